This design comes from an exercise in tuning for small area, a short achievable clock period and few clock cycles on the open sky130 flow, not from production work. In this exercise RTL edits were held to simulation tests only and were not proved equivalent to the original. Runs are listed by start time; runs that overlapped did not see each other's results, and the first one shown may already differ from the original design. Some runs may be left out. An edit can pass the tests and still lose a function that they never use. Power figures rest on the tool's default switching activity, not on a simulated workload.

--- flow/design.v ---
module work_stealing_deque_top #(
    parameter int DEPTH  = 64,
    parameter int TASK_W = 32,    
    parameter int ACT_W  = 3      
) (
    input  logic                       i_clk,
    input  logic                       i_rst_n,
    input  logic                       i_valid,
    output logic                       o_ready,
    input  logic [ACT_W-1:0]  i_action,
    input  logic [TASK_W-1:0] i_task_req,
    output logic                       o_valid,
    input  logic                       i_ready,
    output logic                       o_ok,
    output logic [TASK_W-1:0] o_task_out,
    output logic [$clog2(DEPTH):0]     o_count,
    output logic                       o_is_empty,
    output logic                       o_is_full
);
    localparam logic [ACT_W-1:0] ACT_PUSH  = 3'd0;
    localparam logic [ACT_W-1:0] ACT_POP   = 3'd1;
    localparam logic [ACT_W-1:0] ACT_STEAL = 3'd2;
    localparam logic [ACT_W-1:0] ACT_PEEK  = 3'd3;
    localparam logic [ACT_W-1:0] ACT_CLEAR = 3'd4;
    localparam int AW = $clog2(DEPTH);
    localparam int PW = AW + 1;
    localparam logic [PW-1:0] DEPTH_P = PW'(DEPTH);
    logic [TASK_W-1:0] r_mem [DEPTH];
    logic [TASK_W-1:0] r_rd_data;
    logic [PW-1:0] r_front, n_front;
    logic [PW-1:0] r_back,  n_back;
    logic          r_s1_v;
    logic          r_s1_ok;
    logic          r_s1_rd;     
    logic [PW-1:0] r_s1_cnt;
    logic              r_o_v;
    logic              r_o_ok;
    logic [TASK_W-1:0] r_o_task;
    logic [PW-1:0]     r_o_cnt;
    logic              r_o_empty;
    logic              r_o_full;
    logic [ACT_W-1:0] w_act;
    logic          w_acc;
    logic          w_s1_adv;
    logic [PW-1:0] w_held;
    logic [PW-1:0] w_back_m1;
    logic          w_ok;
    logic          w_rd_en;
    logic          w_wr_en;
    logic [AW-1:0] w_rd_addr;
    logic [PW-1:0] w_cnt_next;
    assign w_act     = i_action;
    assign w_held    = r_back - r_front;
    assign w_back_m1 = r_back - PW'(1);
    assign w_s1_adv = r_s1_v & (~r_o_v | i_ready);
    assign o_ready  = ~r_s1_v | ~r_o_v | i_ready;
    assign w_acc    = i_valid & o_ready;
    always_comb begin
        n_front   = r_front;
        n_back    = r_back;
        w_ok      = 1'b0;
        w_rd_en   = 1'b0;
        w_wr_en   = 1'b0;
        w_rd_addr = r_front[AW-1:0];
        unique case (w_act)
            ACT_PUSH: begin
                if (w_held != DEPTH_P) begin
                    w_wr_en = 1'b1;
                    n_back  = r_back + PW'(1);
                    w_ok    = 1'b1;
                end
            end
            ACT_POP: begin
                if (w_held != '0) begin
                    w_rd_en   = 1'b1;
                    w_rd_addr = w_back_m1[AW-1:0];
                    w_ok      = 1'b1;
                    if (w_held == PW'(1)) begin
                        n_front = r_front + PW'(1);
                        n_back  = r_front + PW'(1);
                    end else begin
                        n_back  = w_back_m1;
                    end
                end
            end
            ACT_STEAL: begin
                if (w_held != '0) begin
                    w_rd_en = 1'b1;
                    n_front = r_front + PW'(1);
                    w_ok    = 1'b1;
                end
            end
            ACT_PEEK: begin
                if (w_held != '0) begin
                    w_rd_en = 1'b1;
                    w_ok    = 1'b1;
                end
            end
            ACT_CLEAR: begin
                n_front = '0;
                n_back  = '0;
                w_ok    = 1'b1;
            end
            default: begin
            end
        endcase
    end
    assign w_cnt_next = n_back - n_front;
    always_ff @(posedge i_clk) begin
        if (w_acc && w_wr_en) begin
            r_mem[r_back[AW-1:0]] <= i_task_req;
        end
        if (w_acc && w_rd_en) begin
            r_rd_data <= r_mem[w_rd_addr];
        end
    end
    always_ff @(posedge i_clk) begin
        if (!i_rst_n) begin
            r_front <= '0;
            r_back  <= '0;
            r_s1_v  <= 1'b0;
            r_o_v   <= 1'b0;
        end else begin
            if (w_acc) begin
                r_front <= n_front;
                r_back  <= n_back;
            end
            if (w_acc) begin
                r_s1_v <= 1'b1;
            end else if (w_s1_adv) begin
                r_s1_v <= 1'b0;
            end
            if (w_s1_adv) begin
                r_o_v <= 1'b1;
            end else if (i_ready) begin
                r_o_v <= 1'b0;
            end
        end
    end
    always_ff @(posedge i_clk) begin
        if (w_acc) begin
            r_s1_ok  <= w_ok;
            r_s1_rd  <= w_rd_en;
            r_s1_cnt <= w_cnt_next;
        end
        if (w_s1_adv) begin
            r_o_ok    <= r_s1_ok;
            r_o_task  <= r_s1_rd ? r_rd_data : '0;
            r_o_cnt   <= r_s1_cnt;
            r_o_empty <= (r_s1_cnt == '0);
            r_o_full  <= (r_s1_cnt == DEPTH_P);
        end
    end
    assign o_valid    = r_o_v;
    assign o_ok       = r_o_ok;
    assign o_task_out = r_o_task;
    assign o_count    = r_o_cnt;
    assign o_is_empty = r_o_empty;
    assign o_is_full  = r_o_full;
endmodule
--- flow/run.sh ---
#!/bin/bash
# synth_recipe.tcl (not shown) runs the flow's synth.tcl, then flattens the netlist and writes it again
# the make line also repeats each setting of config.mk as NAME=value (left out here)
make -C /OpenROAD-flow-scripts/flow DESIGN_CONFIG=/design/flow/config.mk WORK_HOME=/design/flow/orfs CLKGATE_MAP_FILE= SYNTH_SCRIPT=/design/flow/synth_recipe.tcl finish
--- flow/config.mk ---
export PLATFORM = sky130hd
export DESIGN_NAME = work_stealing_deque_top
export DESIGN_NICKNAME = work_stealing_deque_top
export VERILOG_FILES = /design/flow/design.v
export SDC_FILE = /design/flow/constraint.sdc
export NUM_CORES = 4
export LEC_CHECK = 0
export CAP_MARGIN = 20
export CORE_MARGIN = 2
export CORE_UTILIZATION = 40
export SLEW_MARGIN = 20
--- flow/constraint.sdc ---
create_clock -name core_clock -period 5.5 [get_ports {i_clk}]
set_input_delay 1.1000 -clock core_clock [delete_from_list [all_inputs] [get_ports {i_clk}]]
set_output_delay 1.1000 -clock core_clock [all_outputs]
set_load 0.01 [all_outputs]
==> results of run 1 <==
registers in the layout, summed over array words and instances, names as in the netlist, 7 cells and up:
| name | cells |
|---|---|
| r_mem | 2048 |
| r_o_task | 32 |
| r_rd_data | 32 |
| r_back | 7 |
| r_front | 7 |
| r_o_cnt | 7 |
| r_s1_cnt | 7 |
logic make-up after synthesis:
logic type / Yosys count / share of synthesized area
flip-flops: 2147 / 0.748
AND/OR/NAND/NOR: 1568 / 0.0844
AO/OA/AOI/OAI: 1036 / 0.0829
multiplexers: 485 / 0.0592
buffers and inverters: 405 / 0.0212
XOR/XNOR: 20 / 0.00204
adder cells (fa/ha/maj): 17 / 0.00265
how the worst max path moves through the flow:
stage,to,slack [ns],start
3_3_place_gp,r_rd_data[0],-0.14,i_action[1]
3_5_place_dp,r_rd_data[0],-0.17,i_action[1]
4_1_cts,r_rd_data[0],0.16,r_back[0]
2_1_floorplan,r_mem[63][0],0.07,r_back[0]
6_report,r_rd_data[18],0.12,r_back[0]
5_1_grt,r_rd_data[28],0.04,r_back[0]
through the flow:
stage               area (µm²)  hold slack, ns
finish                   99900           0.425
detailed placement       93100           0.412
global placement         93000           0.423
CTS                      99900           0.430
floorplan                86000           0.400
global route             99900           0.441
final cells by class:
type	instances	area (µm²)
fillers	18200	114000
flip-flops and latches	2147	64300
multi-input cells	3126	20600
clock buffers	255	5530
repair buffers	466	4640
well taps	2838	3550
clock inverters	127	1240
inverters	17	63.8
diodes	8	20.0
per-layer routing:
layer	vias to the layer above	track usage	part of all wire
met2	2506	0.376	0.47
met5	-	0	0.000027
met3	390	0.0366	0.082
met4	2	0.0758	0.032
met1	27700	0.329	0.42
li1	22800	-	-
repair_timing:
item,in CTS,in global routing
hold buffers,0,0
pin swaps,1,2
endpoints found under the setup margin,1,8
resized for setup,0,2
setup buffers,2,0
power breakdown:
part	internal (mW)	total, mW	switching [mW]
combinational	1.33	3.85	2.52
sequential	18.1	18.2	0.0448
clock	8.04	14.3	6.21
critical path: cells and delay by family (launching register included):
kind,cells,cell delay [ns]
AO/OA/AOI/OAI,6,2.11
AND/OR/NAND/NOR,4,1.17
buffers and inverters,4,0.79
adder cells (fa/ha/maj),2,0.61
flip-flops,1,0.34
cells in the final DEF (no fill, tap or decap), types with 41 or more instances in the layout:
cell type / netlist / final
nor3_1: 86 / 83
nand2_1: 850 / 848
edfxtp_1: 2131 / 2131
buf_4: 26 / 300
clkbuf_16: 0 / 215
mux2_2: 189 / 187
nor2_1: 109 / 48
a221oi_1: 88 / 87
o21ai_0: 184 / 184
a21oi_1: 138 / 135
buf_12: 0 / 87
and3_1: 328 / 328
a211oi_1: 142 / 142
nand3_1: 71 / 71
o221ai_1: 143 / 143
and2_1: 41 / 41
clkdlybuf4s50_1: 0 / 50
mux2i_1: 294 / 291
o22ai_1: 73 / 73
clkinv_1: 0 / 54
a31oi_1: 151 / 150
nor2_4: 1 / 63
==> run_summary.xml, run 1 <==
<?xml version="1.0" encoding="UTF-8"?>
<metrics>
  <group name="routing">
    <metric name="detailroute.via_count" unit="">53500</metric>
    <metric name="antenna_violating_nets_post_route" unit="">0</metric>
    <metric name="viasPerCell" unit="">5.95</metric>
    <metric name="drt_pre_antenna_iters" unit="">5</metric>
    <metric name="avgRoutedWirePerCell" unit="µm">29.2</metric>
    <metric name="detail_route.drc_violations" unit="">0</metric>
    <metric name="initialDrtViolationCount" unit="">6257</metric>
    <metric name="finalWirelength" unit="mm">263</metric>
  </group>
  <group name="finish">
    <metric name="finalCoreUtilization" unit="">0.466</metric>
    <metric name="finish.net_count" unit="">6028</metric>
    <metric name="fin_cells" unit="">8984</metric>
    <metric name="synthToLayoutAreaGrowth" unit="%">16.1</metric>
    <metric name="layout-drive-gt1-share" unit="">0.161</metric>
  </group>
  <group name="yosys">
    <metric name="synthCells" unit="">5678</metric>
    <metric name="synth_top_area_frac" unit="">0.744</metric>
    <metric name="synth.lib_cells_used.distinct" unit="">73</metric>
    <metric name="synthesis.yosys.warnings" unit="">1</metric>
    <metric name="syn-mean-instance-area" unit="µm²">15.2</metric>
    <metric name="yosysSeqAreaShare" unit="">0.748</metric>
    <metric name="synth_enable_flop_cells" unit="">2131</metric>
    <metric name="total_nets_after_synthesis" unit="">5734</metric>
    <metric name="yosysMostFrequentCell" unit="">edfxtp_1</metric>
    <metric name="netlist.top_cell.by_area" unit="">edfxtp_1</metric>
    <metric name="synth_top_cells_by_count" unit="">edfxtp_1, nand2_1, and3_1, mux2i_1, mux2_2</metric>
    <metric name="ys_async_sr_fraction" unit="">0</metric>
    <metric name="yosys_register_bits" unit="">2147</metric>
    <metric name="syn_area" unit="µm²">86000</metric>
    <metric name="yosys-top-cells-area" unit="">edfxtp_1, nand2_1, mux2i_1</metric>
    <metric name="synthFlopType" unit="">edfxtp_1</metric>
  </group>
  <group name="sta">
    <metric name="setup-tns-final" unit="ns">0</metric>
    <metric name="unrepaired_setup_endpoints_after_global_routing" unit="">no</metric>
    <metric name="final.period_utilization" unit="">0.979</metric>
    <metric name="worst_pin_slew" unit="ns">1.21</metric>
    <metric name="achievable-frequency" unit="GHz">0.186</metric>
    <metric name="max-slew-margin-rel" unit="">0.186</metric>
    <metric name="final_hold_viols" unit="">0</metric>
    <metric name="finalSetupViolCount" unit="">0</metric>
    <metric name="drv_slew" unit="">0</metric>
    <metric name="timing.final.crit_period" unit="ns">5.38</metric>
    <metric name="finClkSkew" unit="ns">0.0644</metric>
    <metric name="postLayoutSetupSlackWorst" unit="ns">0.118</metric>
  </group>
  <group name="die">
    <metric name="die_w" unit="µm">468</metric>
    <metric name="die_area" unit="µm²">219000</metric>
    <metric name="core_area" unit="µm²">214000</metric>
    <metric name="placement_rows" unit="">170</metric>
    <metric name="io-pin-count" unit="">83</metric>
    <metric name="initial_utilization" unit="">0.402</metric>
    <metric name="fp.dieH" unit="µm">468</metric>
  </group>
  <group name="worst_hold_path">
    <metric name="holdCritPathClass" unit="">flop to flop</metric>
    <metric name="holdPathStages" unit="">0</metric>
    <metric name="hp-start" unit="">r_s1_ok</metric>
    <metric name="holdPathEnd" unit="">r_o_ok</metric>
  </group>
  <group name="power">
    <metric name="maximum_resistive_drop_on_vdd" unit="µV">378</metric>
    <metric name="power-per-cell-area" unit="nW/µm²">363</metric>
    <metric name="static-leakage-power" unit="nW">34.6</metric>
    <metric name="total_power" unit="mW">36.2</metric>
  </group>
  <group name="worst_setup_path">
    <metric name="slowest_delay" unit="ns">0.99</metric>
    <metric name="worstReg2RegStart" unit="">r_back[0]</metric>
    <metric name="timing.critical_path.to_type" unit="">flop</metric>
    <metric name="cp_cell_sequence" unit="">inv_1, ha_1, fa_1, and2b_1, o31ai_1, or4b_4, a311oi_4, a21boi_1, nor2_4, buf_4, buf_12, buf_12, a32o_1, nor3_1, o41ai_1, a311oi_1</metric>
    <metric name="path_common_cell" unit="">buf_12</metric>
    <metric name="timing.reg2reg.setup_slack" unit="ns">0.12</metric>
    <metric name="setup_cp_type" unit="">flop to flop</metric>
    <metric name="critPathArrivalTime" unit="ns">5.95</metric>
    <metric name="critical_path.reg2reg.endpoint" unit="">r_rd_data[18]</metric>
    <metric name="worstSetupStartpointType" unit="">flop</metric>
    <metric name="critPathMaxFanout" unit="">33</metric>
    <metric name="worst_r2r_path_depth" unit="">16</metric>
    <metric name="critical_path_required" unit="ns">6.07</metric>
    <metric name="cpMaxStageDelayCell" unit="">o41ai_1</metric>
  </group>
  <group name="placement">
    <metric name="pre_cts_ws" unit="ns">-0.168</metric>
    <metric name="place.detailed.hpwl" unit="mm">149</metric>
    <metric name="numPlacedInstances" unit="">8592</metric>
    <metric name="gp_routability_congestion" unit="">0.876</metric>
    <metric name="port_buf_inserts" unit="">82</metric>
  </group>
  <group name="clock_network">
    <metric name="clk_pin_slew" unit="ns">0.07</metric>
    <metric name="cts.path.max_buffers" unit="">3</metric>
    <metric name="cts-buffers-inserted" unit="">214</metric>
    <metric name="cts.root.buffer_cell" unit="">clkbuf_16</metric>
    <metric name="cts.htree.levels" unit="">4</metric>
    <metric name="worst_skew_pair.late_latency" unit="ns">0.88</metric>
    <metric name="clock-sinks" unit="">2147</metric>
    <metric name="cts_tree" unit="">done</metric>
  </group>
  <group name="grt">
    <metric name="global_route.usage.total" unit="">0.235</metric>
    <metric name="grt_pass1_wl" unit="mm">371</metric>
    <metric name="gr-total-overflow" unit="">0</metric>
    <metric name="largest_net_degree_at_the_start_of_global_routing" unit="">135</metric>
    <metric name="initial_antenna_violation_count" unit="">12</metric>
    <metric name="vias_in_the_first_global_route" unit="">50400</metric>
  </group>
  <group name="run_status">
    <metric name="outcome" unit="">finished clean</metric>
  </group>
  <group name="job">
    <metric name="drv_cap" unit="">0</metric>
  </group>
</metrics>
Testbench counts, summed over its fixed seeds: cycles 18,419.
==> run 2: changes to the inputs <==
==> flow/design.v (replaced) <==
module work_stealing_deque_top #(
    parameter int DEPTH  = 64,
    parameter int TASK_W = 32,    
    parameter int ACT_W  = 3      
) (
    input  logic                       i_clk,
    input  logic                       i_rst_n,
    input  logic                       i_valid,
    output logic                       o_ready,
    input  logic [ACT_W-1:0]  i_action,
    input  logic [TASK_W-1:0] i_task_req,
    output logic                       o_valid,
    input  logic                       i_ready,
    output logic                       o_ok,
    output logic [TASK_W-1:0] o_task_out,
    output logic [$clog2(DEPTH):0]     o_count,
    output logic                       o_is_empty,
    output logic                       o_is_full
);
    localparam logic [ACT_W-1:0] ACT_PUSH  = 3'd0;
    localparam logic [ACT_W-1:0] ACT_POP   = 3'd1;
    localparam logic [ACT_W-1:0] ACT_STEAL = 3'd2;
    localparam logic [ACT_W-1:0] ACT_PEEK  = 3'd3;
    localparam logic [ACT_W-1:0] ACT_CLEAR = 3'd4;
    localparam int AW = $clog2(DEPTH);
    localparam int PW = AW + 1;
    localparam int RW = 1 + TASK_W + PW + 2;    
    logic [TASK_W-1:0] r_mem [DEPTH];
    logic [AW-1:0] r_front, r_back, r_bm1;
    logic [PW-1:0] r_cnt;
    logic          r_empty, r_full;
    logic          r_ov, r_sv, r_rdy;
    logic [RW-1:0] r_o, r_s;
    logic          w_acc, w_free;
    logic          w_push, w_pop, w_steal, w_peek, w_clear;
    logic          w_ok, w_rd_back, w_rd_front;
    logic [TASK_W-1:0] w_front_data, w_back_data, w_task;
    logic [PW-1:0] w_cnt;
    logic [RW-1:0] w_res;
    assign o_ready = r_rdy;
    assign w_acc   = i_valid & r_rdy;
    assign w_free  = ~r_ov | i_ready;
    assign w_push  = (i_action == ACT_PUSH) & ~r_full;
    assign w_pop   = (i_action == ACT_POP) & ~r_empty;
    assign w_steal = (i_action == ACT_STEAL) & ~r_empty;
    assign w_peek  = (i_action == ACT_PEEK) & ~r_empty;
    assign w_clear = (i_action == ACT_CLEAR);
    assign w_ok       = w_push | w_pop | w_steal | w_peek | w_clear;
    assign w_rd_back  = w_pop;
    assign w_rd_front = w_steal | w_peek;
    assign w_front_data = r_mem[r_front];
    assign w_back_data  = r_mem[r_bm1];
    assign w_task = ({TASK_W{w_rd_back}} & w_back_data) |
                    ({TASK_W{w_rd_front}} & w_front_data);
    always_comb begin
        if (w_clear)                w_cnt = '0;
        else if (w_push)            w_cnt = r_cnt + PW'(1);
        else if (w_pop | w_steal)   w_cnt = r_cnt - PW'(1);
        else                        w_cnt = r_cnt;
    end
    assign w_res = {w_ok, w_task, w_cnt, (w_cnt == '0), (w_cnt == PW'(DEPTH))};
    always_ff @(posedge i_clk) begin
        if (!r_full) begin
            r_mem[r_back] <= i_task_req;
        end
    end
    always_ff @(posedge i_clk) begin
        if (!i_rst_n) begin
            r_front <= '0;
            r_back  <= '0;
            r_bm1   <= '1;
            r_cnt   <= '0;
            r_empty <= 1'b1;
            r_full  <= 1'b0;
        end else if (w_acc) begin
            if (w_clear) begin
                r_front <= '0;
                r_back  <= '0;
                r_bm1   <= '1;
            end else if (w_push) begin
                r_back  <= r_back + AW'(1);
                r_bm1   <= r_bm1 + AW'(1);
            end else if (w_pop) begin
                r_back  <= r_back - AW'(1);
                r_bm1   <= r_bm1 - AW'(1);
            end else if (w_steal) begin
                r_front <= r_front + AW'(1);
            end
            r_cnt   <= w_cnt;
            r_empty <= (w_cnt == '0);
            r_full  <= (w_cnt == PW'(DEPTH));
        end
    end
    always_ff @(posedge i_clk) begin
        if (!i_rst_n) begin
            r_ov  <= 1'b0;
            r_sv  <= 1'b0;
            r_rdy <= 1'b1;
        end else if (r_sv) begin
            if (i_ready) begin
                r_sv  <= 1'b0;
                r_rdy <= 1'b1;
            end
        end else if (w_acc) begin
            if (w_free) begin
                r_ov <= 1'b1;
            end else begin
                r_sv  <= 1'b1;
                r_rdy <= 1'b0;
            end
        end else if (i_ready) begin
            r_ov <= 1'b0;
        end
    end
    always_ff @(posedge i_clk) begin
        if (r_sv) begin
            if (i_ready) r_o <= r_s;
        end else if (w_acc) begin
            if (w_free) r_o <= w_res;
            else        r_s <= w_res;
        end
    end
    assign o_valid = r_ov;
    assign {o_ok, o_task_out, o_count, o_is_empty, o_is_full} = r_o;
endmodule
--- a/flow/config.mk
+++ b/flow/config.mk
@@ -7,5 +7,6 @@
 export LEC_CHECK = 0
 export CAP_MARGIN = 20
 export CORE_MARGIN = 2
-export CORE_UTILIZATION = 40
+export CORE_UTILIZATION = 50
+export SETUP_SLACK_MARGIN = 2.0
 export SLEW_MARGIN = 20
==> run 2 against run 1 <==
Net effect:
- still clean
- clock power increased by 4%
- die area decreased by 5.9%
- first-iteration DRC count increased by 81%
- utilization increased by 9.8 points
- power decreased by 0.65%
- sequential share of layout area decreased by 7.4 points
- sequential power increased by 2%
- non-clock buffer count decreased by 21
- critical endpoint is now r_o[18]
- highest routed layer unchanged
==> run_summary.xml, run 2 <==
<?xml version="1.0" encoding="UTF-8"?>
<metrics>
  <group name="worst_setup_path">
    <metric name="worstSetupStartpointType" unit="">flop</metric>
    <metric name="path_common_cell" unit="">o221ai_1</metric>
    <metric name="worst_r2r_path_depth" unit="">9</metric>
    <metric name="timing.reg2reg.setup_slack" unit="ns">1.85</metric>
    <metric name="critPathMaxFanout" unit="">27</metric>
    <metric name="slowest_delay" unit="ns">0.59</metric>
    <metric name="cpMaxStageDelayCell" unit="">nor4_1</metric>
    <metric name="timing.critical_path.to_type" unit="">flop</metric>
    <metric name="cp_cell_sequence" unit="">buf_12, nor2_2, buf_4, o221ai_1, o221ai_1, nor2_1, nor4_1, a31o_1, mux2_2</metric>
    <metric name="critPathTopFamily" unit="">simple AND/OR/NAND/NOR gates</metric>
    <metric name="critPathArrivalTime" unit="ns">4.43</metric>
    <metric name="critical_path.reg2reg.endpoint" unit="">r_o[18]</metric>
    <metric name="setup_cp_type" unit="">flop to flop</metric>
    <metric name="path_buf_inv" unit="">2</metric>
    <metric name="critical_path_required" unit="ns">6.28</metric>
  </group>
  <group name="yosys">
    <metric name="yosysSeqAreaShare" unit="">0.641</metric>
    <metric name="synth_enable_flop_cells" unit="">2132</metric>
    <metric name="yosys-top-cells-area" unit="">edfxtp_1, mux4_2, mux2i_1</metric>
    <metric name="yosys_register_bits" unit="">2174</metric>
    <metric name="synthFlopType" unit="">edfxtp_1</metric>
    <metric name="synth.lib_cells_used.distinct" unit="">85</metric>
    <metric name="ys_async_sr_fraction" unit="">0</metric>
    <metric name="synthesis.yosys.warnings" unit="">1</metric>
    <metric name="synthCells" unit="">5415</metric>
    <metric name="syn-mean-instance-area" unit="µm²">18.7</metric>
    <metric name="netlist.top_cell.by_area" unit="">edfxtp_1</metric>
    <metric name="yosysMostFrequentCell" unit="">edfxtp_1</metric>
    <metric name="synth_top_area_frac" unit="">0.633</metric>
    <metric name="synth_top_cells_by_count" unit="">edfxtp_1, mux4_2, mux2i_1, nand2_1, nor2_1</metric>
    <metric name="total_nets_after_synthesis" unit="">5467</metric>
    <metric name="syn_area" unit="µm²">101000</metric>
  </group>
  <group name="sta">
    <metric name="timing.final.crit_period" unit="ns">3.65</metric>
    <metric name="finClkSkew" unit="ns">0.0379</metric>
    <metric name="final_hold_viols" unit="">0</metric>
    <metric name="final.period_utilization" unit="">0.663</metric>
    <metric name="max-slew-margin-rel" unit="">0.180</metric>
    <metric name="drv_slew" unit="">0</metric>
    <metric name="setup-tns-final" unit="ns">0</metric>
    <metric name="worst_pin_slew" unit="ns">1.23</metric>
    <metric name="achievable-frequency" unit="GHz">0.274</metric>
    <metric name="unrepaired_setup_endpoints_after_global_routing" unit="">yes</metric>
    <metric name="finalSetupViolCount" unit="">0</metric>
  </group>
  <group name="power">
    <metric name="pwr-share-seq" unit="">0.516</metric>
    <metric name="clockPowerShare" unit="">0.414</metric>
    <metric name="netSwitchingFraction" unit="">0.234</metric>
    <metric name="power-per-cell-area" unit="nW/µm²">316</metric>
    <metric name="total_switching_power" unit="mW">8.44</metric>
    <metric name="maximum_resistive_drop_on_vdd" unit="µV">379</metric>
    <metric name="comb_power_share" unit="">0.071</metric>
    <metric name="static-leakage-power" unit="nW">36.7</metric>
    <metric name="internal_power_component" unit="mW">27.6</metric>
  </group>
  <group name="grt">
    <metric name="gr-total-overflow" unit="">0</metric>
    <metric name="vias_in_the_first_global_route" unit="">61400</metric>
    <metric name="global_route.usage.total" unit="">0.377</metric>
    <metric name="grt_pass1_wl" unit="mm">523</metric>
    <metric name="initial_antenna_violation_count" unit="">28</metric>
    <metric name="largest_net_degree_at_the_start_of_global_routing" unit="">74</metric>
  </group>
  <group name="placement">
    <metric name="port_buf_inserts" unit="">82</metric>
    <metric name="dpl_cell_area" unit="µm²">106000</metric>
    <metric name="gp_routability_congestion" unit="">0.973</metric>
    <metric name="place.detailed.hpwl" unit="mm">240</metric>
  </group>
  <group name="finish">
    <metric name="layout-drive-gt1-share" unit="">0.310</metric>
    <metric name="design_area" unit="µm²">114000</metric>
    <metric name="layout_common_cells" unit="">edfxtp_1, mux4_2, mux2i_1</metric>
    <metric name="synthToLayoutAreaGrowth" unit="%">12.6</metric>
    <metric name="fillcell_total" unit="">15200</metric>
    <metric name="layout.cells.most_common" unit="">edfxtp_1</metric>
    <metric name="area_taken_by_multi_input_logic_gates" unit="µm²">34300</metric>
    <metric name="sequential_cell_area" unit="µm²">64900</metric>
    <metric name="finish.net_count" unit="">5733</metric>
    <metric name="largest_register_ffs" unit="">2048</metric>
  </group>
  <group name="die">
    <metric name="die_w" unit="µm">454</metric>
    <metric name="fp.dieH" unit="µm">454</metric>
    <metric name="die_area" unit="µm²">206000</metric>
    <metric name="initial_utilization" unit="">0.501</metric>
    <metric name="core_area" unit="µm²">202000</metric>
    <metric name="placement_rows" unit="">165</metric>
    <metric name="io-pin-count" unit="">83</metric>
  </group>
  <group name="clock_network">
    <metric name="cts-buffers-inserted" unit="">229</metric>
    <metric name="clock-sinks" unit="">2174</metric>
    <metric name="worst_skew_pair.late_latency" unit="ns">0.92</metric>
    <metric name="cts_tree" unit="">done</metric>
    <metric name="cts.path.max_buffers" unit="">3</metric>
    <metric name="cts-hold-fix-buffers" unit="">0</metric>
    <metric name="cts.root.buffer_cell" unit="">clkbuf_16</metric>
    <metric name="cts.htree.levels" unit="">4</metric>
    <metric name="clk_pin_slew" unit="ns">0.06</metric>
  </group>
  <group name="routing">
    <metric name="detailroute.via_count" unit="">63900</metric>
    <metric name="avgRoutedWirePerCell" unit="µm">45.3</metric>
    <metric name="detail_route.drc_violations" unit="">0</metric>
    <metric name="initialDrtViolationCount" unit="">11300</metric>
    <metric name="antenna_violating_nets_post_route" unit="">0</metric>
    <metric name="finalWirelength" unit="mm">388</metric>
    <metric name="viasPerCell" unit="">7.46</metric>
    <metric name="drt_pre_antenna_iters" unit="">6</metric>
  </group>
  <group name="worst_hold_path">
    <metric name="holdPathStages" unit="">2</metric>
    <metric name="hp-start" unit="">r_s[2]</metric>
    <metric name="holdPathEnd" unit="">r_o[2]</metric>
    <metric name="holdCritPathClass" unit="">flop to flop</metric>
  </group>
  <group name="job">
    <metric name="drv_cap" unit="">0</metric>
  </group>
  <group name="run_status">
    <metric name="outcome" unit="">finished clean</metric>
  </group>
</metrics>
-- run 2: changes by cell type in the layout (fill, tap and decap cells not counted), sizes merged, moves of 72 or more --
cell	delta
a221oi	-79
o21ai	-100
a31oi	-117
mux2	-117
mux2i	+72
and3	-315
mux4	+913
nand2	-604
a211oi	-98
-- run 2: how the worst max path moves through the flow --
stage | endpoint | slack [ns] | depth (start not counted) | from
global route | r_o[11] | 1.97 | 9 | flop
detailed placement | r_o[21] | 0.71 | 9 | i_action[1]
global placement | r_o[21] | 0.81 | 9 | i_action[1]
floorplan | r_back[5] | 2.03 | 12 | i_action[1]
CTS | r_o[18] | 1.92 | 8 | flop
finish | r_o[18] | 1.85 | 9 | flop
-- run 2: layer usage --
metal	vias up	global-route usage	part of all wire
met3	1048	0.112	0.13
li1	23700	-	-
met4	26	0.242	0.075
met2	5215	0.544	0.44
met5	-	0	0.00045
met1	33800	0.501	0.35
-- run 2: power groups by stage --
stage,combinational (mW),clock [mW],sequential [mW]
after floorplan,1.39,0,18.8
after global placement,2.43,0,18.9
after detailed placement,2.45,0,18.9
after CTS,2.49,15.0,18.6
after global routing,2.62,15.6,18.6
final,2.55,14.9,18.6
-- run 2: area by class of cell --
class                      count  area share
clock inverter               135     0.00887
timing repair buffer         445      0.0370
antenna                       10    0.000220
inverter                      26     0.00110
clock buffer                 294      0.0532
sequential                  2174       0.570
tap                         2672      0.0293
multi-input combinational   2805       0.301
-- run 2: logic make-up after synthesis --
family,count (synthesis),synth area share
DFF,2174,0.641
xor gates and xnor gates,18,0.00156
adders and majority gates,13,0.00176
AOI/OAI and AO/OA,675,0.0461
buffers and inverters,436,0.0267
and+or+nand+nor,746,0.0347
muxes,1353,0.248
-- run 2: per-stage QoR --
stage / setup WS [ns] / util / hold slack (ns) / std cells / power [mW]
floorplan: 2.03 / - / 0.478 / 5415 / 20.2
finish: 1.85 / 0.565 / 0.523 / 8561 / 36.0
global placement: 0.811 / 0.526 / 0.492 / 8087 / 21.4
global route: 1.97 / 0.565 / 0.567 / 8554 / 36.8
detailed placement: 0.711 / 0.526 / 0.507 / 8089 / 21.4
CTS: 1.92 / 0.564 / 0.523 / 8537 / 36.0
-- run 2: timing repair --
item | in CTS | in global routing
hold endpoints to repair | 0 | 0
endpoints found under the setup margin | 56 | 43
pin swaps | 1 | 1
gates cloned | 2 | 0
setup buffers | 17 | 14
resized for setup | 28 | 17
-- run 2: tightest hold or removal path, cell delays in order (launching register included) --
cell and delay (ns):
edfxtp_1 0.32, nand2_1 0.05, o31ai_1 0.05
Testbench counts for the RTL of run 2, summed over its fixed seeds: cycles 12,008.
==> run 3: changes to the inputs <==
==> flow/design.v (replaced) <==
module work_stealing_deque_top #(
    parameter int DEPTH  = 64,
    parameter int TASK_W = 32,    
    parameter int ACT_W  = 3      
) (
    input  logic                       i_clk,
    input  logic                       i_rst_n,
    input  logic                       i_valid,
    output logic                       o_ready,
    input  logic [ACT_W-1:0]  i_action,
    input  logic [TASK_W-1:0] i_task_req,
    output logic                       o_valid,
    input  logic                       i_ready,
    output logic                       o_ok,
    output logic [TASK_W-1:0] o_task_out,
    output logic [$clog2(DEPTH):0]     o_count,
    output logic                       o_is_empty,
    output logic                       o_is_full
);
    localparam logic [ACT_W-1:0] ACT_PUSH  = 3'd0;
    localparam logic [ACT_W-1:0] ACT_POP   = 3'd1;
    localparam logic [ACT_W-1:0] ACT_STEAL = 3'd2;
    localparam logic [ACT_W-1:0] ACT_PEEK  = 3'd3;
    localparam logic [ACT_W-1:0] ACT_CLEAR = 3'd4;
    localparam int AW = $clog2(DEPTH);
    localparam int PW = AW + 1;
    localparam int LW = 8;               
    localparam int HW = DEPTH / LW;      
    logic [TASK_W-1:0] r_mem [DEPTH];
    logic [HW-1:0] r_f_hi, r_b_hi;       
    logic [LW-1:0] r_f_lo, r_b_lo;
    logic [HW-1:0] w_w_hi;               
    logic [LW-1:0] w_w_lo;
    logic [PW-1:0] r_cnt;
    logic          r_empty, r_full;
    logic              r_ov;
    logic              r_o_ok;
    logic [TASK_W-1:0] r_o_task;
    logic [PW-1:0]     r_o_cnt;
    logic              r_o_empty, r_o_full;
    logic          w_acc;
    logic          w_push, w_pop, w_steal, w_peek, w_clear;
    logic          w_ok, w_rd_back, w_rd_front;
    logic [DEPTH-1:0]  w_sel;
    logic [TASK_W-1:0] w_task;
    logic [PW-1:0] w_cnt;
    assign o_ready = ~r_ov | i_ready;
    assign w_acc   = i_valid & o_ready;
    assign w_push  = (i_action == ACT_PUSH) & ~r_full;
    assign w_pop   = (i_action == ACT_POP) & ~r_empty;
    assign w_steal = (i_action == ACT_STEAL) & ~r_empty;
    assign w_peek  = (i_action == ACT_PEEK) & ~r_empty;
    assign w_clear = (i_action == ACT_CLEAR);
    assign w_ok       = w_push | w_pop | w_steal | w_peek | w_clear;
    assign w_rd_back  = w_pop;
    assign w_rd_front = w_steal | w_peek;
    logic [DEPTH*TASK_W-1:0] w_mem_flat;
    always_comb begin
        for (int i = 0; i < DEPTH; i++) begin
            w_sel[i] = (w_rd_back  & r_b_hi[i / LW] & r_b_lo[i % LW]) |
                       (w_rd_front & r_f_hi[i / LW] & r_f_lo[i % LW]);
            w_mem_flat[i*TASK_W +: TASK_W] = r_mem[i];
        end
    end
    wsd_read_mux #(.N(DEPTH), .W(TASK_W)) u_rd (
        .i_sel  (w_sel),
        .i_data (w_mem_flat),
        .o_data (w_task)
    );
    always_comb begin
        if (w_clear)                w_cnt = '0;
        else if (w_push)            w_cnt = r_cnt + PW'(1);
        else if (w_pop | w_steal)   w_cnt = r_cnt - PW'(1);
        else                        w_cnt = r_cnt;
    end
    assign w_w_lo = {r_b_lo[LW-2:0], r_b_lo[LW-1]};
    assign w_w_hi = r_b_lo[LW-1] ? {r_b_hi[HW-2:0], r_b_hi[HW-1]} : r_b_hi;
    always_ff @(posedge i_clk) begin
        for (int i = 0; i < DEPTH; i++) begin
            if (!r_full && w_w_hi[i / LW] && w_w_lo[i % LW]) begin
                r_mem[i] <= i_task_req;
            end
        end
    end
    always_ff @(posedge i_clk) begin
        if (!i_rst_n) begin
            r_f_hi  <= HW'(1);
            r_f_lo  <= LW'(1);
            r_b_hi  <= {1'b1, {(HW-1){1'b0}}};
            r_b_lo  <= {1'b1, {(LW-1){1'b0}}};
            r_cnt   <= '0;
            r_empty <= 1'b1;
            r_full  <= 1'b0;
        end else if (w_acc) begin
            if (w_clear) begin
                r_f_hi  <= HW'(1);
                r_f_lo  <= LW'(1);
                r_b_hi  <= {1'b1, {(HW-1){1'b0}}};
                r_b_lo  <= {1'b1, {(LW-1){1'b0}}};
            end else if (w_push) begin
                r_b_lo <= {r_b_lo[LW-2:0], r_b_lo[LW-1]};
                if (r_b_lo[LW-1]) r_b_hi <= {r_b_hi[HW-2:0], r_b_hi[HW-1]};
            end else if (w_pop) begin
                r_b_lo <= {r_b_lo[0], r_b_lo[LW-1:1]};
                if (r_b_lo[0]) r_b_hi <= {r_b_hi[0], r_b_hi[HW-1:1]};
            end else if (w_steal) begin
                r_f_lo <= {r_f_lo[LW-2:0], r_f_lo[LW-1]};
                if (r_f_lo[LW-1]) r_f_hi <= {r_f_hi[HW-2:0], r_f_hi[HW-1]};
            end
            r_cnt   <= w_cnt;
            r_empty <= (w_cnt == '0);
            r_full  <= (w_cnt == PW'(DEPTH));
        end
    end
    always_ff @(posedge i_clk) begin
        if (!i_rst_n) begin
            r_ov <= 1'b0;
        end else if (w_acc) begin
            r_ov <= 1'b1;
        end else if (i_ready) begin
            r_ov <= 1'b0;
        end
    end
    always_ff @(posedge i_clk) begin
        if (w_acc) begin
            r_o_ok    <= w_ok;
            r_o_task  <= w_task;
            r_o_cnt   <= w_cnt;
            r_o_empty <= (w_cnt == '0);
            r_o_full  <= (w_cnt == PW'(DEPTH));
        end
    end
    assign o_valid    = r_ov;
    assign o_ok       = r_o_ok;
    assign o_task_out = r_o_task;
    assign o_count    = r_o_cnt;
    assign o_is_empty = r_o_empty;
    assign o_is_full  = r_o_full;
endmodule
module wsd_read_mux #(
    parameter int N = 64,
    parameter int W = 32
) (
    input  logic [N-1:0]   i_sel,
    input  logic [N*W-1:0] i_data,
    output logic [W-1:0]   o_data
);
    always_comb begin
        o_data = '0;
        for (int i = 0; i < N; i++) begin
            o_data = o_data | ({W{i_sel[i]}} & i_data[i*W +: W]);
        end
    end
endmodule
--- a/flow/config.mk
+++ b/flow/config.mk
@@ -5,8 +5,10 @@
 export SDC_FILE = /design/flow/constraint.sdc
 export NUM_CORES = 4
 export LEC_CHECK = 0
+export ABC_CLOCK_PERIOD_IN_PS = 2500
 export CAP_MARGIN = 20
 export CORE_MARGIN = 2
-export CORE_UTILIZATION = 50
-export SETUP_SLACK_MARGIN = 2.0
+export CORE_UTILIZATION = 60
+export SETUP_SLACK_MARGIN = 3.2
 export SLEW_MARGIN = 20
+export SYNTH_HIERARCHICAL = 1
==> run 3 against run 2 <==
Net effect:
- die area down 36%
- hold slack got worse by 0.027 ns
- combinational power is 74% lower
- synthesized area fell by 24%
- clock power is 13% lower
- first-iteration DRC count fell by 32%
- power down 12%
- utilization is 16 points higher
- clock skew decreased by 0.014 ns
- clock-buffer cell count shrank 45
- via count decreased by 27%
- critical path type unchanged
==> run_summary.xml, run 3 <==
<?xml version="1.0" encoding="UTF-8"?>
<metrics>
  <group name="run_status">
    <metric name="outcome" unit="">finished clean</metric>
  </group>
  <group name="finish">
    <metric name="largest_register_ffs" unit="">2048</metric>
    <metric name="layout.cells.most_common" unit="">edfxtp_1</metric>
    <metric name="synthToLayoutAreaGrowth" unit="%">20.5</metric>
    <metric name="finalCoreUtilization" unit="">0.730</metric>
    <metric name="finish.net_count" unit="">4522</metric>
    <metric name="layout_common_cells" unit="">edfxtp_1, a22o_1, buf_4</metric>
    <metric name="fillcell_total" unit="">7518</metric>
    <metric name="layout-drive-gt1-share" unit="">0.298</metric>
  </group>
  <group name="routing">
    <metric name="finalWirelength" unit="mm">263</metric>
    <metric name="avgRoutedWirePerCell" unit="µm">41.8</metric>
    <metric name="drt_pre_antenna_iters" unit="">6</metric>
    <metric name="antenna_violating_nets_post_route" unit="">0</metric>
    <metric name="initialDrtViolationCount" unit="">7717</metric>
    <metric name="detail_route.drc_violations" unit="">0</metric>
    <metric name="viasPerCell" unit="">7.41</metric>
    <metric name="detailroute.via_count" unit="">46700</metric>
  </group>
  <group name="grt">
    <metric name="grt_pass1_wl" unit="mm">347</metric>
    <metric name="gr-total-overflow" unit="">0</metric>
    <metric name="initial_antenna_violation_count" unit="">44</metric>
    <metric name="global_route.usage.total" unit="">0.387</metric>
    <metric name="largest_net_degree_at_the_start_of_global_routing" unit="">65</metric>
    <metric name="vias_in_the_first_global_route" unit="">43700</metric>
  </group>
  <group name="clock_network">
    <metric name="clk_pin_slew" unit="ns">0.07</metric>
    <metric name="cts.path.max_buffers" unit="">3</metric>
    <metric name="cts.htree.levels" unit="">4</metric>
    <metric name="cts.root.buffer_cell" unit="">clkbuf_16</metric>
    <metric name="cts_tree" unit="">done</metric>
    <metric name="cts-hold-fix-buffers" unit="">0</metric>
    <metric name="clock-sinks" unit="">2132</metric>
    <metric name="cts-buffers-inserted" unit="">201</metric>
    <metric name="worst_skew_pair.late_latency" unit="ns">0.85</metric>
  </group>
  <group name="worst_setup_path">
    <metric name="critPathArrivalTime" unit="ns">4.02</metric>
    <metric name="setup_cp_type" unit="">flop to flop</metric>
    <metric name="worst_r2r_path_depth" unit="">8</metric>
    <metric name="critical_path.reg2reg.endpoint" unit="">r_o_task[12]</metric>
    <metric name="timing.reg2reg.setup_slack" unit="ns">2.04</metric>
    <metric name="critPathTopFamily" unit="">simple AND/OR/NAND/NOR gates</metric>
    <metric name="cpMaxStageDelayCell" unit="">or4_4</metric>
    <metric name="critPathMaxFanout" unit="">16</metric>
    <metric name="worstReg2RegStart" unit="">r_b_lo[6]</metric>
    <metric name="worstSetupStartpointType" unit="">flop</metric>
    <metric name="timing.critical_path.to_type" unit="">flop</metric>
    <metric name="cp_cell_sequence" unit="">buf_6, a22o_4, buf_8, buf_4, a22o_1, a221oi_2, nand4_1, or4_4</metric>
    <metric name="slowest_delay" unit="ns">0.67</metric>
    <metric name="critical_path_required" unit="ns">6.06</metric>
    <metric name="path_buf_inv" unit="">3</metric>
  </group>
  <group name="worst_hold_path">
    <metric name="holdPathStages" unit="">2</metric>
    <metric name="holdPathEnd" unit="">r_cnt[6]</metric>
    <metric name="holdCritPathClass" unit="">flop to flop</metric>
    <metric name="hp-start" unit="">r_cnt[6]</metric>
  </group>
  <group name="sta">
    <metric name="final_hold_viols" unit="">0</metric>
    <metric name="drv_slew" unit="">0</metric>
    <metric name="max-slew-margin-rel" unit="">0.225</metric>
    <metric name="finalSetupViolCount" unit="">0</metric>
    <metric name="postLayoutSetupSlackWorst" unit="ns">2.04</metric>
    <metric name="setup-tns-final" unit="ns">0</metric>
    <metric name="final.period_utilization" unit="">0.628</metric>
    <metric name="timing.final.crit_period" unit="ns">3.46</metric>
    <metric name="worst_pin_slew" unit="ns">1.16</metric>
    <metric name="finClkSkew" unit="ns">0.0244</metric>
    <metric name="achievable-frequency" unit="GHz">0.289</metric>
    <metric name="unrepaired_setup_endpoints_after_global_routing" unit="">yes</metric>
  </group>
  <group name="job">
    <metric name="drv_cap" unit="">0</metric>
  </group>
  <group name="yosys">
    <metric name="total_nets_after_synthesis" unit="">3976</metric>
    <metric name="yosysMostFrequentCell" unit="">edfxtp_1</metric>
    <metric name="synth_enable_flop_cells" unit="">2090</metric>
    <metric name="synth_top_area_frac" unit="">0.812</metric>
    <metric name="synthCells" unit="">3935</metric>
    <metric name="synth_top_cells_by_count" unit="">edfxtp_1, a22o_1, a221oi_1, clkbuf_1, nand4_1</metric>
    <metric name="netlist.top_cell.by_area" unit="">edfxtp_1</metric>
    <metric name="yosysSeqAreaShare" unit="">0.823</metric>
    <metric name="yosys-top-cells-area" unit="">edfxtp_1, a22o_1, a221oi_1</metric>
    <metric name="syn_area" unit="µm²">77300</metric>
    <metric name="synthesis.yosys.warnings" unit="">9</metric>
    <metric name="syn-mean-instance-area" unit="µm²">19.6</metric>
    <metric name="yosys_register_bits" unit="">2132</metric>
    <metric name="synth.lib_cells_used.distinct" unit="">53</metric>
    <metric name="synthFlopType" unit="">edfxtp_1</metric>
    <metric name="ys_async_sr_fraction" unit="">0</metric>
  </group>
  <group name="power">
    <metric name="power-per-cell-area" unit="nW/µm²">340</metric>
    <metric name="total_power" unit="mW">31.7</metric>
    <metric name="maximum_resistive_drop_on_vdd" unit="µV">314</metric>
    <metric name="static-leakage-power" unit="nW">31.0</metric>
  </group>
  <group name="die">
    <metric name="fp.dieH" unit="µm">363</metric>
    <metric name="core_area" unit="µm²">128000</metric>
    <metric name="die_w" unit="µm">363</metric>
    <metric name="placement_rows" unit="">131</metric>
    <metric name="die_area" unit="µm²">132000</metric>
    <metric name="initial_utilization" unit="">0.605</metric>
    <metric name="io-pin-count" unit="">83</metric>
  </group>
  <group name="placement">
    <metric name="port_buf_inserts" unit="">82</metric>
    <metric name="gp_routability_congestion" unit="">0.909</metric>
    <metric name="pre_cts_ws" unit="ns">0.108</metric>
    <metric name="place.detailed.hpwl" unit="mm">128</metric>
  </group>
</metrics>
[run 3: cell count changes after synthesis, sizes merged, moves of 105 or more]
cell    change
nand4     +105
mux2i     -350
a22o      +569
buf       -218
a221oi    +503
nand2     -204
mux4      -913
nor2      -147
[run 3: logic make-up after synthesis]
logic type      after synthesis  synth area share
compound gates             1155             0.130
xor+xnor                      3          0.000340
fa+ha+maj                     2          0.000324
buf+inv                     258            0.0165
flops                      2132             0.823
mux                          17           0.00220
simple gates                368            0.0283
[run 3: metrics by stage]
| step | hold WS (ns) | std cells | cell area [µm²] |
|---|---|---|---|
| final | 0.496 | 6305 | 93200 |
| after global routing | 0.547 | 6299 | 93100 |
| after CTS | 0.498 | 6151 | 91400 |
| after detailed placement | 0.492 | 5579 | 82500 |
| after global placement | 0.466 | 5576 | 82400 |
| after floorplan | 0.452 | 3935 | 80000 |
[run 3: cell type report]
type	count	area, µm²	area share
Multi-Input combinational cell	1618	16600	0.178
Antenna cell	12	30.0	0.000322
Timing Repair Buffer	523	4690	0.0504
Clock inverter	104	805	0.00864
Sequential cell	2132	63600	0.683
Tap cell	1662	2080	0.0223
Inverter	5	45.0	0.000484
Clock buffer	249	5250	0.0564
[run 3: worst reg2reg max path, stage by stage, from the launching register on]
cell	delay, ns
dfxtp_2	0.49
buf_6	0.30
a22o_4	0.38
buf_8	0.18
buf_4	0.13
a22o_1	0.21
a221oi_2	0.19
nand4_1	0.61
or4_4	0.68
[run 3: metal layers]
layer,global-route usage,share of wire
met1,0.533,0.36
met3,0.110,0.14
met2,0.577,0.45
met4,0.186,0.055
met5,0,0.00073
[run 3: repair_timing]
action	CTS	global route
setup buffers	161	126
gates cloned	58	16
pin swaps	107	94
endpoints found under the setup margin	2175	737
endpoints found under the hold margin	0	0
gates resized for setup	493	109
[run 3: power by group]
part / internal [mW] / total [mW] / switching [mW] / leakage [nW]
clock: 7.17 / 13.0 / 5.88 / 2.95
combinational: 0.138 / 0.664 / 0.527 / 8.83
sequential: 17.9 / 18.0 / 0.0773 / 19.2
total: 25.2 / 31.7 / 6.48 / 31.0
[run 3: worst max-delay path by stage]
stage / start / to / slack (ns) / cells past startpoint
final: r_b_lo[6] / r_o_task[12] / 2.04 / 8
after CTS: r_empty / r_o_task[14] / 2.16 / 7
after global placement: i_action[1] / r_o_task[31] / 0.06 / 8
after floorplan: i_action[0] / r_o_task[10] / 2.25 / 10
after detailed placement: i_action[1] / r_o_task[26] / 0.11 / 9
after global routing: r_b_lo[6] / r_o_task[14] / 2.11 / 6
Testbench counts for the RTL of run 3, summed over its fixed seeds: cycles 12,008.
==> run 4: changes to the inputs <==
--- a/flow/config.mk
+++ b/flow/config.mk
@@ -5,10 +5,11 @@
 export SDC_FILE = /design/flow/constraint.sdc
 export NUM_CORES = 4
 export LEC_CHECK = 0
-export ABC_CLOCK_PERIOD_IN_PS = 2500
 export CAP_MARGIN = 20
 export CORE_MARGIN = 2
 export CORE_UTILIZATION = 60
+export CTS_CLUSTER_DIAMETER = 80
+export CTS_CLUSTER_SIZE = 30
 export SETUP_SLACK_MARGIN = 3.2
 export SLEW_MARGIN = 20
 export SYNTH_HIERARCHICAL = 1
==> run 4 against run 3 <==
Net effect:
- utilization is 2.4 points lower
- synthesized area unchanged
- hold slack lost 0.0093 ns
- synthesized cell count stayed put
- maximum frequency fell by 0.56%
- first-iteration DRC count rose by 5.1%
- critical endpoint is now r_o_task[2]
- clock power decreased by 37%
- still clean
- sequential power hardly changed
- final area shrank 3.3%
- clock skew rose by 0.0054 ns
==> run_summary.xml, run 4 <==
<?xml version="1.0" encoding="UTF-8"?>
<metrics>
  <group name="run_status">
    <metric name="outcome" unit="">finished clean</metric>
  </group>
  <group name="worst_setup_path">
    <metric name="cpMaxStageDelayCell" unit="">or4_1</metric>
    <metric name="cp_cell_sequence" unit="">nor2_4, and3_4, buf_4, a22o_4, buf_12, a221oi_2, nand4_1, or4_1</metric>
    <metric name="setup_cp_type" unit="">flop to flop</metric>
    <metric name="worstSetupStartpointType" unit="">flop</metric>
    <metric name="critPathMaxFanout" unit="">20</metric>
    <metric name="slowest_delay" unit="ns">0.73</metric>
    <metric name="timing.critical_path.to_type" unit="">flop</metric>
    <metric name="critical_path_required" unit="ns">5.98</metric>
    <metric name="critPathArrivalTime" unit="ns">3.96</metric>
  </group>
  <group name="yosys">
    <metric name="synth_top_area_frac" unit="">0.812</metric>
    <metric name="yosysSeqAreaShare" unit="">0.823</metric>
    <metric name="synthCells" unit="">3935</metric>
    <metric name="post_synth_xor_area_fraction" unit="">0.000340</metric>
    <metric name="synthesis.yosys.warnings" unit="">9</metric>
    <metric name="synth_simple_gate_area_frac" unit="">0.0283</metric>
    <metric name="synthFlopType" unit="">edfxtp_1</metric>
    <metric name="synth_compound_gate_area_share" unit="">0.130</metric>
    <metric name="muxShareOfSynthArea" unit="">0.00220</metric>
    <metric name="syn-mean-instance-area" unit="µm²">19.6</metric>
    <metric name="synth_top_cells_by_count" unit="">edfxtp_1, a22o_1, a221oi_1, clkbuf_1, nand4_1</metric>
    <metric name="netlist.top_cell.by_area" unit="">edfxtp_1</metric>
    <metric name="synth_comb_area_leader" unit="">compound AO/OA/AOI/OAI gates</metric>
    <metric name="ys_async_sr_fraction" unit="">0</metric>
    <metric name="synth_enable_flop_cells" unit="">2090</metric>
    <metric name="yosysMostFrequentCell" unit="">edfxtp_1</metric>
    <metric name="syn_area" unit="µm²">77300</metric>
    <metric name="synth_fa_ha_area_frac" unit="">0.000324</metric>
    <metric name="total_nets_after_synthesis" unit="">3976</metric>
    <metric name="synth.lib_cells_used.distinct" unit="">53</metric>
    <metric name="yosys-top-cells-area" unit="">edfxtp_1, a22o_1, a221oi_1</metric>
    <metric name="yosys_register_bits" unit="">2132</metric>
  </group>
  <group name="die">
    <metric name="io-pin-count" unit="">83</metric>
    <metric name="die_w" unit="µm">363</metric>
    <metric name="initial_utilization" unit="">0.605</metric>
    <metric name="die_area" unit="µm²">132000</metric>
    <metric name="fp.dieH" unit="µm">363</metric>
    <metric name="core_area" unit="µm²">128000</metric>
    <metric name="placement_rows" unit="">131</metric>
  </group>
  <group name="routing">
    <metric name="detail_route.drc_violations" unit="">0</metric>
    <metric name="viasPerCell" unit="">7.62</metric>
    <metric name="finalWirelength" unit="mm">265</metric>
    <metric name="initialDrtViolationCount" unit="">8114</metric>
    <metric name="avgRoutedWirePerCell" unit="µm">43.5</metric>
    <metric name="detailroute.via_count" unit="">46300</metric>
    <metric name="drt_pre_antenna_iters" unit="">5</metric>
    <metric name="antenna_violating_nets_post_route" unit="">0</metric>
  </group>
  <group name="finish">
    <metric name="layout_common_cells" unit="">edfxtp_1, a22o_1, a221oi_2</metric>
    <metric name="finish.net_count" unit="">4388</metric>
    <metric name="synthToLayoutAreaGrowth" unit="%">16.6</metric>
    <metric name="finalCoreUtilization" unit="">0.706</metric>
    <metric name="fin_cells" unit="">6083</metric>
    <metric name="layout.cells.most_common" unit="">edfxtp_1</metric>
    <metric name="layout-drive-gt1-share" unit="">0.284</metric>
    <metric name="largest_register_ffs" unit="">2048</metric>
  </group>
  <group name="sta">
    <metric name="achievable-frequency" unit="GHz">0.288</metric>
    <metric name="finalSetupViolCount" unit="">0</metric>
    <metric name="max-slew-margin-rel" unit="">0.187</metric>
    <metric name="setup-tns-final" unit="ns">0</metric>
    <metric name="timing.final.crit_period" unit="ns">3.48</metric>
    <metric name="finClkSkew" unit="ns">0.0298</metric>
    <metric name="final.period_utilization" unit="">0.632</metric>
    <metric name="final_hold_viols" unit="">0</metric>
    <metric name="unrepaired_setup_endpoints_after_global_routing" unit="">yes</metric>
    <metric name="fin_worst_hold_slack" unit="ns">0.487</metric>
    <metric name="worst_pin_slew" unit="ns">1.22</metric>
    <metric name="drv_slew" unit="">0</metric>
  </group>
  <group name="clock_network">
    <metric name="clock-sinks" unit="">2132</metric>
    <metric name="cts_tree" unit="">done</metric>
    <metric name="cts-hold-fix-buffers" unit="">0</metric>
    <metric name="worst_skew_pair.late_latency" unit="ns">0.74</metric>
    <metric name="cts-buffers-inserted" unit="">88</metric>
    <metric name="cts.root.buffer_cell" unit="">clkbuf_16</metric>
    <metric name="clk_pin_slew" unit="ns">0.12</metric>
    <metric name="cts.path.max_buffers" unit="">3</metric>
    <metric name="cts.htree.levels" unit="">3</metric>
  </group>
  <group name="placement">
    <metric name="gp_routability_congestion" unit="">0.909</metric>
    <metric name="numPlacedInstances" unit="">5579</metric>
    <metric name="port_buf_inserts" unit="">82</metric>
    <metric name="place.detailed.hpwl" unit="mm">128</metric>
  </group>
  <group name="worst_hold_path">
    <metric name="holdCritPathClass" unit="">flop to flop</metric>
  </group>
  <group name="grt">
    <metric name="grt_pass1_wl" unit="mm">346</metric>
    <metric name="gr-total-overflow" unit="">0</metric>
    <metric name="vias_in_the_first_global_route" unit="">42700</metric>
    <metric name="initial_antenna_violation_count" unit="">39</metric>
    <metric name="largest_net_degree_at_the_start_of_global_routing" unit="">65</metric>
    <metric name="global_route.usage.total" unit="">0.386</metric>
  </group>
  <group name="job">
    <metric name="drv_cap" unit="">0</metric>
  </group>
  <group name="power">
    <metric name="maximum_resistive_drop_on_vdd" unit="µV">378</metric>
    <metric name="static-leakage-power" unit="nW">29.4</metric>
    <metric name="power-per-cell-area" unit="nW/µm²">298</metric>
    <metric name="total_power" unit="mW">26.8</metric>
  </group>
</metrics>
-- run 4: cell types whose count changed in the layout (fill, tap and decap cells not counted), sizes merged, moves of 4 or more --
cell	change
bufinv	-9
a22o	+10
inv	+4
diode	+15
clkbuf	-143
buf	-36
clkinv	-69
-- run 4: stage by stage --
stage,instance area (µm²),setup WS [ns]
final,90100,2.03
after detailed placement,82500,0.108
after floorplan,80000,2.25
after CTS,88300,2.18
after global placement,82400,0.0628
after global routing,90000,2.08
-- run 4: final cells by class --
| cell class | count | area (µm²) |
|---|---|---|
| sequential | 2132 | 63600 |
| fill | 7828 | 37600 |
| multi-input combinational | 1632 | 16900 |
| timing repair buffer | 488 | 4640 |
| clock buffer | 105 | 2370 |
| tap | 1662 | 2080 |
| clock inverter | 32 | 333 |
| antenna | 27 | 67.6 |
| inverter | 5 | 45.0 |
-- run 4: repair_timing --
action,CTS,global route
pin swaps,122,123
gates resized for setup,507,130
gates cloned,63,25
setup buffers,164,88
setup endpoints to repair,2175,1011
-- run 4: report_power, final --
group | total (mW) | switching (mW) | internal [mW]
combinational | 0.669 | 0.528 | 0.141
clock | 8.18 | 4.98 | 3.20
sequential | 18.0 | 0.0786 | 17.9
total | 26.8 | 5.59 | 21.2
-- run 4: cells by family (layout without fill, tap and decap cells) --
group / after synthesis / count (layout)
xor gates and xnor gates: 3 / 3
other: 0 / 27
adders and majority gates: 2 / 2
buffers and inverters: 258 / 630
DFF: 2132 / 2132
AOI/OAI and AO/OA: 1155 / 1202
muxes: 17 / 17
and+or+nand+nor: 368 / 408
-- run 4: final timing paths --
check | startpoint | endpoint | slack (ns) | cells after the start
hold / removal | r_cnt[6] | r_cnt[6] | 0.49 | 2
setup reg to reg | r_empty | r_o_task[2] | 2.03 | 8
hold reg to reg | r_cnt[6] | r_cnt[6] | 0.49 | 2
setup / recovery | r_empty | r_o_task[2] | 2.03 | 8
-- run 4: critical path: cells and delay by family, from the launching register on --
kind | cells | cell delay [ns]
and+or+nand+nor | 4 | 1.72
AOI/OAI and AO/OA | 2 | 0.62
DFF | 1 | 0.47
buffers and inverters | 2 | 0.36
-- run 4: layer usage --
metal / wire [µm] / GRT usage / share of wire / up-vias
li1: - / - / - / 18100
met1: 94000 / 0.526 / 0.36 / 23900
met2: 119000 / 0.577 / 0.45 / 3670
met3: 37000 / 0.114 / 0.14 / 707
met4: 14600 / 0.189 / 0.055 / 20
met5: 114 / 0 / 0.00043 / -
==> run 5: changes to the inputs <==
--- a/flow/design.v
+++ b/flow/design.v
@@ -42,7 +42,7 @@
     logic          w_push, w_pop, w_steal, w_peek, w_clear;
     logic          w_ok, w_rd_back, w_rd_front;
     logic [DEPTH-1:0]  w_sel;
-    logic [TASK_W-1:0] w_task;
+    logic [TASK_W-1:0] w_rd_data, w_task;
     logic [PW-1:0] w_cnt;
     assign o_ready = ~r_ov | i_ready;
     assign w_acc   = i_valid & o_ready;
@@ -57,16 +57,17 @@
     logic [DEPTH*TASK_W-1:0] w_mem_flat;
     always_comb begin
         for (int i = 0; i < DEPTH; i++) begin
-            w_sel[i] = (w_rd_back  & r_b_hi[i / LW] & r_b_lo[i % LW]) |
-                       (w_rd_front & r_f_hi[i / LW] & r_f_lo[i % LW]);
+            w_sel[i] = i_action[1] ? (r_f_hi[i / LW] & r_f_lo[i % LW])
+                                   : (r_b_hi[i / LW] & r_b_lo[i % LW]);
             w_mem_flat[i*TASK_W +: TASK_W] = r_mem[i];
         end
     end
     wsd_read_mux #(.N(DEPTH), .W(TASK_W)) u_rd (
         .i_sel  (w_sel),
         .i_data (w_mem_flat),
-        .o_data (w_task)
+        .o_data (w_rd_data)
     );
+    assign w_task = {TASK_W{w_rd_back | w_rd_front}} & w_rd_data;
     always_comb begin
         if (w_clear)                w_cnt = '0;
         else if (w_push)            w_cnt = r_cnt + PW'(1);
@@ -145,10 +146,29 @@
     input  logic [N*W-1:0] i_data,
     output logic [W-1:0]   o_data
 );
-    always_comb begin
-        o_data = '0;
-        for (int i = 0; i < N; i++) begin
-            o_data = o_data | ({W{i_sel[i]}} & i_data[i*W +: W]);
+    for (genvar b = 0; b < W; b++) begin : g_bit
+        logic [N/8-1:0] w_l2;    
+        logic [N/16-1:0] w_l3;   
+        for (genvar k = 0; k < N/8; k++) begin : g_l2
+            wsd_ao8 u (.i_s(i_sel[8*k +: 8]),
+                       .i_d({i_data[(8*k+7)*W + b], i_data[(8*k+6)*W + b],
+                             i_data[(8*k+5)*W + b], i_data[(8*k+4)*W + b],
+                             i_data[(8*k+3)*W + b], i_data[(8*k+2)*W + b],
+                             i_data[(8*k+1)*W + b], i_data[(8*k)*W + b]}),
+                       .y(w_l2[k]));
         end
+        for (genvar k = 0; k < N/16; k++) begin : g_l3
+            wsd_nor2 u (.a(w_l2[2*k]), .b(w_l2[2*k+1]), .y(w_l3[k]));
+        end
+        wsd_nand4 u_l4 (.a(w_l3[0]), .b(w_l3[1]), .c(w_l3[2]), .d(w_l3[3]), .y(o_data[b]));
     end
 endmodule
+module wsd_ao8 (input logic [7:0] i_s, input logic [7:0] i_d, output logic y);
+    assign y = |(i_s & i_d);
+endmodule
+module wsd_nand4 (input logic a, b, c, d, output logic y);
+    assign y = ~(a & b & c & d);
+endmodule
+module wsd_nor2 (input logic a, b, output logic y);
+    assign y = ~(a | b);
+endmodule
--- a/flow/config.mk
+++ b/flow/config.mk
@@ -7,9 +7,9 @@
 export LEC_CHECK = 0
 export CAP_MARGIN = 20
 export CORE_MARGIN = 2
-export CORE_UTILIZATION = 60
+export CORE_UTILIZATION = 70
 export CTS_CLUSTER_DIAMETER = 80
-export CTS_CLUSTER_SIZE = 30
+export CTS_CLUSTER_SIZE = 24
 export SETUP_SLACK_MARGIN = 3.2
 export SLEW_MARGIN = 20
 export SYNTH_HIERARCHICAL = 1
==> run 5 against run 4 <==
Net effect:
- hold slack worse by 0.010 ns
- maximum frequency up 21%
- non-clock buffer count up 30
- clock power up 1%
- die area down 15%
- power up 1.3%
- register-to-register slack better by 0.60 ns
- final area up 0.52%
- clock-buffer cell count up 36
- critical path type unchanged
==> run_summary.xml, run 5 <==
<?xml version="1.0" encoding="UTF-8"?>
<metrics>
  <group name="run_status">
    <metric name="outcome" unit="">finished clean</metric>
  </group>
  <group name="yosys">
    <metric name="post_synth_xor_area_fraction" unit="">0.000554</metric>
    <metric name="synth_enable_flop_cells" unit="">2090</metric>
    <metric name="yosysMostFrequentCell" unit="">edfxtp_1</metric>
    <metric name="total_nets_after_synthesis" unit="">4201</metric>
    <metric name="yosys_register_bits" unit="">2132</metric>
    <metric name="synthesis.yosys.warnings" unit="">8</metric>
    <metric name="synth_compound_gate_area_share" unit="">0.111</metric>
    <metric name="syn-mean-instance-area" unit="µm²">18.4</metric>
    <metric name="synth_top_cells_by_count" unit="">edfxtp_1, a22oi_1, nand4_1, nor2_1, nand2_1</metric>
    <metric name="synth_simple_gate_area_frac" unit="">0.0530</metric>
    <metric name="syn_area" unit="µm²">76700</metric>
    <metric name="muxShareOfSynthArea" unit="">0.00209</metric>
    <metric name="synthCells" unit="">4160</metric>
    <metric name="ys_async_sr_fraction" unit="">0</metric>
    <metric name="synth_comb_area_leader" unit="">compound AO/OA/AOI/OAI gates</metric>
    <metric name="synth_fa_ha_area_frac" unit="">0.000326</metric>
    <metric name="synth_top_area_frac" unit="">0.818</metric>
    <metric name="synthFlopType" unit="">edfxtp_1</metric>
    <metric name="netlist.top_cell.by_area" unit="">edfxtp_1</metric>
    <metric name="synth.lib_cells_used.distinct" unit="">48</metric>
    <metric name="yosysSeqAreaShare" unit="">0.829</metric>
    <metric name="yosys-top-cells-area" unit="">edfxtp_1, a22oi_1, nand4_1</metric>
  </group>
  <group name="die">
    <metric name="io-pin-count" unit="">83</metric>
    <metric name="fp.dieH" unit="µm">335</metric>
    <metric name="initial_utilization" unit="">0.705</metric>
    <metric name="core_area" unit="µm²">109000</metric>
    <metric name="die_area" unit="µm²">112000</metric>
    <metric name="placement_rows" unit="">121</metric>
    <metric name="die_w" unit="µm">335</metric>
  </group>
  <group name="routing">
    <metric name="drt_pre_antenna_iters" unit="">9</metric>
    <metric name="finalWirelength" unit="mm">256</metric>
    <metric name="initialDrtViolationCount" unit="">9108</metric>
    <metric name="viasPerCell" unit="">7.94</metric>
    <metric name="detail_route.drc_violations" unit="">0</metric>
    <metric name="avgRoutedWirePerCell" unit="µm">41.2</metric>
    <metric name="detailroute.via_count" unit="">49300</metric>
    <metric name="antenna_violating_nets_post_route" unit="">0</metric>
  </group>
  <group name="worst_setup_path">
    <metric name="critical_path.reg2reg.endpoint" unit="">r_o_task[22]</metric>
    <metric name="critPathMaxFanout" unit="">16</metric>
    <metric name="timing.reg2reg.setup_slack" unit="ns">2.63</metric>
    <metric name="critPathArrivalTime" unit="ns">3.38</metric>
    <metric name="worstSetupStartpoint" unit="">r_b_lo[6]</metric>
    <metric name="critical_path_required" unit="ns">6.01</metric>
    <metric name="setup_cp_type" unit="">flop to flop</metric>
    <metric name="worst_r2r_path_depth" unit="">10</metric>
    <metric name="worstReg2RegStart" unit="">r_b_lo[6]</metric>
    <metric name="worstSetupStartpointType" unit="">flop</metric>
    <metric name="timing.critical_path.to_type" unit="">flop</metric>
  </group>
  <group name="power">
    <metric name="power-per-cell-area" unit="nW/µm²">300</metric>
    <metric name="static-leakage-power" unit="nW">27.9</metric>
    <metric name="maximum_resistive_drop_on_vdd" unit="µV">331</metric>
  </group>
  <group name="placement">
    <metric name="dpl_cell_area" unit="µm²">80900</metric>
    <metric name="gp_routability_congestion" unit="">0.901</metric>
    <metric name="port_buf_inserts" unit="">82</metric>
    <metric name="place.detailed.hpwl" unit="mm">123</metric>
  </group>
  <group name="worst_hold_path">
    <metric name="holdPathEnd" unit="">r_cnt[6]</metric>
    <metric name="holdCritPathClass" unit="">flop to flop</metric>
    <metric name="holdPathStages" unit="">2</metric>
    <metric name="hp-start" unit="">r_cnt[6]</metric>
  </group>
  <group name="finish">
    <metric name="layout_common_cells" unit="">edfxtp_1, a22oi_1, nand4_1</metric>
    <metric name="largest_register_ffs" unit="">2048</metric>
    <metric name="layout.cells.most_common" unit="">edfxtp_1</metric>
    <metric name="synthToLayoutAreaGrowth" unit="%">18.0</metric>
    <metric name="design_area" unit="µm²">90600</metric>
    <metric name="finish.net_count" unit="">4779</metric>
    <metric name="layout-drive-gt1-share" unit="">0.249</metric>
  </group>
  <group name="grt">
    <metric name="global_route.usage.total" unit="">0.441</metric>
    <metric name="gr-total-overflow" unit="">0</metric>
    <metric name="largest_net_degree_at_the_start_of_global_routing" unit="">65</metric>
    <metric name="vias_in_the_first_global_route" unit="">44900</metric>
    <metric name="initial_antenna_violation_count" unit="">18</metric>
    <metric name="grt_pass1_wl" unit="mm">341</metric>
  </group>
  <group name="sta">
    <metric name="fin_worst_hold_slack" unit="ns">0.477</metric>
    <metric name="finalSetupViolCount" unit="">0</metric>
    <metric name="drv_slew" unit="">0</metric>
    <metric name="unrepaired_setup_endpoints_after_global_routing" unit="">yes</metric>
    <metric name="timing.final.crit_period" unit="ns">2.87</metric>
    <metric name="finClkSkew" unit="ns">0.0429</metric>
    <metric name="achievable-frequency" unit="GHz">0.348</metric>
    <metric name="setup-tns-final" unit="ns">0</metric>
    <metric name="worst_pin_slew" unit="ns">1.01</metric>
    <metric name="final_hold_viols" unit="">0</metric>
    <metric name="max-slew-margin-rel" unit="">0.327</metric>
    <metric name="final.period_utilization" unit="">0.522</metric>
  </group>
  <group name="clock_network">
    <metric name="cts.htree.levels" unit="">3</metric>
    <metric name="clk_pin_slew" unit="ns">0.11</metric>
    <metric name="cts-hold-fix-buffers" unit="">0</metric>
    <metric name="cts-buffers-inserted" unit="">98</metric>
    <metric name="cts.path.max_buffers" unit="">3</metric>
    <metric name="clock-sinks" unit="">2132</metric>
    <metric name="cts.root.buffer_cell" unit="">clkbuf_16</metric>
    <metric name="cts_tree" unit="">done</metric>
    <metric name="worst_skew_pair.late_latency" unit="ns">0.75</metric>
  </group>
  <group name="job">
    <metric name="drv_cap" unit="">0</metric>
  </group>
</metrics>
run 5: changes by cell type after synthesis, sizes merged, moves of 59 or more:
| cell | before | now |
|---|---|---|
| a221oi | 512 | 1 |
| nor2 | 19 | 147 |
| o21ai | 10 | 76 |
| a22oi | 7 | 1032 |
| a22o | 576 | 0 |
| clkbuf | 180 | 64 |
| buf | 73 | 13 |
| nand4 | 131 | 292 |
| nand3 | 17 | 76 |
run 5: power breakdown:
group / internal [mW] / switching, mW / leakage (nW)
combinational: 0.235 / 0.733 / 7.33
sequential: 17.9 / 0.0641 / 19.2
clock: 3.47 / 4.80 / 1.32
total: 21.6 / 5.60 / 27.9
run 5: final cells by class:
class	instances	area (µm²)
multi-input combinational	1983	16300
inverter	5	23.8
antenna	9	22.5
clock buffer	141	2700
clock inverter	2	46.3
timing repair buffer	518	5990
tap	1414	1770
sequential	2132	63700
fill	4930	18300
run 5: timing repair:
item / CTS / global route
setup buffers: 208 / 64
endpoints found under the hold margin: 0 / 0
resized for setup: 850 / 193
pin swaps: 233 / 226
gates cloned: 57 / 18
setup endpoints to repair: 2163 / 874
run 5: logic make-up after synthesis:
kind of cell / Yosys count
simple gates: 762
flops: 2132
buf+inv: 82
compound gates: 1162
xor+xnor: 4
mux: 16
fa+ha+maj: 2
run 5: critical path: stages, from the launching register on:
cell and delay (ns):
dfxtp_2 0.44, buf_6 0.24, nand2_1 0.13, o21ai_4 0.19
buf_12 0.20, buf_4 0.13, a22oi_2 0.14, nand4_1 0.40
nor2_4 0.45, nand4_1 0.14, and2_1 0.17
run 5: through the flow:
step            util  worst slack (ns)  power [mW]  instances
2_1_floorplan      -              2.70        18.5       4160
3_3_place_gp   0.742             0.614        19.0       5701
3_5_place_dp   0.743             0.623        19.1       5705
4_1_cts        0.817              2.68        26.9       6113
5_1_grt        0.832              2.72        27.6       6195
6_report       0.832              2.63        27.2       6204
run 5: layer usage:
metal | track usage | vias to the layer above | share of wire
li1 | - | 18800 | -
met1 | 0.586 | 24600 | 0.32
met2 | 0.654 | 4821 | 0.44
met3 | 0.144 | 1061 | 0.16
met4 | 0.247 | 18 | 0.077
met5 | 0 | - | 0.00069
run 5: worst max path at each step:
stage / slack, ns / cells past startpoint / end
floorplan: 2.70 / 11 / r_o_task[0]
global placement: 0.61 / 9 / r_o_task[6]
detailed placement: 0.62 / 9 / r_o_task[6]
CTS: 2.68 / 1 / o_task_out[29]
global route: 2.72 / 1 / o_task_out[29]
finish: 2.63 / 10 / r_o_task[22]
run 5: per-module statistics from Yosys, one instance, submodules excluded, excerpt:
module                   area (µm²)  copies in the design  flip-flops and latches  cells
wsd_ao8                        36.3                   256                       0      5
wsd_nand4                      6.26                    32                       0      1
wsd_nor2                       3.75                   128                       0      1
work_stealing_deque_top       66800                     1                    2132   2720
Testbench counts for the RTL of run 5, summed over its fixed seeds: cycles 12,008.
==> run 6: changes to the inputs <==
--- a/flow/config.mk
+++ b/flow/config.mk
@@ -13,3 +13,4 @@
 export SETUP_SLACK_MARGIN = 3.2
 export SLEW_MARGIN = 20
 export SYNTH_HIERARCHICAL = 1
+export TNS_END_PERCENT = 5
==> run 6 against run 5 <==
Net effect:
- routed wire length fell by 4.8%
- worst setup slack gained 0.031 ns
- sequential share of layout area increased by 1.1 points
- critical path type is now flop to primary output
- highest routed layer unchanged
- non-clock buffer count fell by 49
- die area stayed put
- register-to-register slack gained 0.10 ns
- first-iteration DRC count down 1.7%
- clock power is 2% lower
- synthesized area did not move
- clock skew decreased by 0.0067 ns
- critical endpoint is now o_task_out[14]
==> run_summary.xml, run 6 <==
<?xml version="1.0" encoding="UTF-8"?>
<metrics>
  <group name="power">
    <metric name="netSwitchingFraction" unit="">0.206</metric>
    <metric name="power-per-cell-area" unit="nW/µm²">303</metric>
    <metric name="internal_power_component" unit="mW">21.4</metric>
    <metric name="clockPowerShare" unit="">0.300</metric>
    <metric name="total_power" unit="mW">27.0</metric>
    <metric name="total_switching_power" unit="mW">5.58</metric>
    <metric name="static-leakage-power" unit="nW">27.4</metric>
    <metric name="comb_power_share" unit="">0.036</metric>
    <metric name="maximum_resistive_drop_on_vdd" unit="µV">263</metric>
    <metric name="pwr-share-seq" unit="">0.664</metric>
  </group>
  <group name="clock_network">
    <metric name="cts.htree.levels" unit="">3</metric>
    <metric name="cts-buffers-inserted" unit="">98</metric>
    <metric name="clk_pin_slew" unit="ns">0.10</metric>
    <metric name="worst_skew_pair.late_latency" unit="ns">0.77</metric>
    <metric name="cts.root.buffer_cell" unit="">clkbuf_16</metric>
    <metric name="cts.path.max_buffers" unit="">3</metric>
    <metric name="cts-hold-fix-buffers" unit="">0</metric>
    <metric name="cts_tree" unit="">done</metric>
    <metric name="clock-sinks" unit="">2132</metric>
  </group>
  <group name="routing">
    <metric name="detailroute.via_count" unit="">47700</metric>
    <metric name="antenna_violating_nets_post_route" unit="">0</metric>
    <metric name="avgRoutedWirePerCell" unit="µm">39.7</metric>
    <metric name="finalWirelength" unit="mm">244</metric>
    <metric name="initialDrtViolationCount" unit="">8953</metric>
    <metric name="drt_pre_antenna_iters" unit="">9</metric>
    <metric name="viasPerCell" unit="">7.78</metric>
    <metric name="detail_route.drc_violations" unit="">0</metric>
  </group>
  <group name="sta">
    <metric name="drv_slew" unit="">0</metric>
    <metric name="unrepaired_setup_endpoints_after_global_routing" unit="">yes</metric>
    <metric name="achievable-frequency" unit="GHz">0.352</metric>
    <metric name="final_hold_viols" unit="">0</metric>
    <metric name="max-slew-margin-rel" unit="">0.215</metric>
    <metric name="final.period_utilization" unit="">0.517</metric>
    <metric name="setup-tns-final" unit="ns">0</metric>
    <metric name="postLayoutSetupSlackWorst" unit="ns">2.66</metric>
    <metric name="finalSetupViolCount" unit="">0</metric>
    <metric name="finClkSkew" unit="ns">0.0362</metric>
    <metric name="worst_pin_slew" unit="ns">1.18</metric>
    <metric name="timing.final.crit_period" unit="ns">2.84</metric>
  </group>
  <group name="grt">
    <metric name="grt_pass1_wl" unit="mm">336</metric>
    <metric name="vias_in_the_first_global_route" unit="">44400</metric>
    <metric name="largest_net_degree_at_the_start_of_global_routing" unit="">65</metric>
    <metric name="gr-total-overflow" unit="">0</metric>
    <metric name="global_route.usage.total" unit="">0.434</metric>
    <metric name="initial_antenna_violation_count" unit="">17</metric>
  </group>
  <group name="yosys">
    <metric name="synth.lib_cells_used.distinct" unit="">48</metric>
    <metric name="total_nets_after_synthesis" unit="">4201</metric>
    <metric name="ys_async_sr_fraction" unit="">0</metric>
    <metric name="netlist.top_cell.by_area" unit="">edfxtp_1</metric>
    <metric name="synth_top_area_frac" unit="">0.818</metric>
    <metric name="synth_top_cells_by_count" unit="">edfxtp_1, a22oi_1, nand4_1, nor2_1, nand2_1</metric>
    <metric name="yosysSeqAreaShare" unit="">0.829</metric>
    <metric name="yosys_register_bits" unit="">2132</metric>
    <metric name="syn_area" unit="µm²">76700</metric>
    <metric name="synthesis.yosys.warnings" unit="">8</metric>
    <metric name="synthFlopType" unit="">edfxtp_1</metric>
    <metric name="syn-mean-instance-area" unit="µm²">18.4</metric>
    <metric name="yosysMostFrequentCell" unit="">edfxtp_1</metric>
    <metric name="synthCells" unit="">4160</metric>
    <metric name="synth_enable_flop_cells" unit="">2090</metric>
    <metric name="yosys-top-cells-area" unit="">edfxtp_1, a22oi_1, nand4_1</metric>
  </group>
  <group name="worst_setup_path">
    <metric name="cp_cell_sequence" unit="">buf_2</metric>
    <metric name="path_buf_inv" unit="">1</metric>
    <metric name="critPathTopFamily" unit="">flip-flops</metric>
    <metric name="timing.critical_path.to_type" unit="">primary output</metric>
    <metric name="cpMaxStageDelayCell" unit="">edfxtp_1</metric>
    <metric name="critPathMaxFanout" unit="">1</metric>
    <metric name="setup_cp_type" unit="">flop to primary output</metric>
    <metric name="timing.critical_path.depth" unit="">1</metric>
    <metric name="critical_path_required" unit="ns">4.40</metric>
    <metric name="worstSetupStartpointType" unit="">flop</metric>
    <metric name="critPathArrivalTime" unit="ns">1.74</metric>
    <metric name="worst_r2r_path_depth" unit="">8</metric>
    <metric name="slowest_delay" unit="ns">0.75</metric>
  </group>
  <group name="finish">
    <metric name="largest_register_ffs" unit="">2048</metric>
    <metric name="finish.net_count" unit="">4726</metric>
    <metric name="layout_common_cells" unit="">edfxtp_1, a22oi_1, nand4_1</metric>
    <metric name="finalCoreUtilization" unit="">0.819</metric>
    <metric name="layout.cells.most_common" unit="">edfxtp_1</metric>
    <metric name="design_area" unit="µm²">89200</metric>
    <metric name="layout-drive-gt1-share" unit="">0.218</metric>
    <metric name="synthToLayoutAreaGrowth" unit="%">16.2</metric>
  </group>
  <group name="die">
    <metric name="fp.dieH" unit="µm">335</metric>
    <metric name="die_area" unit="µm²">112000</metric>
    <metric name="die_w" unit="µm">335</metric>
    <metric name="initial_utilization" unit="">0.705</metric>
    <metric name="placement_rows" unit="">121</metric>
    <metric name="io-pin-count" unit="">83</metric>
    <metric name="core_area" unit="µm²">109000</metric>
  </group>
  <group name="worst_hold_path">
    <metric name="holdPathStages" unit="">2</metric>
    <metric name="holdCritPathClass" unit="">flop to flop</metric>
  </group>
  <group name="placement">
    <metric name="dpl_cell_area" unit="µm²">80700</metric>
    <metric name="port_buf_inserts" unit="">82</metric>
    <metric name="place.detailed.hpwl" unit="mm">122</metric>
    <metric name="pre_cts_ws" unit="ns">0.771</metric>
    <metric name="gp_routability_congestion" unit="">0.902</metric>
  </group>
  <group name="job">
    <metric name="drv_cap" unit="">0</metric>
  </group>
  <group name="run_status">
    <metric name="outcome" unit="">finished clean</metric>
  </group>
</metrics>
## run 6: through the flow
step                      hold WS [ns]  cells
final                            0.486   6136
after global routing             0.520   6133
after CTS                        0.485   6127
after detailed placement         0.471   5706
after floorplan                  0.443   4160
after global placement           0.455   5706
## run 6: layout make-up
| type | count | area (µm²) |
|---|---|---|
| Multi-Input combinational cell | 1979 | 15700 |
| Sequential cell | 2132 | 63700 |
| Clock inverter | 7 | 72.6 |
| Inverter | 5 | 23.8 |
| Clock buffer | 127 | 2580 |
| Tap cell | 1414 | 1770 |
| Timing Repair Buffer | 469 | 5380 |
| Fill cell | 5220 | 19700 |
| Antenna cell | 3 | 7.51 |
## run 6: power by group through the flow
| stage | combinational [mW] | sequential (mW) | clock [mW] |
|---|---|---|---|
| detailed placement | 0.768 | 18.3 | 0 |
| global placement | 0.750 | 18.3 | 0 |
| floorplan | 0.221 | 18.3 | 0 |
| finish | 0.960 | 17.9 | 8.11 |
| global route | 0.967 | 17.9 | 8.51 |
| CTS | 0.907 | 17.9 | 8.01 |
## run 6: worst paths after layout
path / start / endpoint / slack (ns)
setup reg to reg: r_f_hi[4] / r_o_task[1] / 2.73
hold reg to reg: r_cnt[6] / r_cnt[6] / 0.49
setup / recovery: r_o_task[14] / o_task_out[14] / 2.66
hold / removal: r_cnt[6] / r_cnt[6] / 0.49
## run 6: Yosys stat by module (local to each module, per instance), a selection
module	area (µm²)	flops+latches	copies in the design	cells
wsd_nand4	6.26	0	32	1
wsd_ao8	36.3	0	256	5
wsd_nor2	3.75	0	128	1
work_stealing_deque_top	66800	2132	1	2720
## run 6: cell families (layout without fill, tap and decap cells)
logic type | after synthesis | after routing | synth area share
simple gates | 762 | 768 | 0.0530
xor+xnor | 4 | 4 | 0.000554
fa+ha+maj | 2 | 2 | 0.000326
mux | 16 | 16 | 0.00209
other cells | 0 | 3 | 0
compound gates | 1162 | 1189 | 0.111
buf+inv | 82 | 608 | 0.00422
flops | 2132 | 2132 | 0.829
## run 6: metal layers
| layer | GRT usage | share of wire | vias to the layer above |
|---|---|---|---|
| met5 | 0 | 0.00067 | - |
| met4 | 0.214 | 0.063 | 24 |
| met3 | 0.137 | 0.16 | 783 |
| met2 | 0.641 | 0.45 | 4235 |
| met1 | 0.597 | 0.33 | 24000 |
| li1 | - | - | 18700 |
## run 6: timing repair
action	4_1_cts	5_1_grt
setup buffers	224	0
gates resized for setup	812	10
pin swaps	213	6
setup endpoints to repair	2178	2095
gates cloned	63	6
==> run 7: changes to the inputs <==
--- a/flow/config.mk
+++ b/flow/config.mk
@@ -7,9 +7,9 @@
 export LEC_CHECK = 0
 export CAP_MARGIN = 20
 export CORE_MARGIN = 2
-export CORE_UTILIZATION = 70
-export CTS_CLUSTER_DIAMETER = 80
-export CTS_CLUSTER_SIZE = 24
+export CORE_UTILIZATION = 76
+export CTS_CLUSTER_DIAMETER = 60
+export CTS_CLUSTER_SIZE = 20
 export SETUP_SLACK_MARGIN = 3.2
 export SLEW_MARGIN = 20
 export SYNTH_HIERARCHICAL = 1
==> run 7 against run 6 <==
Net effect:
- still clean on timing, DRC and antenna
- hold slack got worse by 0.0090 ns
- global-route usage rose by 5.0 points
- non-clock buffer count fell by 81
- power rose by 8.0%
- clock-buffer cell count rose by 33
- final area fell by 0.47%
- largest power group unchanged
==> run_summary.xml, run 7 <==
<?xml version="1.0" encoding="UTF-8"?>
<metrics>
  <group name="finish">
    <metric name="layout_common_cells" unit="">edfxtp_1, a22oi_1, nand4_1</metric>
    <metric name="layout.cells.most_common" unit="">edfxtp_1</metric>
    <metric name="synthToLayoutAreaGrowth" unit="%">15.6</metric>
    <metric name="finish.net_count" unit="">4692</metric>
    <metric name="layout-drive-gt1-share" unit="">0.200</metric>
    <metric name="design_area" unit="µm²">88700</metric>
    <metric name="finalCoreUtilization" unit="">0.886</metric>
    <metric name="largest_register_ffs" unit="">2048</metric>
    <metric name="fin_cells" unit="">6038</metric>
  </group>
  <group name="power">
    <metric name="static-leakage-power" unit="nW">27.4</metric>
    <metric name="total_power" unit="mW">29.2</metric>
    <metric name="maximum_resistive_drop_on_vdd" unit="µV">388</metric>
    <metric name="power-per-cell-area" unit="nW/µm²">329</metric>
  </group>
  <group name="job">
    <metric name="drv_cap" unit="">0</metric>
  </group>
  <group name="die">
    <metric name="die_area" unit="µm²">104000</metric>
    <metric name="initial_utilization" unit="">0.766</metric>
    <metric name="placement_rows" unit="">116</metric>
    <metric name="fp.dieH" unit="µm">322</metric>
    <metric name="io-pin-count" unit="">83</metric>
    <metric name="die_w" unit="µm">322</metric>
    <metric name="core_area" unit="µm²">100000</metric>
  </group>
  <group name="sta">
    <metric name="achievable-frequency" unit="GHz">0.333</metric>
    <metric name="max-slew-margin-rel" unit="">0.273</metric>
    <metric name="finClkSkew" unit="ns">0.0410</metric>
    <metric name="postLayoutSetupSlackWorst" unit="ns">2.50</metric>
    <metric name="final_hold_viols" unit="">0</metric>
    <metric name="final.period_utilization" unit="">0.545</metric>
    <metric name="fin_worst_hold_slack" unit="ns">0.477</metric>
    <metric name="drv_slew" unit="">0</metric>
    <metric name="worst_pin_slew" unit="ns">1.09</metric>
    <metric name="setup-tns-final" unit="ns">0</metric>
    <metric name="timing.final.crit_period" unit="ns">3.00</metric>
    <metric name="unrepaired_setup_endpoints_after_global_routing" unit="">yes</metric>
    <metric name="finalSetupViolCount" unit="">0</metric>
  </group>
  <group name="clock_network">
    <metric name="cts_tree" unit="">done</metric>
    <metric name="clock-sinks" unit="">2132</metric>
    <metric name="worst_skew_pair.late_latency" unit="ns">0.82</metric>
    <metric name="cts.root.buffer_cell" unit="">clkbuf_16</metric>
    <metric name="cts.htree.levels" unit="">4</metric>
    <metric name="cts-hold-fix-buffers" unit="">0</metric>
    <metric name="clk_pin_slew" unit="ns">0.07</metric>
    <metric name="cts-buffers-inserted" unit="">136</metric>
    <metric name="cts.path.max_buffers" unit="">3</metric>
  </group>
  <group name="yosys">
    <metric name="yosysMostFrequentCell" unit="">edfxtp_1</metric>
    <metric name="ys_async_sr_fraction" unit="">0</metric>
    <metric name="synthFlopType" unit="">edfxtp_1</metric>
    <metric name="netlist.top_cell.by_area" unit="">edfxtp_1</metric>
    <metric name="synth_enable_flop_cells" unit="">2090</metric>
    <metric name="muxShareOfSynthArea" unit="">0.00209</metric>
    <metric name="post_synth_xor_area_fraction" unit="">0.000554</metric>
    <metric name="synthCells" unit="">4160</metric>
    <metric name="syn_area" unit="µm²">76700</metric>
    <metric name="synth_top_area_frac" unit="">0.818</metric>
    <metric name="yosys_register_bits" unit="">2132</metric>
    <metric name="synth_compound_gate_area_share" unit="">0.111</metric>
    <metric name="syn-mean-instance-area" unit="µm²">18.4</metric>
    <metric name="yosys-top-cells-area" unit="">edfxtp_1, a22oi_1, nand4_1</metric>
    <metric name="yosysSeqAreaShare" unit="">0.829</metric>
    <metric name="synth.lib_cells_used.distinct" unit="">48</metric>
    <metric name="synth_simple_gate_area_frac" unit="">0.0530</metric>
    <metric name="total_nets_after_synthesis" unit="">4201</metric>
    <metric name="synth_top_cells_by_count" unit="">edfxtp_1, a22oi_1, nand4_1, nor2_1, nand2_1</metric>
    <metric name="synthesis.yosys.warnings" unit="">8</metric>
    <metric name="synth_fa_ha_area_frac" unit="">0.000326</metric>
    <metric name="synth_comb_area_leader" unit="">compound AO/OA/AOI/OAI gates</metric>
  </group>
  <group name="placement">
    <metric name="gp_routability_congestion" unit="">0.964</metric>
    <metric name="port_buf_inserts" unit="">82</metric>
    <metric name="pre_cts_ws" unit="ns">0.603</metric>
    <metric name="dpl_cell_area" unit="µm²">80500</metric>
    <metric name="numPlacedInstances" unit="">5575</metric>
    <metric name="place.detailed.hpwl" unit="mm">122</metric>
  </group>
  <group name="routing">
    <metric name="detail_route.drc_violations" unit="">0</metric>
    <metric name="finalWirelength" unit="mm">253</metric>
    <metric name="drt_pre_antenna_iters" unit="">7</metric>
    <metric name="antenna_violating_nets_post_route" unit="">0</metric>
    <metric name="avgRoutedWirePerCell" unit="µm">41.9</metric>
    <metric name="detailroute.via_count" unit="">50000</metric>
    <metric name="initialDrtViolationCount" unit="">10900</metric>
    <metric name="viasPerCell" unit="">8.28</metric>
  </group>
  <group name="worst_setup_path">
    <metric name="slowest_delay" unit="ns">0.54</metric>
    <metric name="setup_cp_type" unit="">input pin to flop</metric>
    <metric name="critical_path_required" unit="ns">6.06</metric>
    <metric name="critPathArrivalTime" unit="ns">3.56</metric>
    <metric name="worstSetupStartpointType" unit="">input pin</metric>
    <metric name="timing.critical_path.to_type" unit="">flop</metric>
    <metric name="critPathMaxFanout" unit="">14</metric>
    <metric name="cpMaxStageDelayCell" unit="">nor2_4</metric>
    <metric name="cp_cell_sequence" unit="">buf_16, buf_12, buf_16, nand3_2, o21ai_4, buf_8, a22oi_1, nand4_1, nor2_4, nand4_1, and2_1</metric>
  </group>
  <group name="grt">
    <metric name="gr-total-overflow" unit="">0</metric>
    <metric name="largest_net_degree_at_the_start_of_global_routing" unit="">65</metric>
    <metric name="vias_in_the_first_global_route" unit="">46100</metric>
    <metric name="grt_pass1_wl" unit="mm">342</metric>
    <metric name="initial_antenna_violation_count" unit="">21</metric>
    <metric name="global_route.usage.total" unit="">0.484</metric>
  </group>
  <group name="run_status">
    <metric name="outcome" unit="">finished clean</metric>
  </group>
  <group name="worst_hold_path">
    <metric name="holdCritPathClass" unit="">flop to flop</metric>
  </group>
</metrics>
-- run 7: area by class of cell --
| cell class | count | area (µm²) |
|---|---|---|
| clock inverter | 52 | 477 |
| multi-input combinational | 1988 | 15400 |
| clock buffer | 160 | 3620 |
| inverter | 5 | 20.0 |
| antenna | 15 | 37.5 |
| tap | 1298 | 1620 |
| timing repair buffer | 388 | 3960 |
| fill | 3678 | 11400 |
| sequential | 2132 | 63600 |
-- run 7: kinds of logic after synthesis --
family,count (synthesis)
adder cells (fa/ha/maj),2
buffers and inverters,82
AND/OR/NAND/NOR,762
XOR/XNOR,4
AO/OA/AOI/OAI,1162
multiplexers,16
flip-flops,2132
-- run 7: final timing paths --
check / startpoint / to / slack, ns / depth (start not counted)
worst max-delay path: i_action[1] / r_o_task[19] / 2.50 / 11
worst min-delay path: r_cnt[6] / r_cnt[6] / 0.48 / 2
worst max register to register: r_b_lo[0] / r_o_task[19] / 2.55 / 9
worst min register to register: r_cnt[6] / r_cnt[6] / 0.48 / 2
-- run 7: critical path, delay by kind of cell --
| kind | cells | cell delay (ns) |
|---|---|---|
| AND/OR/NAND/NOR | 5 | 1.42 |
| buffers and inverters | 4 | 0.62 |
| AO/OA/AOI/OAI | 2 | 0.38 |
-- run 7: routing by layer --
metal | track usage | wire [µm] | vias up
met5 | 0 | 148 | -
met4 | 0.291 | 21100 | 18
met3 | 0.203 | 46800 | 1251
met2 | 0.698 | 109000 | 5694
met1 | 0.622 | 75400 | 24400
li1 | - | - | 18700
-- run 7: Yosys stat by module, one instance, submodules excluded, excerpt --
module                   flops+latches  copies in the design  area [µm²]
work_stealing_deque_top           2132                     1       66800
wsd_nand4                            0                    32        6.26
wsd_nor2                             0                   128        3.75
wsd_ao8                              0                   256        36.3
-- run 7: repair_timing --
item | 4_1_cts | 5_1_grt
pin swaps | 146 | 17
setup endpoints to repair | 2184 | 1870
resized for setup | 502 | 35
setup buffers | 154 | 27
cloned | 49 | 6
-- run 7: report_power, final --
group          total, mW  internal (mW)  switching [mW]
combinational      0.928          0.199           0.729
clock               10.3           5.01            5.27
sequential          18.0           17.9          0.0760
==> run 8: changes to the inputs <==
--- a/flow/config.mk
+++ b/flow/config.mk
@@ -7,10 +7,10 @@
 export LEC_CHECK = 0
 export CAP_MARGIN = 20
 export CORE_MARGIN = 2
-export CORE_UTILIZATION = 76
+export CORE_UTILIZATION = 70
 export CTS_CLUSTER_DIAMETER = 60
 export CTS_CLUSTER_SIZE = 20
-export SETUP_SLACK_MARGIN = 3.2
+export SETUP_SLACK_MARGIN = 3.6
 export SLEW_MARGIN = 20
 export SYNTH_HIERARCHICAL = 1
 export TNS_END_PERCENT = 5
==> run 8 against run 7 <==
Net effect:
- clock power is 5% higher
- final area increased by 4.3%
- combinational power increased by 12%
- sequential power is essentially flat
- synthesized area did not move
- utilization is 3.6 points lower
- die area is 8.5% higher
- critical path type is now flop to primary output
- maximum frequency up 7.8%
- largest cell class unchanged
- first-iteration DRC count down 8.7%
==> run_summary.xml, run 8 <==
<?xml version="1.0" encoding="UTF-8"?>
<metrics>
  <group name="run_status">
    <metric name="outcome" unit="">finished clean</metric>
  </group>
  <group name="clock_network">
    <metric name="worst_skew_pair.late_latency" unit="ns">0.80</metric>
    <metric name="cts-hold-fix-buffers" unit="">0</metric>
    <metric name="cts.root.buffer_cell" unit="">clkbuf_16</metric>
    <metric name="cts_tree" unit="">done</metric>
    <metric name="cts.path.max_buffers" unit="">3</metric>
    <metric name="cts-buffers-inserted" unit="">138</metric>
    <metric name="cts.htree.levels" unit="">4</metric>
    <metric name="clk_pin_slew" unit="ns">0.08</metric>
    <metric name="clock-sinks" unit="">2132</metric>
  </group>
  <group name="die">
    <metric name="fp.dieH" unit="µm">335</metric>
    <metric name="io-pin-count" unit="">83</metric>
    <metric name="placement_rows" unit="">121</metric>
    <metric name="die_area" unit="µm²">112000</metric>
    <metric name="initial_utilization" unit="">0.705</metric>
    <metric name="die_w" unit="µm">335</metric>
    <metric name="core_area" unit="µm²">109000</metric>
  </group>
  <group name="finish">
    <metric name="largest_register_ffs" unit="">2048</metric>
    <metric name="layout.cells.most_common" unit="">edfxtp_1</metric>
    <metric name="layout_common_cells" unit="">edfxtp_1, a22oi_1, nand4_1</metric>
    <metric name="layout-drive-gt1-share" unit="">0.256</metric>
    <metric name="finish.net_count" unit="">4858</metric>
    <metric name="fillcell_total" unit="">4604</metric>
    <metric name="synthToLayoutAreaGrowth" unit="%">20.6</metric>
  </group>
  <group name="power">
    <metric name="maximum_resistive_drop_on_vdd" unit="µV">380</metric>
    <metric name="power-per-cell-area" unit="nW/µm²">321</metric>
    <metric name="static-leakage-power" unit="nW">28.9</metric>
  </group>
  <group name="routing">
    <metric name="avgRoutedWirePerCell" unit="µm">41.0</metric>
    <metric name="viasPerCell" unit="">7.87</metric>
    <metric name="finalWirelength" unit="mm">260</metric>
    <metric name="antenna_violating_nets_post_route" unit="">0</metric>
    <metric name="drt_pre_antenna_iters" unit="">10</metric>
    <metric name="detailroute.via_count" unit="">49800</metric>
    <metric name="detail_route.drc_violations" unit="">0</metric>
    <metric name="initialDrtViolationCount" unit="">9907</metric>
  </group>
  <group name="worst_setup_path">
    <metric name="cpMaxStageDelayCell" unit="">edfxtp_1</metric>
    <metric name="path_buf_inv" unit="">1</metric>
    <metric name="setup_cp_type" unit="">flop to primary output</metric>
    <metric name="critPathMaxFanout" unit="">1</metric>
    <metric name="slowest_delay" unit="ns">0.71</metric>
    <metric name="cp_cell_sequence" unit="">buf_6</metric>
    <metric name="timing.critical_path.to_type" unit="">primary output</metric>
    <metric name="critPathArrivalTime" unit="ns">1.68</metric>
    <metric name="worstSetupStartpointType" unit="">flop</metric>
    <metric name="critPathTopFamily" unit="">flip-flops</metric>
    <metric name="critical_path_required" unit="ns">4.40</metric>
  </group>
  <group name="sta">
    <metric name="final.period_utilization" unit="">0.506</metric>
    <metric name="finClkSkew" unit="ns">0.0358</metric>
    <metric name="timing.final.crit_period" unit="ns">2.78</metric>
    <metric name="final_hold_viols" unit="">0</metric>
    <metric name="achievable-frequency" unit="GHz">0.360</metric>
    <metric name="setup-tns-final" unit="ns">0</metric>
    <metric name="unrepaired_setup_endpoints_after_global_routing" unit="">yes</metric>
    <metric name="worst_pin_slew" unit="ns">1.13</metric>
    <metric name="finalSetupViolCount" unit="">0</metric>
    <metric name="drv_slew" unit="">0</metric>
    <metric name="max-slew-margin-rel" unit="">0.248</metric>
    <metric name="fin_worst_hold_slack" unit="ns">0.465</metric>
  </group>
  <group name="yosys">
    <metric name="synthFlopType" unit="">edfxtp_1</metric>
    <metric name="yosys_register_bits" unit="">2132</metric>
    <metric name="synthesis.yosys.warnings" unit="">8</metric>
    <metric name="yosys-top-cells-area" unit="">edfxtp_1, a22oi_1, nand4_1</metric>
    <metric name="syn-mean-instance-area" unit="µm²">18.4</metric>
    <metric name="total_nets_after_synthesis" unit="">4201</metric>
    <metric name="yosysMostFrequentCell" unit="">edfxtp_1</metric>
    <metric name="synthCells" unit="">4160</metric>
    <metric name="synth.lib_cells_used.distinct" unit="">48</metric>
    <metric name="netlist.top_cell.by_area" unit="">edfxtp_1</metric>
    <metric name="synth_top_area_frac" unit="">0.818</metric>
    <metric name="ys_async_sr_fraction" unit="">0</metric>
    <metric name="synth_top_cells_by_count" unit="">edfxtp_1, a22oi_1, nand4_1, nor2_1, nand2_1</metric>
    <metric name="synth_enable_flop_cells" unit="">2090</metric>
    <metric name="syn_area" unit="µm²">76700</metric>
    <metric name="yosysSeqAreaShare" unit="">0.829</metric>
  </group>
  <group name="grt">
    <metric name="largest_net_degree_at_the_start_of_global_routing" unit="">65</metric>
    <metric name="vias_in_the_first_global_route" unit="">46900</metric>
    <metric name="grt_pass1_wl" unit="mm">353</metric>
    <metric name="initial_antenna_violation_count" unit="">27</metric>
    <metric name="gr-total-overflow" unit="">0</metric>
    <metric name="global_route.usage.total" unit="">0.459</metric>
  </group>
  <group name="placement">
    <metric name="place.detailed.hpwl" unit="mm">122</metric>
    <metric name="gp_routability_congestion" unit="">0.867</metric>
    <metric name="port_buf_inserts" unit="">82</metric>
  </group>
  <group name="worst_hold_path">
    <metric name="holdCritPathClass" unit="">flop to flop</metric>
  </group>
  <group name="job">
    <metric name="drv_cap" unit="">0</metric>
  </group>
</metrics>
-- run 8: cell counts after synthesis --
Identical to the previous run, type by type.
-- run 8: kinds of logic (layout without fill, tap and decap cells) --
logic type      count (synthesis)  count (layout)  share of synthesized area
other cells                     0              14                          0
fa+ha+maj                       2               2                   0.000326
compound gates               1162            1195                      0.111
xor+xnor                        4               4                   0.000554
flops                        2132            2132                      0.829
simple gates                  762             776                     0.0530
buf+inv                        82             777                    0.00422
mux                            16              16                    0.00209
-- run 8: worst paths after layout --
path | from | endpoint | slack [ns] | cells after the start
max | r_o_task[13] | o_task_out[13] | 2.72 | 1
max reg2reg | r_b_hi[3] | r_mem[36][26] | 2.82 | 3
min | r_full | r_full | 0.46 | 2
min reg2reg | r_full | r_full | 0.46 | 2
-- run 8: routing by layer --
layer | routed length [µm] | vias up | track usage
li1 | - | 19100 | -
met1 | 80800 | 24600 | 0.601
met2 | 114000 | 5011 | 0.665
met3 | 44100 | 1104 | 0.164
met4 | 20600 | 32 | 0.294
met5 | 293 | - | 0
-- run 8: per-module statistics from Yosys, one instance, submodules excluded, a selection --
module / cell area [µm²] / cells / flip-flops and latches
wsd_nor2: 3.75 / 1 / 0
work_stealing_deque_top: 66800 / 2720 / 2132
wsd_nand4: 6.26 / 1 / 0
wsd_ao8: 36.3 / 5 / 0
-- run 8: area by class of cell --
cell class | instances | area, µm² | share of cell area
Antenna cell | 14 | 35.0 | 0.000378
Clock buffer | 161 | 3730 | 0.0403
Clock inverter | 64 | 631 | 0.00681
Inverter | 5 | 31.3 | 0.000338
Multi-Input combinational cell | 1993 | 16400 | 0.177
Sequential cell | 2132 | 63700 | 0.688
Tap cell | 1414 | 1770 | 0.0191
Timing Repair Buffer | 547 | 6310 | 0.0682
-- run 8: where the power goes --
group          total (mW)  internal [mW]  switching, mW
registers            17.9           17.9         0.0532
clock network        10.8           5.26           5.50
logic                1.04          0.255          0.787
total                29.7           23.4           6.34
-- run 8: stage by stage --
step | total power [mW] | setup WS, ns | instance area (µm²) | utilization | std cells
5_1_grt | 30.2 | 2.71 | 92500 | 0.850 | 6317
2_1_floorplan | 18.5 | 2.70 | 77700 | - | 4160
3_5_place_dp | 19.1 | 0.783 | 80900 | 0.743 | 5714
4_1_cts | 29.4 | 2.75 | 92200 | 0.847 | 6293
6_report | 29.7 | 2.72 | 92600 | 0.850 | 6330
3_3_place_gp | 19.1 | 0.781 | 80900 | 0.743 | 5714
-- run 8: repair_timing --
item	4_1_cts	5_1_grt
gates resized for setup	857	23
setup buffers	285	14
setup endpoints to repair	2216	2106
pin swaps	289	10
gates cloned	69	9
==> run 9: changes to the inputs <==
--- a/flow/config.mk
+++ b/flow/config.mk
@@ -10,7 +10,7 @@
 export CORE_UTILIZATION = 70
 export CTS_CLUSTER_DIAMETER = 60
 export CTS_CLUSTER_SIZE = 20
-export SETUP_SLACK_MARGIN = 3.6
+export SETUP_SLACK_MARGIN = 3.2
 export SLEW_MARGIN = 20
 export SYNTH_HIERARCHICAL = 1
 export TNS_END_PERCENT = 5
==> run 9 against run 8 <==
Net effect:
- flip-flop and latch count unchanged
- final area decreased by 1.3%
- critical path type unchanged
- register-to-register slack got worse by 0.03 ns
- first-iteration DRC count decreased by 18%
==> run_summary.xml, run 9 <==
<?xml version="1.0" encoding="UTF-8"?>
<metrics>
  <group name="yosys">
    <metric name="synth_top_cells_by_count" unit="">edfxtp_1, a22oi_1, nand4_1, nor2_1, nand2_1</metric>
    <metric name="yosysSeqAreaShare" unit="">0.829</metric>
    <metric name="ys_async_sr_fraction" unit="">0</metric>
    <metric name="synthesis.yosys.warnings" unit="">8</metric>
    <metric name="syn_area" unit="µm²">76700</metric>
    <metric name="synth_enable_flop_cells" unit="">2090</metric>
    <metric name="muxShareOfSynthArea" unit="">0.00209</metric>
    <metric name="synth_top_area_frac" unit="">0.818</metric>
    <metric name="synth_fa_ha_area_frac" unit="">0.000326</metric>
    <metric name="yosys-top-cells-area" unit="">edfxtp_1, a22oi_1, nand4_1</metric>
    <metric name="yosysMostFrequentCell" unit="">edfxtp_1</metric>
    <metric name="yosys_register_bits" unit="">2132</metric>
    <metric name="syn-mean-instance-area" unit="µm²">18.4</metric>
    <metric name="synthFlopType" unit="">edfxtp_1</metric>
    <metric name="synth_compound_gate_area_share" unit="">0.111</metric>
    <metric name="synthCells" unit="">4160</metric>
    <metric name="netlist.top_cell.by_area" unit="">edfxtp_1</metric>
    <metric name="total_nets_after_synthesis" unit="">4201</metric>
    <metric name="synth_simple_gate_area_frac" unit="">0.0530</metric>
    <metric name="synth_comb_area_leader" unit="">compound AO/OA/AOI/OAI gates</metric>
    <metric name="post_synth_xor_area_fraction" unit="">0.000554</metric>
    <metric name="synth.lib_cells_used.distinct" unit="">48</metric>
  </group>
  <group name="power">
    <metric name="maximum_resistive_drop_on_vdd" unit="µV">327</metric>
    <metric name="power-per-cell-area" unit="nW/µm²">324</metric>
    <metric name="static-leakage-power" unit="nW">28.3</metric>
    <metric name="total_power" unit="mW">29.6</metric>
  </group>
  <group name="clock_network">
    <metric name="clock-sinks" unit="">2132</metric>
    <metric name="cts.path.max_buffers" unit="">3</metric>
    <metric name="cts-buffers-inserted" unit="">139</metric>
    <metric name="cts.htree.levels" unit="">4</metric>
    <metric name="worst_skew_pair.late_latency" unit="ns">0.81</metric>
    <metric name="clk_pin_slew" unit="ns">0.08</metric>
    <metric name="cts.root.buffer_cell" unit="">clkbuf_16</metric>
    <metric name="cts_tree" unit="">done</metric>
  </group>
  <group name="worst_setup_path">
    <metric name="slowest_delay" unit="ns">0.73</metric>
    <metric name="critPathMaxFanout" unit="">1</metric>
    <metric name="setup_cp_type" unit="">flop to primary output</metric>
    <metric name="critPathArrivalTime" unit="ns">1.79</metric>
    <metric name="timing.critical_path.to_type" unit="">primary output</metric>
    <metric name="path_buf_inv" unit="">1</metric>
    <metric name="cpMaxStageDelayCell" unit="">edfxtp_1</metric>
    <metric name="critical_path_required" unit="ns">4.40</metric>
    <metric name="worstSetupStartpoint" unit="">r_o_task[14]</metric>
    <metric name="worstReg2RegStart" unit="">r_b_lo[7]</metric>
    <metric name="worstSetupStartpointType" unit="">flop</metric>
    <metric name="critPathTopFamily" unit="">flip-flops</metric>
    <metric name="cp_cell_sequence" unit="">buf_2</metric>
  </group>
  <group name="finish">
    <metric name="layout_common_cells" unit="">edfxtp_1, a22oi_1, nand4_1</metric>
    <metric name="largest_register_ffs" unit="">2048</metric>
    <metric name="design_area" unit="µm²">91300</metric>
    <metric name="layout-drive-gt1-share" unit="">0.243</metric>
    <metric name="finish.net_count" unit="">4786</metric>
    <metric name="synthToLayoutAreaGrowth" unit="%">19.0</metric>
    <metric name="layout.cells.most_common" unit="">edfxtp_1</metric>
  </group>
  <group name="grt">
    <metric name="gr-total-overflow" unit="">0</metric>
    <metric name="global_route.usage.total" unit="">0.447</metric>
    <metric name="vias_in_the_first_global_route" unit="">46000</metric>
    <metric name="initial_antenna_violation_count" unit="">22</metric>
    <metric name="grt_pass1_wl" unit="mm">345</metric>
    <metric name="largest_net_degree_at_the_start_of_global_routing" unit="">65</metric>
  </group>
  <group name="placement">
    <metric name="pre_cts_ws" unit="ns">0.771</metric>
    <metric name="dpl_cell_area" unit="µm²">80700</metric>
    <metric name="place.detailed.hpwl" unit="mm">122</metric>
    <metric name="port_buf_inserts" unit="">82</metric>
    <metric name="gp_routability_congestion" unit="">0.902</metric>
  </group>
  <group name="routing">
    <metric name="detailroute.via_count" unit="">48600</metric>
    <metric name="antenna_violating_nets_post_route" unit="">0</metric>
    <metric name="detail_route.drc_violations" unit="">0</metric>
    <metric name="avgRoutedWirePerCell" unit="µm">39.9</metric>
    <metric name="finalWirelength" unit="mm">249</metric>
    <metric name="drt_pre_antenna_iters" unit="">8</metric>
    <metric name="viasPerCell" unit="">7.77</metric>
    <metric name="initialDrtViolationCount" unit="">8164</metric>
  </group>
  <group name="sta">
    <metric name="unrepaired_setup_endpoints_after_global_routing" unit="">yes</metric>
    <metric name="timing.final.crit_period" unit="ns">2.89</metric>
    <metric name="finalSetupViolCount" unit="">0</metric>
    <metric name="final_hold_viols" unit="">0</metric>
    <metric name="max-slew-margin-rel" unit="">0.257</metric>
    <metric name="setup-tns-final" unit="ns">0</metric>
    <metric name="final.period_utilization" unit="">0.525</metric>
    <metric name="drv_slew" unit="">0</metric>
    <metric name="postLayoutSetupSlackWorst" unit="ns">2.61</metric>
    <metric name="finClkSkew" unit="ns">0.0378</metric>
    <metric name="worst_pin_slew" unit="ns">1.11</metric>
    <metric name="achievable-frequency" unit="GHz">0.346</metric>
  </group>
  <group name="worst_hold_path">
    <metric name="hp-start" unit="">r_cnt[6]</metric>
    <metric name="holdCritPathClass" unit="">flop to flop</metric>
  </group>
  <group name="die">
    <metric name="die_area" unit="µm²">112000</metric>
    <metric name="fp.dieH" unit="µm">335</metric>
    <metric name="io-pin-count" unit="">83</metric>
    <metric name="initial_utilization" unit="">0.705</metric>
    <metric name="core_area" unit="µm²">109000</metric>
    <metric name="placement_rows" unit="">121</metric>
    <metric name="die_w" unit="µm">335</metric>
  </group>
  <group name="job">
    <metric name="drv_cap" unit="">0</metric>
  </group>
  <group name="run_status">
    <metric name="outcome" unit="">finished clean</metric>
  </group>
</metrics>
## run 9: Yosys stat by module, one instance, submodules excluded, a selection
module                   flip-flops and latches  cells inside
work_stealing_deque_top                    2132          2720
wsd_ao8                                       0             5
wsd_nand4                                     0             1
wsd_nor2                                      0             1
## run 9: repair_timing
| item | CTS | global route |
|---|---|---|
| setup buffers | 241 | 0 |
| pin swaps | 269 | 5 |
| setup endpoints to repair | 2186 | 2102 |
| gates resized for setup | 883 | 13 |
| hold buffers | 0 | 0 |
| gates cloned | 66 | 5 |
## run 9: cells by family (layout without fill, tap and decap cells)
family / Yosys count / count (layout)
DFF: 2132 / 2132
AOI/OAI and AO/OA: 1162 / 1188
and+or+nand+nor: 762 / 768
buffers and inverters: 82 / 714
muxes: 16 / 16
xor gates and xnor gates: 4 / 4
adders and majority gates: 2 / 2
other: 0 / 13
## run 9: cell type report
class | instances | area, µm²
flip-flops and latches | 2132 | 63700
well taps | 1414 | 1770
clock inverters | 62 | 653
fillers | 4901 | 17500
diodes | 13 | 32.5
clock buffers | 158 | 3690
repair buffers | 489 | 5610
multi-input cells | 1978 | 15900
inverters | 5 | 23.8
## run 9: report_power, final
| part | switching [mW] | total (mW) | internal (mW) | leakage [nW] |
|---|---|---|---|---|
| clock | 5.35 | 10.7 | 5.32 | 2.09 |
| combinational | 0.738 | 0.962 | 0.224 | 6.99 |
| sequential | 0.0552 | 17.9 | 17.9 | 19.2 |
## run 9: metrics by stage
step	hold WS, ns	util	instances
6_report	0.484	0.839	6251
5_1_grt	0.518	0.839	6239
4_1_cts	0.483	0.838	6233
3_5_place_dp	0.471	0.742	5706
3_3_place_gp	0.455	0.742	5706
2_1_floorplan	0.443	-	4160
## run 9: metal layers
layer,track usage,vias up,share of wire
met4,0.239,28,0.066
met5,0.00478,-,0.00078
met2,0.654,4478,0.44
li1,-,18900,-
met1,0.595,24300,0.33
met3,0.161,878,0.16
## run 9: path summary, 6_finish.rpt
check             slack [ns]  cells after the start        endpoint
setup / recovery        2.61                      1  o_task_out[14]
hold / removal          0.48                      2        r_cnt[6]
setup reg to reg        2.79                      4   r_mem[61][25]
hold reg to reg         0.48                      2        r_cnt[6]
==> run 10: changes to the inputs <==
--- a/flow/config.mk
+++ b/flow/config.mk
@@ -7,9 +7,9 @@
 export LEC_CHECK = 0
 export CAP_MARGIN = 20
 export CORE_MARGIN = 2
-export CORE_UTILIZATION = 70
-export CTS_CLUSTER_DIAMETER = 60
-export CTS_CLUSTER_SIZE = 20
+export CORE_UTILIZATION = 73
+export CTS_CLUSTER_DIAMETER = 70
+export CTS_CLUSTER_SIZE = 22
 export SETUP_SLACK_MARGIN = 3.2
 export SLEW_MARGIN = 20
 export SYNTH_HIERARCHICAL = 1
==> run 10 against run 9 <==
Net effect:
- combinational power grew 2.7%
- global-route usage grew 2.9 points
- non-clock buffer count grew 50
- largest cell class unchanged
- worst setup slack lost 0.20 ns
- final area shrank 0.57%
==> run_summary.xml, run 10 <==
<?xml version="1.0" encoding="UTF-8"?>
<metrics>
  <group name="run_status">
    <metric name="outcome" unit="">finished clean</metric>
  </group>
  <group name="worst_setup_path">
    <metric name="critPathArrivalTime" unit="ns">3.62</metric>
    <metric name="worst_r2r_path_depth" unit="">10</metric>
    <metric name="critPathTopFamily" unit="">simple AND/OR/NAND/NOR gates</metric>
    <metric name="slowest_delay" unit="ns">0.53</metric>
    <metric name="worstSetupStartpointType" unit="">input pin</metric>
    <metric name="path_common_cell" unit="">nand4_1</metric>
    <metric name="timing.critical_path.to_type" unit="">flop</metric>
    <metric name="setup_cp_type" unit="">input pin to flop</metric>
    <metric name="path_buf_inv" unit="">6</metric>
    <metric name="timing.reg2reg.setup_slack" unit="ns">2.46</metric>
    <metric name="critical_path_required" unit="ns">6.03</metric>
    <metric name="critPathMaxFanout" unit="">11</metric>
    <metric name="cpMaxStageDelayCell" unit="">nand4_1</metric>
    <metric name="cp_cell_sequence" unit="">clkbuf_16, buf_8, buf_16, nand3_4, o21ai_4, buf_12, buf_4, buf_6, a22oi_2, nand4_1, nor2_2, nand4_1, and2_1</metric>
    <metric name="timing.critical_path.depth" unit="">13</metric>
  </group>
  <group name="yosys">
    <metric name="netlist.top_cell.by_area" unit="">edfxtp_1</metric>
    <metric name="synth_enable_flop_cells" unit="">2090</metric>
    <metric name="ys_async_sr_fraction" unit="">0</metric>
    <metric name="synthesis.yosys.warnings" unit="">8</metric>
    <metric name="total_nets_after_synthesis" unit="">4201</metric>
    <metric name="synthCells" unit="">4160</metric>
    <metric name="syn_area" unit="µm²">76700</metric>
    <metric name="yosysMostFrequentCell" unit="">edfxtp_1</metric>
    <metric name="synthFlopType" unit="">edfxtp_1</metric>
    <metric name="yosys_register_bits" unit="">2132</metric>
    <metric name="synth.lib_cells_used.distinct" unit="">48</metric>
    <metric name="synth_top_cells_by_count" unit="">edfxtp_1, a22oi_1, nand4_1, nor2_1, nand2_1</metric>
    <metric name="yosysSeqAreaShare" unit="">0.829</metric>
    <metric name="yosys-top-cells-area" unit="">edfxtp_1, a22oi_1, nand4_1</metric>
    <metric name="syn-mean-instance-area" unit="µm²">18.4</metric>
    <metric name="synth_top_area_frac" unit="">0.818</metric>
  </group>
  <group name="die">
    <metric name="initial_utilization" unit="">0.738</metric>
    <metric name="die_area" unit="µm²">108000</metric>
    <metric name="placement_rows" unit="">118</metric>
    <metric name="core_area" unit="µm²">104000</metric>
    <metric name="die_w" unit="µm">328</metric>
    <metric name="io-pin-count" unit="">83</metric>
    <metric name="fp.dieH" unit="µm">328</metric>
  </group>
  <group name="job">
    <metric name="drv_cap" unit="">0</metric>
  </group>
  <group name="clock_network">
    <metric name="cts.path.max_buffers" unit="">3</metric>
    <metric name="clock-sinks" unit="">2132</metric>
    <metric name="cts.htree.levels" unit="">3</metric>
    <metric name="worst_skew_pair.late_latency" unit="ns">0.79</metric>
    <metric name="cts_tree" unit="">done</metric>
    <metric name="clk_pin_slew" unit="ns">0.09</metric>
    <metric name="cts-buffers-inserted" unit="">111</metric>
    <metric name="cts-hold-fix-buffers" unit="">0</metric>
    <metric name="cts.root.buffer_cell" unit="">clkbuf_16</metric>
  </group>
  <group name="routing">
    <metric name="initialDrtViolationCount" unit="">10400</metric>
    <metric name="antenna_violating_nets_post_route" unit="">0</metric>
    <metric name="finalWirelength" unit="mm">260</metric>
    <metric name="avgRoutedWirePerCell" unit="µm">41.9</metric>
    <metric name="detailroute.via_count" unit="">50500</metric>
    <metric name="drt_pre_antenna_iters" unit="">19</metric>
    <metric name="detail_route.drc_violations" unit="">0</metric>
    <metric name="viasPerCell" unit="">8.12</metric>
  </group>
  <group name="power">
    <metric name="power-per-cell-area" unit="nW/µm²">308</metric>
    <metric name="comb_power_share" unit="">0.035</metric>
    <metric name="total_switching_power" unit="mW">5.84</metric>
    <metric name="clockPowerShare" unit="">0.323</metric>
    <metric name="internal_power_component" unit="mW">22.1</metric>
    <metric name="netSwitchingFraction" unit="">0.209</metric>
    <metric name="maximum_resistive_drop_on_vdd" unit="µV">489</metric>
    <metric name="static-leakage-power" unit="nW">28.2</metric>
    <metric name="pwr-share-seq" unit="">0.642</metric>
  </group>
  <group name="grt">
    <metric name="global_route.usage.total" unit="">0.476</metric>
    <metric name="gr-total-overflow" unit="">0</metric>
    <metric name="vias_in_the_first_global_route" unit="">46900</metric>
    <metric name="initial_antenna_violation_count" unit="">21</metric>
    <metric name="largest_net_degree_at_the_start_of_global_routing" unit="">65</metric>
    <metric name="grt_pass1_wl" unit="mm">353</metric>
  </group>
  <group name="sta">
    <metric name="postLayoutSetupSlackWorst" unit="ns">2.41</metric>
    <metric name="unrepaired_setup_endpoints_after_global_routing" unit="">yes</metric>
    <metric name="finClkSkew" unit="ns">0.0624</metric>
    <metric name="max-slew-margin-rel" unit="">0.266</metric>
    <metric name="setup-tns-final" unit="ns">0</metric>
    <metric name="achievable-frequency" unit="GHz">0.323</metric>
    <metric name="worst_pin_slew" unit="ns">1.10</metric>
    <metric name="timing.final.crit_period" unit="ns">3.09</metric>
    <metric name="final.period_utilization" unit="">0.562</metric>
    <metric name="drv_slew" unit="">0</metric>
    <metric name="final_hold_viols" unit="">0</metric>
    <metric name="finalSetupViolCount" unit="">0</metric>
  </group>
  <group name="placement">
    <metric name="pre_cts_ws" unit="ns">0.676</metric>
    <metric name="gp_routability_congestion" unit="">0.915</metric>
    <metric name="port_buf_inserts" unit="">82</metric>
    <metric name="place.detailed.hpwl" unit="mm">122</metric>
  </group>
  <group name="finish">
    <metric name="layout.cells.most_common" unit="">edfxtp_1</metric>
    <metric name="synthToLayoutAreaGrowth" unit="%">18.3</metric>
    <metric name="layout-drive-gt1-share" unit="">0.246</metric>
    <metric name="layout_common_cells" unit="">edfxtp_1, a22oi_1, nand4_1</metric>
    <metric name="finish.net_count" unit="">4823</metric>
    <metric name="largest_register_ffs" unit="">2048</metric>
  </group>
  <group name="worst_hold_path">
    <metric name="holdPathStages" unit="">2</metric>
    <metric name="holdCritPathClass" unit="">flop to flop</metric>
  </group>
</metrics>
[run 10: worst paths after layout]
path	end	from
min	r_cnt[6]	r_cnt[6]
max	r_o_task[0]	i_action[1]
max reg2reg	r_o_task[0]	r_f_hi[2]
min reg2reg	r_cnt[6]	r_cnt[6]
[run 10: per-layer routing]
layer | vias up | track usage | part of all wire
met5 | - | 0.0120 | 0.0023
met4 | 36 | 0.287 | 0.090
met3 | 1299 | 0.169 | 0.18
met2 | 5647 | 0.697 | 0.43
met1 | 24500 | 0.623 | 0.30
li1 | 19000 | - | -
[run 10: final cells by class]
class,count,area (µm²)
clock inverter,20,239
clock buffer,134,2970
antenna,10,25.0
timing repair buffer,539,5740
sequential,2132,63700
multi-input combinational,1993,16400
inverter,5,20.0
fill,3983,13100
tap,1380,1730
[run 10: timing repair]
| action | 4_1_cts | 5_1_grt |
|---|---|---|
| cloned | 76 | 6 |
| endpoints found under the hold margin | 0 | 0 |
| gates resized for setup | 820 | 73 |
| pin swaps | 244 | 84 |
| setup buffers | 259 | 36 |
| endpoints found under the setup margin | 2217 | 1902 |
[run 10: worst reg2reg max path, stage by stage, from the launching register on]
cell,delay [ns]
dfxtp_1,0.62
nand3_4,0.24
o21ai_4,0.14
buf_12,0.17
buf_4,0.13
buf_6,0.12
a22oi_2,0.14
nand4_1,0.53
nor2_2,0.38
nand4_1,0.15
and2_1,0.18
[run 10: modules after synthesis, one instance, submodules excluded, a selection]
module                   copies in the design  flops+latches
work_stealing_deque_top                     1           2132
wsd_ao8                                   256              0
wsd_nand4                                  32              0
wsd_nor2                                  128              0
[run 10: kinds of logic after synthesis]
family | synth area share
AOI/OAI and AO/OA | 0.111
DFF | 0.829
xor gates and xnor gates | 0.000554
and+or+nand+nor | 0.0530
muxes | 0.00209
buffers and inverters | 0.00422
adders and majority gates | 0.000326
[run 10: power by group through the flow]
stage          clock network, mW  logic [mW]  registers [mW]
2_1_floorplan                  0       0.221            18.3
4_1_cts                     8.82       0.904            17.9
3_5_place_dp                   0       0.756            18.3
3_3_place_gp                   0       0.734            18.3
6_report                    9.01       0.988            17.9
5_1_grt                     9.39       0.981            17.9
[run 10: metrics by stage]
step	power (mW)	cells	util	hold slack, ns	area, µm²
after floorplan	18.5	4160	-	0.443	77600
after global placement	19.0	5672	0.776	0.460	80700
after detailed placement	19.1	5672	0.776	0.472	80700
after CTS	27.6	6161	0.868	0.485	90200
after global routing	28.3	6204	0.873	0.511	90800
final	27.9	6213	0.874	0.491	90800

afterwards: timing with drivers on the ports:
How much do the figures lean on ideal ports? The routed layouts below were timed once more, with nothing changed but the port constraints. Step 1, drivers: a clkbuf_16 drives i_clk and a buf_2 each remaining input, both assumed. Step 2 also shifts input and output timing later by t, the mid clock arrival at the registers, as if the neighbouring blocks saw the same clock. a / b / c = no drivers / after step 1 / after step 2; a / b = the first two.
run	t, ns	setup WS [ns]	worst register clock-pin slew, ns
run 1	0.939	0.118 / 0.118 / -0.057	0.07 / 0.07
run 2	0.995	1.852 / 1.852 / 1.099	0.07 / 0.07
run 3	0.913	2.044 / 2.044 / 1.224	0.07 / 0.07
run 4	0.810	2.025 / 2.025 / 1.233	0.12 / 0.12
run 5	0.814	2.627 / 2.176 / 1.363	0.11 / 0.11
run 6	0.826	2.658 / 2.392 / 1.566	0.11 / 0.11
run 7	0.873	2.500 / 2.162 / 1.289	0.09 / 0.09
run 8	0.868	2.718 / 2.007 / 1.139	0.09 / 0.09
run 9	0.861	2.610 / 2.370 / 1.508	0.09 / 0.09
run 10	0.836	2.407 / 1.969 / 1.133	0.10 / 0.10
Met with ideal ports but missed after step 2: setup timing in run 1. The setup slack of run 8, which loses most, moves by -0.711 ns with the drivers and by -1.579 ns with both steps.
